Source: an optimization exercise on an open RTL-to-GDS flow (aim: small area, a short achievable clock period and few clock cycles per item). Production flows keep margins and buffers that such runs may drop.
In this exercise RTL edits were held to simulation tests only and were not proved equivalent to the original.
The runs stand in the order in which they began. Some may have run side by side, so a run need not build on the results above it, and the first need not be the original design.
Some runs may be left out. An edit can pass the tests and still lose a function that they never use.

==> design/flow/config.mk <==
export PLATFORM = sky130hd
export DESIGN_NAME = windowed_multitone_column_synth_core
export DESIGN_NICKNAME = windowed_multitone_column_synth_core
export VERILOG_FILES = /design/flow/design.v
export SDC_FILE = /design/flow/constraint.sdc
export NUM_CORES = 4
export LEC_CHECK = 0
export CAP_MARGIN = 20
export CORE_MARGIN = 2
export CORE_UTILIZATION = 40
export SLEW_MARGIN = 20
export SYNTH_MEMORY_MAX_BITS = 32768
==> design/flow/run.sh <==
#!/bin/bash
# synth_recipe.tcl (not shown) runs the flow's synth.tcl, then flattens the netlist and writes it again
# the make line also repeats each setting of config.mk as NAME=value (left out here)
make -C /OpenROAD-flow-scripts/flow DESIGN_CONFIG=/design/flow/config.mk WORK_HOME=/design/flow/orfs CLKGATE_MAP_FILE= SYNTH_SCRIPT=/design/flow/synth_recipe.tcl finish
==> design/flow/design.v <==
module wmcs_cos_unit (
    input  logic                    i_clk,
    input  logic                    i_en,
    input  logic [31:0]             i_phase,
    output logic signed [16:0]      o_cos
);
    localparam int TABLE_BITS = 10;
    localparam int N  = 1 << TABLE_BITS;
    localparam int AW = TABLE_BITS + 1;
    logic [15:0]           rom_w [0:N];
    logic [TABLE_BITS-1:0] idx;
    logic [AW-1:0]         addr;
    logic                  flip;
    logic                  neg;
    logic [15:0]           r_mag;
    logic                  r_neg;
    initial begin
        $readmemh("wmcs_sine.hex", rom_w);
    end
    assign idx  = i_phase[29 -: TABLE_BITS];
    assign flip = ~i_phase[30];
    assign neg  = i_phase[30] ^ i_phase[31];
    assign addr = flip ? (AW'(N) - {1'b0, idx}) : {1'b0, idx};
    always_ff @(posedge i_clk) begin
        if (i_en) begin
            r_mag <= rom_w[addr];
            r_neg <= neg;
        end
    end
    assign o_cos = r_neg ? -$signed({1'b0, r_mag}) : $signed({1'b0, r_mag});
endmodule
module wmcs_scaler (
    input  logic                    i_clk,
    input  logic                    i_mul1,
    input  logic                    i_mul2,
    input  logic signed [19:0]      i_acc,
    input  logic signed [16:0]      i_win,
    input  logic [14:0]             i_amp,
    output logic signed [15:0]      o_sample
);
    localparam int ACC_W      = 20;   
    localparam int COS_W      = 17;   
    localparam int AMP_W      = 15;
    localparam int P1_W       = ACC_W + COS_W;
    localparam int P2_W       = P1_W + AMP_W + 1;
    localparam int PROD_SHIFT = 30;
    localparam logic signed [15:0] SAMPLE_MAX = 16'sh7fff;
    localparam logic signed [15:0] SAMPLE_MIN = 16'sh8000;
    logic signed [P1_W-1:0] r_p1;
    logic signed [P2_W-1:0] r_p2;
    logic [P2_W-1:0]        mag;
    logic [P2_W-PROD_SHIFT-1:0] mag_hi;
    always_ff @(posedge i_clk) begin
        if (i_mul1) begin
            r_p1 <= i_acc * i_win;
        end
        if (i_mul2) begin
            r_p2 <= r_p1 * $signed({1'b0, i_amp});
        end
    end
    always_comb begin
        mag    = r_p2[P2_W-1] ? P2_W'(-r_p2) : P2_W'(r_p2);
        mag_hi = mag[P2_W-1:PROD_SHIFT];
        if (r_p2[P2_W-1]) begin
            if (mag_hi > 32768) begin
                o_sample = SAMPLE_MIN;
            end else begin
                o_sample = -$signed(mag_hi[15:0]);
            end
        end else begin
            if (mag_hi > 32767) begin
                o_sample = SAMPLE_MAX;
            end else begin
                o_sample = $signed(mag_hi[15:0]);
            end
        end
    end
endmodule
module windowed_multitone_column_synth_core (
    input  logic               i_clk,
    input  logic               i_rst_n,
    input  logic               i_in_valid,
    output logic               o_in_stall,
    input  logic [7:0]         i_column_mask,
    output logic               o_out_valid,
    input  logic               i_out_stall,
    output logic signed [15:0] o_audio_sample,
    output logic               o_column_end,
    input  logic               psel,
    input  logic               penable,
    input  logic               pwrite,
    input  logic [4:0]         paddr,
    input  logic [31:0]        pwdata,
    output logic [31:0]        prdata,
    output logic               pready
);
    localparam int ADDR_W    = 5;
    localparam int DATA_W    = 32;
    localparam int MASK_BITS = 8;
    localparam int ACC_W     = 20;   
    localparam int COS_W     = 17;   
    localparam int AMP_W     = 15;
    localparam int LEN_W     = 16;
    localparam logic [2:0] REG_TOP_STEP    = 3'd0;
    localparam logic [2:0] REG_ROW_SPACING = 3'd1;
    localparam logic [2:0] REG_COLUMN_LEN  = 3'd2;
    localparam logic [2:0] REG_WIN_STEP    = 3'd3;
    localparam logic [2:0] REG_AMPLITUDE   = 3'd4;
    localparam logic [31:0]      RST_TOP_STEP    = 32'd2058005163;
    localparam logic [31:0]      RST_ROW_SPACING = 32'd12782641;
    localparam logic [LEN_W-1:0] RST_COLUMN_LEN  = 16'd480;
    localparam logic [31:0]      RST_WIN_STEP    = 32'd4483265;
    localparam logic [AMP_W-1:0] RST_AMPLITUDE   = 15'd4095;
    localparam logic [31:0] QUARTER_TURN = 32'h4000_0000;
    localparam logic [2:0] S_IDLE = 3'd0;
    localparam logic [2:0] S_LOOK = 3'd1;
    localparam logic [2:0] S_ACC  = 3'd2;
    localparam logic [2:0] S_MUL1 = 3'd3;
    localparam logic [2:0] S_MUL2 = 3'd4;
    localparam logic [2:0] S_OUT  = 3'd5;
    localparam int ROWS = 8;
    localparam int CW   = $clog2(ROWS + 1);
    localparam int RW = $clog2(ROWS);
    logic [2:0] r_state;
    logic [2:0] n_state;
    logic [31:0]      r_top_step;
    logic [31:0]      r_row_spacing;
    logic [LEN_W-1:0] r_col_len;
    logic [31:0]      r_win_step;
    logic [AMP_W-1:0] r_amp;
    logic [31:0]      r_row_phase [0:ROWS-1];
    logic [31:0]      r_win_phase;
    logic [LEN_W-1:0] r_index;
    logic [7:0]              r_mask;
    logic                    r_last;
    logic [CW-1:0]           r_cnt;
    logic [31:0]             r_inc;
    logic signed [ACC_W-1:0] r_acc;
    logic               r_out_valid;
    logic signed [15:0] r_out_sample;
    logic               r_out_end;
    logic                    in_xfer;
    logic                    cfg_wr;
    logic                    lookup_en;
    logic                    out_load;
    logic                    row_phase_sel;
    logic                    sound;
    logic [31:0]             look_phase;
    logic signed [COS_W-1:0] cos_val;
    logic signed [15:0]      sample;
    logic                    mul1;
    logic                    mul2;
    assign pready = 1'b1;
    assign cfg_wr = psel & penable & pwrite & pready;
    always_ff @(posedge i_clk) begin
        if (!i_rst_n) begin
            r_top_step    <= RST_TOP_STEP;
            r_row_spacing <= RST_ROW_SPACING;
            r_col_len     <= RST_COLUMN_LEN;
            r_win_step    <= RST_WIN_STEP;
            r_amp         <= RST_AMPLITUDE;
        end else if (cfg_wr) begin
            unique case (paddr[4:2])
                REG_TOP_STEP:    r_top_step    <= pwdata;
                REG_ROW_SPACING: r_row_spacing <= pwdata;
                REG_COLUMN_LEN:  r_col_len     <= pwdata[LEN_W-1:0];
                REG_WIN_STEP:    r_win_step    <= pwdata;
                REG_AMPLITUDE:   r_amp         <= pwdata[AMP_W-1:0];
                default: ;
            endcase
        end
    end
    always_comb begin
        unique case (paddr[4:2])
            REG_TOP_STEP:    prdata = r_top_step;
            REG_ROW_SPACING: prdata = r_row_spacing;
            REG_COLUMN_LEN:  prdata = DATA_W'(r_col_len);
            REG_WIN_STEP:    prdata = r_win_step;
            REG_AMPLITUDE:   prdata = DATA_W'(r_amp);
            default:         prdata = '0;
        endcase
    end
    assign in_xfer       = i_in_valid & ~o_in_stall;
    assign row_phase_sel = (r_cnt < CW'(ROWS));
    always_comb begin
        n_state = r_state;
        unique case (r_state)
            S_IDLE: if (in_xfer) n_state = S_LOOK;
            S_LOOK: n_state = S_ACC;
            S_ACC:  n_state = row_phase_sel ? S_LOOK : S_MUL1;
            S_MUL1: n_state = S_MUL2;
            S_MUL2: n_state = S_OUT;
            S_OUT:  if (out_load) n_state = S_IDLE;
            default: n_state = S_IDLE;
        endcase
    end
    always_comb begin
        o_in_stall      = (r_state != S_IDLE);
        lookup_en       = (r_state == S_LOOK);
        mul1            = (r_state == S_MUL1);
        mul2            = (r_state == S_MUL2);
        out_load        = (r_state == S_OUT) && (!r_out_valid || !i_out_stall);
    end
    always_ff @(posedge i_clk) begin
        if (!i_rst_n) begin
            r_state <= S_IDLE;
        end else begin
            r_state <= n_state;
        end
    end
    assign look_phase = row_phase_sel ? r_row_phase[r_cnt[RW-1:0]]
                                      : (r_win_phase - QUARTER_TURN);
    assign sound = (32'(r_cnt) < MASK_BITS) && r_mask[3'(r_cnt)];
    wmcs_cos_unit u_cos (
        .i_clk  (i_clk),
        .i_en   (lookup_en),
        .i_phase(look_phase),
        .o_cos  (cos_val)
    );
    wmcs_scaler u_scaler (
        .i_clk   (i_clk),
        .i_mul1  (mul1),
        .i_mul2  (mul2),
        .i_acc   (r_acc),
        .i_win   (cos_val),
        .i_amp   (r_amp),
        .o_sample(sample)
    );
    always_ff @(posedge i_clk) begin
        if (in_xfer) begin
            r_mask <= i_column_mask;
            r_last <= ((17'(r_index) + 17'd1) >= 17'(r_col_len));
            r_inc  <= r_top_step;
            r_acc  <= '0;
        end
        if (lookup_en && row_phase_sel) begin
            r_inc <= r_inc - r_row_spacing;
        end
        if (r_state == S_ACC && row_phase_sel && sound) begin
            r_acc <= r_acc + ACC_W'(cos_val);
        end
    end
    always_ff @(posedge i_clk) begin
        if (!i_rst_n) begin
            r_cnt <= '0;
        end else if (in_xfer) begin
            r_cnt <= '0;
        end else if (r_state == S_ACC && row_phase_sel) begin
            r_cnt <= r_cnt + CW'(1);
        end
    end
    always_ff @(posedge i_clk) begin
        if (!i_rst_n) begin
            for (int y = 0; y < ROWS; y++) begin
                r_row_phase[y] <= '0;
            end
            r_win_phase <= '0;
            r_index     <= '0;
        end else begin
            if (lookup_en && row_phase_sel) begin
                r_row_phase[r_cnt[RW-1:0]] <= r_last ? '0
                    : (r_row_phase[r_cnt[RW-1:0]] + r_inc);
            end
            if (mul1) begin
                r_win_phase <= r_last ? '0 : (r_win_phase + r_win_step);
                r_index     <= r_last ? '0 : (r_index + LEN_W'(1));
            end
        end
    end
    always_ff @(posedge i_clk) begin
        if (!i_rst_n) begin
            r_out_valid <= 1'b0;
        end else if (out_load) begin
            r_out_valid <= 1'b1;
        end else if (!i_out_stall) begin
            r_out_valid <= 1'b0;
        end
    end
    always_ff @(posedge i_clk) begin
        if (out_load) begin
            r_out_sample <= sample;
            r_out_end    <= r_last;
        end
    end
    assign o_out_valid    = r_out_valid;
    assign o_audio_sample = r_out_sample;
    assign o_column_end   = r_out_end;
endmodule
==> design/flow/wmcs_sine.hex <==
0000
0032
0065
0097
00c9
00fb
012e
0160
0192
01c4
01f7
0229
025b
028d
02c0
02f2
0324
0356
0389
03bb
03ed
041f
0452
0484
04b6
04e8
051b
054d
057f
05b1
05e3
0616
0648
067a
06ac
06de
0711
0743
0775
07a7
07d9
080c
083e
0870
08a2
08d4
0906
0938
096b
099d
09cf
0a01
0a33
0a65
0a97
0ac9
0afb
0b2d
0b60
0b92
0bc4
0bf6
0c28
0c5a
0c8c
0cbe
0cf0
0d22
0d54
0d86
0db8
0dea
0e1c
0e4e
0e80
0eb2
0ee4
0f15
0f47
0f79
0fab
0fdd
100f
1041
1073
10a4
10d6
1108
113a
116c
119e
11cf
1201
1233
1265
1296
12c8
12fa
132b
135d
138f
13c1
13f2
1424
1455
1487
14b9
14ea
151c
154d
157f
15b1
15e2
1614
1645
1677
16a8
16da
170b
173c
176e
179f
17d1
1802
1833
1865
1896
18c7
18f9
192a
195b
198d
19be
19ef
1a20
1a51
1a83
1ab4
1ae5
1b16
1b47
1b78
1ba9
1bda
1c0c
1c3d
1c6e
1c9f
1cd0
1d01
1d31
1d62
1d93
1dc4
1df5
1e26
1e57
1e88
1eb8
1ee9
1f1a
1f4b
1f7b
1fac
1fdd
200e
203e
206f
209f
20d0
2101
2131
2162
2192
21c3
21f3
2224
2254
2284
22b5
22e5
2316
2346
2376
23a7
23d7
2407
2437
2467
2498
24c8
24f8
2528
2558
2588
25b8
25e8
2618
2648
2678
26a8
26d8
2708
2738
2768
2797
27c7
27f7
2827
2856
2886
28b6
28e5
2915
2945
2974
29a4
29d3
2a03
2a32
2a62
2a91
2ac1
2af0
2b1f
2b4f
2b7e
2bad
2bdc
2c0c
2c3b
2c6a
2c99
2cc8
2cf7
2d26
2d55
2d84
2db3
2de2
2e11
2e40
2e6f
2e9e
2ecc
2efb
2f2a
2f59
2f87
2fb6
2fe5
3013
3042
3070
309f
30cd
30fc
312a
3159
3187
31b5
31e4
3212
3240
326e
329d
32cb
32f9
3327
3355
3383
33b1
33df
340d
343b
3469
3497
34c4
34f2
3520
354e
357b
35a9
35d7
3604
3632
365f
368d
36ba
36e8
3715
3742
3770
379d
37ca
37f7
3825
3852
387f
38ac
38d9
3906
3933
3960
398d
39ba
39e7
3a13
3a40
3a6d
3a9a
3ac6
3af3
3b20
3b4c
3b79
3ba5
3bd2
3bfe
3c2a
3c57
3c83
3caf
3cdc
3d08
3d34
3d60
3d8c
3db8
3de4
3e10
3e3c
3e68
3e94
3ec0
3eec
3f17
3f43
3f6f
3f9a
3fc6
3ff1
401d
4048
4074
409f
40cb
40f6
4121
414d
4178
41a3
41ce
41f9
4224
424f
427a
42a5
42d0
42fb
4326
4351
437b
43a6
43d1
43fb
4426
4450
447b
44a5
44d0
44fa
4524
454f
4579
45a3
45cd
45f7
4621
464b
4675
469f
46c9
46f3
471d
4747
4770
479a
47c4
47ed
4817
4840
486a
4893
48bd
48e6
490f
4939
4962
498b
49b4
49dd
4a06
4a2f
4a58
4a81
4aaa
4ad3
4afb
4b24
4b4d
4b75
4b9e
4bc7
4bef
4c17
4c40
4c68
4c91
4cb9
4ce1
4d09
4d31
4d59
4d81
4da9
4dd1
4df9
4e21
4e49
4e71
4e98
4ec0
4ee8
4f0f
4f37
4f5e
4f85
4fad
4fd4
4ffb
5023
504a
5071
5098
50bf
50e6
510d
5134
515b
5181
51a8
51cf
51f5
521c
5243
5269
5290
52b6
52dc
5303
5329
534f
5375
539b
53c1
53e7
540d
5433
5459
547f
54a4
54ca
54f0
5515
553b
5560
5586
55ab
55d0
55f6
561b
5640
5665
568a
56af
56d4
56f9
571e
5743
5767
578c
57b1
57d5
57fa
581e
5843
5867
588c
58b0
58d4
58f8
591c
5940
5964
5988
59ac
59d0
59f4
5a18
5a3b
5a5f
5a82
5aa6
5ac9
5aed
5b10
5b34
5b57
5b7a
5b9d
5bc0
5be3
5c06
5c29
5c4c
5c6f
5c91
5cb4
5cd7
5cf9
5d1c
5d3e
5d61
5d83
5da5
5dc8
5dea
5e0c
5e2e
5e50
5e72
5e94
5eb6
5ed7
5ef9
5f1b
5f3c
5f5e
5f80
5fa1
5fc2
5fe4
6005
6026
6047
6068
6089
60aa
60cb
60ec
610d
612e
614e
616f
6190
61b0
61d1
61f1
6211
6232
6252
6272
6292
62b2
62d2
62f2
6312
6332
6351
6371
6391
63b0
63d0
63ef
640f
642e
644d
646c
648b
64ab
64ca
64e9
6507
6526
6545
6564
6582
65a1
65c0
65de
65fc
661b
6639
6657
6675
6693
66b2
66d0
66ed
670b
6729
6747
6764
6782
67a0
67bd
67da
67f8
6815
6832
6850
686d
688a
68a7
68c4
68e0
68fd
691a
6937
6953
6970
698c
69a9
69c5
69e1
69fd
6a1a
6a36
6a52
6a6e
6a89
6aa5
6ac1
6add
6af8
6b14
6b30
6b4b
6b66
6b82
6b9d
6bb8
6bd3
6bee
6c09
6c24
6c3f
6c5a
6c75
6c8f
6caa
6cc4
6cdf
6cf9
6d14
6d2e
6d48
6d62
6d7c
6d96
6db0
6dca
6de4
6dfe
6e17
6e31
6e4a
6e64
6e7d
6e97
6eb0
6ec9
6ee2
6efb
6f14
6f2d
6f46
6f5f
6f78
6f90
6fa9
6fc2
6fda
6ff2
700b
7023
703b
7053
706b
7083
709b
70b3
70cb
70e3
70fa
7112
712a
7141
7158
7170
7187
719e
71b5
71cc
71e3
71fa
7211
7228
723f
7255
726c
7282
7299
72af
72c5
72dc
72f2
7308
731e
7334
734a
735f
7375
738b
73a0
73b6
73cb
73e1
73f6
740b
7421
7436
744b
7460
7475
7489
749e
74b3
74c7
74dc
74f0
7505
7519
752d
7542
7556
756a
757e
7592
75a6
75b9
75cd
75e1
75f4
7608
761b
762e
7642
7655
7668
767b
768e
76a1
76b4
76c7
76d9
76ec
76fe
7711
7723
7736
7748
775a
776c
777e
7790
77a2
77b4
77c6
77d8
77e9
77fb
780c
781e
782f
7840
7851
7863
7874
7885
7895
78a6
78b7
78c8
78d8
78e9
78f9
790a
791a
792a
793a
794a
795b
796a
797a
798a
799a
79aa
79b9
79c9
79d8
79e7
79f7
7a06
7a15
7a24
7a33
7a42
7a51
7a60
7a6e
7a7d
7a8c
7a9a
7aa8
7ab7
7ac5
7ad3
7ae1
7aef
7afd
7b0b
7b19
7b27
7b34
7b42
7b50
7b5d
7b6a
7b78
7b85
7b92
7b9f
7bac
7bb9
7bc6
7bd3
7bdf
7bec
7bf9
7c05
7c11
7c1e
7c2a
7c36
7c42
7c4e
7c5a
7c66
7c72
7c7e
7c89
7c95
7ca0
7cac
7cb7
7cc2
7cce
7cd9
7ce4
7cef
7cfa
7d05
7d0f
7d1a
7d25
7d2f
7d3a
7d44
7d4e
7d58
7d63
7d6d
7d77
7d81
7d8a
7d94
7d9e
7da7
7db1
7dba
7dc4
7dcd
7dd6
7de0
7de9
7df2
7dfb
7e03
7e0c
7e15
7e1e
7e26
7e2f
7e37
7e3f
7e48
7e50
7e58
7e60
7e68
7e70
7e78
7e7f
7e87
7e8e
7e96
7e9d
7ea5
7eac
7eb3
7eba
7ec1
7ec8
7ecf
7ed6
7edd
7ee3
7eea
7ef0
7ef7
7efd
7f03
7f0a
7f10
7f16
7f1c
7f22
7f27
7f2d
7f33
7f38
7f3e
7f43
7f49
7f4e
7f53
7f58
7f5d
7f62
7f67
7f6c
7f71
7f75
7f7a
7f7e
7f83
7f87
7f8b
7f90
7f94
7f98
7f9c
7fa0
7fa3
7fa7
7fab
7fae
7fb2
7fb5
7fb9
7fbc
7fbf
7fc2
7fc5
7fc8
7fcb
7fce
7fd1
7fd3
7fd6
7fd9
7fdb
7fdd
7fe0
7fe2
7fe4
7fe6
7fe8
7fea
7fec
7fed
7fef
7ff1
7ff2
7ff4
7ff5
7ff6
7ff7
7ff8
7ff9
7ffa
7ffb
7ffc
7ffd
7ffe
7ffe
7fff
7fff
7fff
8000
8000
8000
8000
==> design/flow/constraint.sdc <==
create_clock -name core_clock -period 9.0 [get_ports {i_clk}]
set_input_delay 1.8000 -clock core_clock [delete_from_list [all_inputs] [get_ports {i_clk}]]
set_output_delay 1.8000 -clock core_clock [all_outputs]
set_load 0.01 [all_outputs]
==> results of run 1 <==
==> metal layers <==
layer | GRT usage (%) | vias to the layer above
met4 | 14.6 | 10
met3 | 6.35 | 861
li1 | - | 27631
met5 | 0 | -
met2 | 44.8 | 3246
met1 | 38.3 | 31377
==> state kept, by name, summed over array words and instances (netlist names), 15 cells and up, named ones only <==
name and count:
r_acc 20, r_amp 15, r_col_len 16, r_inc 32, r_index 16, r_out_sample 16
r_row_phase 256, r_row_spacing 32, r_top_step 32, r_win_phase 32, r_win_step 32, u_cos.r_mag 16
u_scaler.r_p1 37, u_scaler.r_p2 53
==> cell families (layout without fill, tap and decap cells) <==
kind of cell    after synthesis  after routing  share of synthesized area (%)
compound gates             1716           1716                           15.3
xor+xnor                    239            239                           2.93
fa+ha+maj                  1233           1233                           29.9
buf+inv                    1526           1473                           8.22
flops                       627            627                           23.2
mux                         142            142                           2.86
other cells                   1              6                        0.00512
simple gates               2837           2837                           17.6
==> critical path: cells and delay by family (launching register included) <==
family / cells / cell delay, ps
AO/OA/AOI/OAI: 11 / 2210
XOR/XNOR: 2 / 300
adder cells (fa/ha/maj): 7 / 3270
AND/OR/NAND/NOR: 7 / 1770
flip-flops: 1 / 480
buffers and inverters: 3 / 260
==> final cells by class <==
class,instances,share of cell area [%]
Multi-Input combinational cell,6168,63.4
Sequential cell,627,21.3
Inverter,982,4.63
Timing Repair Buffer,362,3.84
Tap cell,2385,3.74
Clock buffer,84,2.40
Clock inverter,45,0.679
Antenna cell,5,0.0157
==> cell usage in the layout, fill, tap and decap left out, types with 165 or more instances in the layout <==
master and count:
dfxtp_1 184, nor2_1 678, fa_1 864, o21ai_0 373
and2_1 359, nand2_1 1173, edfxtp_1 441, ha_1 368
a21oi_1 397, nand3_1 165, buf_4 254, inv_1 974
==> timing repair <==
item,CTS,global route
endpoints found under the setup margin,0,3
gates resized for setup,0,3
hold endpoints to repair,0,0
==> worst max path at each step <==
| stage | from | to | slack, ps | cells past startpoint |
|---|---|---|---|---|
| 2_1_floorplan | u_cos.r_mag[0]$_SDFFCE_PP0P_ | u_scaler.r_p1[32]$_DFFE_PN_ | 1070 | 32 |
| 3_3_place_gp | u_cos.r_mag[3]$_SDFFCE_PP0P_ | u_scaler.r_p1[36]$_DFFE_PN_ | 510 | 30 |
| 3_5_place_dp | u_cos.r_mag[3]$_SDFFCE_PP0P_ | u_scaler.r_p1[32]$_DFFE_PN_ | 400 | 30 |
| 4_1_cts | u_cos.r_mag[3]$_SDFFCE_PP0P_ | u_scaler.r_p1[32]$_DFFE_PN_ | 380 | 30 |
| 5_1_grt | u_cos.r_mag[0]$_SDFFCE_PP0P_ | u_scaler.r_p1[32]$_DFFE_PN_ | 10 | 30 |
| 6_report | u_cos.r_mag[3]$_SDFFCE_PP0P_ | u_scaler.r_p1[32]$_DFFE_PN_ | 450 | 30 |
==> per-stage QoR <==
step / hold WS (ps) / cell area [um^2] / std cells / utilization [%]
floorplan: 443 / 73300 / 8321 / -
global placement: 452 / 77300 / 10524 / 42.4
detailed placement: 458 / 77300 / 10524 / 42.4
CTS: 468 / 79800 / 10653 / 43.7
global route: 489 / 79800 / 10653 / 43.7
finish: 468 / 79800 / 10658 / 43.7
==> results.cfg, run 1 <==
[run_status]
status = timing/DRC/antenna clean

[worst_hold_path]
hold_path_class = reg -> reg
holdPathEnd = r_col_len[13]$_SDFFE_PN0P_
hold_path.startpoint = r_col_len[13]$_SDFFE_PN0P_
holdPathStages = 2

[floorplan]
boundaryPins = 104
floorplan.die.height_um = 432
cell_rows = 157
coreArea_mm2 = 0.182
starting_utilization_of_the_core_area_pct = 40.1
fp.dieW_um = 432
dieArea_mm2 = 0.187

[timing]
timing.final.ws_setup_ps = 450
finalCritPeriodShare_pct = 95.0
setup_repair_after_global_routing_missed_its_margin = false
finClkSkew_ps = 33.0
finalSetupViolations = 0
post-route-min-period_ps = 8550
clock.fmax_mhz = 117
final_hold_viol_count = 0
slew_headroom_pct = 16.9
timing.setup.tns_ps = 0
tightest_slew_ps = 1240
slew_viol_final = 0

[grt]
track_usage_pct = 29.0
grt-ovfl-total = 0
first_pass_grt_wire_length_um = 411000
grt_max_degree = 102
initial_antenna_violation_count = 9
vias_in_the_first_global_route = 64339

[setup_path]
crit-reg2reg-launch = u_cos.r_mag[3]$_SDFFCE_PP0P_
critical_path_required_ps = 9430
worstReg2RegEnd = u_scaler.r_p1[32]$_DFFE_PN_
largest_stage_delay_on_the_critical_path_ps = 550
worstRegToRegCells = 30
timing.critical_path.from_type = register
crit_slowest_cell = fa_1
classification_of_the_worst_setup_path = reg -> reg
setup.reg_to_reg.worst_slack_ps = 450
critical_path_arrival_ps = 8980
critical_path.endpoint_type = register
crit_top_cell = fa_1
critical_path_peak_fanout = 8

[detailed_routing]
topRoutingLayerUsed = met5
route.layer.met1.wl_um = 112000
detail-route-antenna-nets = 0
drt_iter0_drc = 6881
detail_route.drc_violations = 0
met3_wirelength_um = 24300
route.met2.wl_um = 119000
finalWirelength_um = 272000
first_pass_iters = 8
detail_routed_net_length_per_standard_cell_um = 25.5
via_count = 63125
route.detailed.vias_per_inst = 5.92

[place]
gp_congestion = 1.07
pre_cts_slack_ps = 397
dp.final_hpwl_um = 201000
buffers_added_on_ports = 100

[cells_and_area]
seqCellArea_mm2 = 0.0170
area_of_combinational_cells_with_multiple_inputs_mm2 = 0.0506
num-fill-cells = 17825
design.final.nets = 9499
flow.area_growth_from_synthesis_pct = 8.92
layout-drive-gt1-share_pct = 7.38

[clock_tree]
cts.repair_timing.setup_buffer_count = 0
clk_transition_reported_paths_ps = 60
clk_latency_ps = 700
ctsRootBufferMaster = clkbuf_16
clkSinkCount = 627
cts_htree_levels = 3
cts_buf_count = 73
clock_tree_from_tritoncts = built
cts-root-to-sink-buffers = 3
post_cts_hold_buffer_count = 0

[logic_synthesis]
yosys.area.top_type = fa_1
syn_area_mm2 = 0.0733
ys_types = 109
synth-seq-area-share_pct = 23.2
synth_commonest_cells = 1177 x nand2_1, 976 x inv_1, 864 x fa_1
synth.ff_latch_count = 627
postSynthNetCount = 9606
yosys_warnings = 3
synth-async-reset-ratio_pct = 0
synth.top_cells.by_area = fa_1 24%, edfxtp_1 18%, ha_1 6.3%
postSynth.topFlopCell = edfxtp_1
synthesis.area_per_instance_um2 = 8.81
synth-edff-count = 441
yosysTopAreaCellShare_pct = 23.6
synthCells = 8321
synth_most_common_cell = nand2_1

[run]
max_cap_viol_count = 0
Testbench counts, summed over its fixed seeds: cycles 112,672, items 5,120.
Power of run 1 is left out: the tool's default activity adds up to more than one toggle a clock period on the data nets, which glitch-free logic cannot reach.
--- run 2: outline of the changes from run 1 ---
design/flow/design.v: 288 -> 4589 lines; modules unchanged: 0
  wmcs_cos_unit: edited, 31 -> 270 lines
  wmcs_cos_interp: new, 67 lines
  wmcs_scaler: edited, 47 -> 2456 lines, shown in part
  windowed_multitone_column_synth_core: edited, 210 -> 1796 lines, not shown
==> module wmcs_cos_unit as of run 2 <==
module wmcs_cos_unit (
    input  logic [10:0] i_addr,    
    output logic [17:0] o_b,       
    output logic [7:0]  o_s,       
    output logic        o_c        
);
    always_comb begin
        unique case (i_addr[10:2])
            9'd0: begin o_b = 18'd0; o_s = 8'd202; end
            9'd1: begin o_b = 18'd804; o_s = 8'd202; end
            9'd2: begin o_b = 18'd1608; o_s = 8'd202; end
            9'd3: begin o_b = 18'd2412; o_s = 8'd202; end
            9'd4: begin o_b = 18'd3216; o_s = 8'd202; end
            9'd5: begin o_b = 18'd4020; o_s = 8'd202; end
            9'd6: begin o_b = 18'd4824; o_s = 8'd202; end
            9'd7: begin o_b = 18'd5629; o_s = 8'd201; end
            9'd8: begin o_b = 18'd6432; o_s = 8'd201; end
            9'd9: begin o_b = 18'd7236; o_s = 8'd201; end
            9'd10: begin o_b = 18'd8039; o_s = 8'd201; end
            9'd11: begin o_b = 18'd8840; o_s = 8'd201; end
            9'd12: begin o_b = 18'd9644; o_s = 8'd201; end
            9'd13: begin o_b = 18'd10444; o_s = 8'd201; end
            9'd14: begin o_b = 18'd11246; o_s = 8'd201; end
            9'd15: begin o_b = 18'd12048; o_s = 8'd201; end
            9'd16: begin o_b = 18'd12848; o_s = 8'd201; end
            9'd17: begin o_b = 18'd13648; o_s = 8'd201; end
            9'd18: begin o_b = 18'd14448; o_s = 8'd201; end
            9'd19: begin o_b = 18'd15248; o_s = 8'd199; end
            9'd20: begin o_b = 18'd16047; o_s = 8'd199; end
            9'd21: begin o_b = 18'd16844; o_s = 8'd199; end
            9'd22: begin o_b = 18'd17642; o_s = 8'd199; end
            9'd23: begin o_b = 18'd18438; o_s = 8'd199; end
            9'd24: begin o_b = 18'd19233; o_s = 8'd199; end
            9'd25: begin o_b = 18'd20029; o_s = 8'd199; end
            9'd26: begin o_b = 18'd20822; o_s = 8'd199; end
            9'd27: begin o_b = 18'd21616; o_s = 8'd199; end
            9'd28: begin o_b = 18'd22409; o_s = 8'd199; end
            9'd29: begin o_b = 18'd23203; o_s = 8'd197; end
            9'd30: begin o_b = 18'd23994; o_s = 8'd197; end
            9'd31: begin o_b = 18'd24783; o_s = 8'd197; end
            9'd32: begin o_b = 18'd25573; o_s = 8'd197; end
            9'd33: begin o_b = 18'd26360; o_s = 8'd197; end
            9'd34: begin o_b = 18'd27148; o_s = 8'd197; end
            9'd35: begin o_b = 18'd27932; o_s = 8'd197; end
            9'd36: begin o_b = 18'd28720; o_s = 8'd197; end
            9'd37: begin o_b = 18'd29505; o_s = 8'd195; end
            9'd38: begin o_b = 18'd30287; o_s = 8'd195; end
            9'd39: begin o_b = 18'd31069; o_s = 8'd195; end
            9'd40: begin o_b = 18'd31849; o_s = 8'd195; end
            9'd41: begin o_b = 18'd32629; o_s = 8'd195; end
            9'd42: begin o_b = 18'd33406; o_s = 8'd195; end
            9'd43: begin o_b = 18'd34184; o_s = 8'd194; end
            9'd44: begin o_b = 18'd34961; o_s = 8'd193; end
            9'd45: begin o_b = 18'd35735; o_s = 8'd193; end
            9'd46: begin o_b = 18'd36508; o_s = 8'd193; end
            9'd47: begin o_b = 18'd37279; o_s = 8'd193; end
            9'd48: begin o_b = 18'd38048; o_s = 8'd193; end
            9'd49: begin o_b = 18'd38816; o_s = 8'd193; end
            9'd50: begin o_b = 18'd39584; o_s = 8'd193; end
            9'd51: begin o_b = 18'd40352; o_s = 8'd191; end
            9'd52: begin o_b = 18'd41116; o_s = 8'd191; end
            9'd53: begin o_b = 18'd41878; o_s = 8'd191; end
            9'd54: begin o_b = 18'd42640; o_s = 8'd190; end
            9'd55: begin o_b = 18'd43400; o_s = 8'd190; end
            9'd56: begin o_b = 18'd44159; o_s = 8'd189; end
            9'd57: begin o_b = 18'd44915; o_s = 8'd189; end
            9'd58: begin o_b = 18'd45668; o_s = 8'd189; end
            9'd59: begin o_b = 18'd46420; o_s = 8'd189; end
            9'd60: begin o_b = 18'd47172; o_s = 8'd189; end
            9'd61: begin o_b = 18'd47920; o_s = 8'd189; end
            9'd62: begin o_b = 18'd48670; o_s = 8'd187; end
            9'd63: begin o_b = 18'd49416; o_s = 8'd186; end
            9'd64: begin o_b = 18'd50160; o_s = 8'd186; end
            9'd65: begin o_b = 18'd50903; o_s = 8'd185; end
            9'd66: begin o_b = 18'd51643; o_s = 8'd185; end
            9'd67: begin o_b = 18'd52380; o_s = 8'd185; end
            9'd68: begin o_b = 18'd53116; o_s = 8'd185; end
            9'd69: begin o_b = 18'd53852; o_s = 8'd183; end
            9'd70: begin o_b = 18'd54584; o_s = 8'd183; end
            9'd71: begin o_b = 18'd55313; o_s = 8'd183; end
            9'd72: begin o_b = 18'd56043; o_s = 8'd181; end
            9'd73: begin o_b = 18'd56768; o_s = 8'd181; end
            9'd74: begin o_b = 18'd57492; o_s = 8'd181; end
            9'd75: begin o_b = 18'd58212; o_s = 8'd181; end
            9'd76: begin o_b = 18'd58934; o_s = 8'd179; end
            9'd77: begin o_b = 18'd59650; o_s = 8'd179; end
            9'd78: begin o_b = 18'd60365; o_s = 8'd179; end
            9'd79: begin o_b = 18'd61079; o_s = 8'd177; end
            9'd80: begin o_b = 18'd61789; o_s = 8'd177; end
            9'd81: begin o_b = 18'd62496; o_s = 8'd177; end
            9'd82: begin o_b = 18'd63200; o_s = 8'd177; end
            9'd83: begin o_b = 18'd63904; o_s = 8'd177; end
            9'd84: begin o_b = 18'd64606; o_s = 8'd175; end
            9'd85: begin o_b = 18'd65304; o_s = 8'd174; end
            9'd86: begin o_b = 18'd66000; o_s = 8'd174; end
            9'd87: begin o_b = 18'd66695; o_s = 8'd173; end
            9'd88: begin o_b = 18'd67384; o_s = 8'd173; end
            9'd89: begin o_b = 18'd68072; o_s = 8'd173; end
            9'd90: begin o_b = 18'd68761; o_s = 8'd171; end
            9'd91: begin o_b = 18'd69444; o_s = 8'd170; end
            9'd92: begin o_b = 18'd70124; o_s = 8'd170; end
            9'd93: begin o_b = 18'd70803; o_s = 8'd169; end
            9'd94: begin o_b = 18'd71476; o_s = 8'd169; end
            9'd95: begin o_b = 18'd72148; o_s = 8'd169; end
            9'd96: begin o_b = 18'd72821; o_s = 8'd167; end
            9'd97: begin o_b = 18'd73488; o_s = 8'd166; end
            9'd98: begin o_b = 18'd74152; o_s = 8'd166; end
            9'd99: begin o_b = 18'd74815; o_s = 8'd165; end
            9'd100: begin o_b = 18'd75472; o_s = 8'd165; end
            9'd101: begin o_b = 18'd76128; o_s = 8'd165; end
            9'd102: begin o_b = 18'd76782; o_s = 8'd163; end
            9'd103: begin o_b = 18'd77435; o_s = 8'd161; end
            9'd104: begin o_b = 18'd78082; o_s = 8'd161; end
            9'd105: begin o_b = 18'd78724; o_s = 8'd161; end
            9'd106: begin o_b = 18'd79364; o_s = 8'd161; end
            9'd107: begin o_b = 18'd80006; o_s = 8'd159; end
            9'd108: begin o_b = 18'd80641; o_s = 8'd159; end
            9'd109: begin o_b = 18'd81272; o_s = 8'd158; end
            9'd110: begin o_b = 18'd81903; o_s = 8'd157; end
            9'd111: begin o_b = 18'd82528; o_s = 8'd157; end
            9'd112: begin o_b = 18'd83153; o_s = 8'd155; end
            9'd113: begin o_b = 18'd83772; o_s = 8'd155; end
            9'd114: begin o_b = 18'd84391; o_s = 8'd153; end
            9'd115: begin o_b = 18'd85004; o_s = 8'd153; end
            9'd116: begin o_b = 18'd85612; o_s = 8'd153; end
            9'd117: begin o_b = 18'd86222; o_s = 8'd151; end
            9'd118: begin o_b = 18'd86825; o_s = 8'd151; end
            9'd119: begin o_b = 18'd87427; o_s = 8'd149; end
            9'd120: begin o_b = 18'd88024; o_s = 8'd149; end
            9'd121: begin o_b = 18'd88616; o_s = 8'd149; end
            9'd122: begin o_b = 18'd89209; o_s = 8'd147; end
            9'd123: begin o_b = 18'd89796; o_s = 8'd146; end
            9'd124: begin o_b = 18'd90380; o_s = 8'd146; end
            9'd125: begin o_b = 18'd90960; o_s = 8'd145; end
            9'd126: begin o_b = 18'd91536; o_s = 8'd145; end
            9'd127: begin o_b = 18'd92113; o_s = 8'd143; end
            9'd128: begin o_b = 18'd92681; o_s = 8'd143; end
            9'd129: begin o_b = 18'd93251; o_s = 8'd141; end
            9'd130: begin o_b = 18'd93812; o_s = 8'd141; end
            9'd131: begin o_b = 18'd94374; o_s = 8'd139; end
            9'd132: begin o_b = 18'd94929; o_s = 8'd139; end
            9'd133: begin o_b = 18'd95483; o_s = 8'd137; end
            9'd134: begin o_b = 18'd96032; o_s = 8'd137; end
            9'd135: begin o_b = 18'd96576; o_s = 8'd137; end
            9'd136: begin o_b = 18'd97118; o_s = 8'd135; end
            9'd137: begin o_b = 18'd97659; o_s = 8'd133; end
            9'd138: begin o_b = 18'd98192; o_s = 8'd133; end
            9'd139: begin o_b = 18'd98720; o_s = 8'd133; end
            9'd140: begin o_b = 18'd99250; o_s = 8'd131; end
            9'd141: begin o_b = 18'd99773; o_s = 8'd131; end
            9'd142: begin o_b = 18'd100292; o_s = 8'd130; end
            9'd143: begin o_b = 18'd100808; o_s = 8'd129; end
            9'd144: begin o_b = 18'd101322; o_s = 8'd127; end
            9'd145: begin o_b = 18'd101829; o_s = 8'd127; end
            9'd146: begin o_b = 18'd102335; o_s = 8'd125; end
            9'd147: begin o_b = 18'd102834; o_s = 8'd125; end
            9'd148: begin o_b = 18'd103332; o_s = 8'd123; end
            9'd149: begin o_b = 18'd103824; o_s = 8'd123; end
            9'd150: begin o_b = 18'd104312; o_s = 8'd122; end
            9'd151: begin o_b = 18'd104797; o_s = 8'd121; end
            9'd152: begin o_b = 18'd105280; o_s = 8'd119; end
            9'd153: begin o_b = 18'd105756; o_s = 8'd119; end
            9'd154: begin o_b = 18'd106228; o_s = 8'd118; end
            9'd155: begin o_b = 18'd106699; o_s = 8'd117; end
            9'd156: begin o_b = 18'd107165; o_s = 8'd115; end
            9'd157: begin o_b = 18'd107625; o_s = 8'd115; end
            9'd158: begin o_b = 18'd108083; o_s = 8'd113; end
            9'd159: begin o_b = 18'd108535; o_s = 8'd113; end
            9'd160: begin o_b = 18'd108984; o_s = 8'd111; end
            9'd161: begin o_b = 18'd109428; o_s = 8'd111; end
            9'd162: begin o_b = 18'd109868; o_s = 8'd110; end
            9'd163: begin o_b = 18'd110304; o_s = 8'd109; end
            9'd164: begin o_b = 18'd110736; o_s = 8'd109; end
            9'd165: begin o_b = 18'd111165; o_s = 8'd107; end
            9'd166: begin o_b = 18'd111591; o_s = 8'd105; end
            9'd167: begin o_b = 18'd112008; o_s = 8'd105; end
            9'd168: begin o_b = 18'd112426; o_s = 8'd103; end
            9'd169: begin o_b = 18'd112836; o_s = 8'd102; end
            9'd170: begin o_b = 18'd113244; o_s = 8'd101; end
            9'd171: begin o_b = 18'd113644; o_s = 8'd101; end
            9'd172: begin o_b = 18'd114045; o_s = 8'd99; end
            9'd173: begin o_b = 18'd114441; o_s = 8'd97; end
            9'd174: begin o_b = 18'd114828; o_s = 8'd97; end
            9'd175: begin o_b = 18'd115212; o_s = 8'd97; end
            9'd176: begin o_b = 18'd115596; o_s = 8'd95; end
            9'd177: begin o_b = 18'd115972; o_s = 8'd94; end
            9'd178: begin o_b = 18'd116344; o_s = 8'd93; end
            9'd179: begin o_b = 18'd116712; o_s = 8'd93; end
            9'd180: begin o_b = 18'd117077; o_s = 8'd91; end
            9'd181: begin o_b = 18'd117436; o_s = 8'd90; end
            9'd182: begin o_b = 18'd117792; o_s = 8'd89; end
            9'd183: begin o_b = 18'd118142; o_s = 8'd87; end
            9'd184: begin o_b = 18'd118488; o_s = 8'd86; end
            9'd185: begin o_b = 18'd118831; o_s = 8'd85; end
            9'd186: begin o_b = 18'd119169; o_s = 8'd83; end
            9'd187: begin o_b = 18'd119500; o_s = 8'd82; end
            9'd188: begin o_b = 18'd119829; o_s = 8'd81; end
            9'd189: begin o_b = 18'd120152; o_s = 8'd81; end
            9'd190: begin o_b = 18'd120472; o_s = 8'd79; end
            9'd191: begin o_b = 18'd120787; o_s = 8'd77; end
            9'd192: begin o_b = 18'd121096; o_s = 8'd77; end
            9'd193: begin o_b = 18'd121400; o_s = 8'd77; end
            9'd194: begin o_b = 18'd121701; o_s = 8'd75; end
            9'd195: begin o_b = 18'd121999; o_s = 8'd73; end
            9'd196: begin o_b = 18'd122288; o_s = 8'd73; end
            9'd197: begin o_b = 18'd122578; o_s = 8'd71; end
            9'd198: begin o_b = 18'd122860; o_s = 8'd70; end
            9'd199: begin o_b = 18'd123136; o_s = 8'd70; end
            9'd200: begin o_b = 18'd123412; o_s = 8'd67; end
            9'd201: begin o_b = 18'd123680; o_s = 8'd66; end
            9'd202: begin o_b = 18'd123944; o_s = 8'd65; end
            9'd203: begin o_b = 18'd124202; o_s = 8'd64; end
            9'd204: begin o_b = 18'd124458; o_s = 8'd63; end
            9'd205: begin o_b = 18'd124709; o_s = 8'd61; end
            9'd206: begin o_b = 18'd124952; o_s = 8'd61; end
            9'd207: begin o_b = 18'd125194; o_s = 8'd59; end
            9'd208: begin o_b = 18'd125431; o_s = 8'd57; end
            9'd209: begin o_b = 18'd125660; o_s = 8'd57; end
            9'd210: begin o_b = 18'd125884; o_s = 8'd57; end
            9'd211: begin o_b = 18'd126108; o_s = 8'd55; end
            9'd212: begin o_b = 18'd126324; o_s = 8'd54; end
            9'd213: begin o_b = 18'd126536; o_s = 8'd53; end
            9'd214: begin o_b = 18'd126745; o_s = 8'd51; end
            9'd215: begin o_b = 18'd126949; o_s = 8'd49; end
            9'd216: begin o_b = 18'd127144; o_s = 8'd49; end
            9'd217: begin o_b = 18'd127336; o_s = 8'd49; end
            9'd218: begin o_b = 18'd127525; o_s = 8'd47; end
            9'd219: begin o_b = 18'd127708; o_s = 8'd46; end
            9'd220: begin o_b = 18'd127888; o_s = 8'd45; end
            9'd221: begin o_b = 18'd128062; o_s = 8'd43; end
            9'd222: begin o_b = 18'd128232; o_s = 8'd41; end
            9'd223: begin o_b = 18'd128396; o_s = 8'd41; end
            9'd224: begin o_b = 18'd128554; o_s = 8'd39; end
            9'd225: begin o_b = 18'd128708; o_s = 8'd38; end
            9'd226: begin o_b = 18'd128859; o_s = 8'd37; end
            9'd227: begin o_b = 18'd129004; o_s = 8'd35; end
            9'd228: begin o_b = 18'd129144; o_s = 8'd34; end
            9'd229: begin o_b = 18'd129279; o_s = 8'd33; end
            9'd230: begin o_b = 18'd129408; o_s = 8'd33; end
            9'd231: begin o_b = 18'd129533; o_s = 8'd31; end
            9'd232: begin o_b = 18'd129655; o_s = 8'd29; end
            9'd233: begin o_b = 18'd129768; o_s = 8'd29; end
            9'd234: begin o_b = 18'd129881; o_s = 8'd27; end
            9'd235: begin o_b = 18'd129987; o_s = 8'd25; end
            9'd236: begin o_b = 18'd130088; o_s = 8'd25; end
            9'd237: begin o_b = 18'd130184; o_s = 8'd23; end
            9'd238: begin o_b = 18'd130273; o_s = 8'd23; end
            9'd239: begin o_b = 18'd130360; o_s = 8'd21; end
            9'd240: begin o_b = 18'd130440; o_s = 8'd21; end
            9'd241: begin o_b = 18'd130517; o_s = 8'd19; end
            9'd242: begin o_b = 18'd130588; o_s = 8'd18; end
            9'd243: begin o_b = 18'd130658; o_s = 8'd15; end
            9'd244: begin o_b = 18'd130717; o_s = 8'd15; end
            9'd245: begin o_b = 18'd130775; o_s = 8'd13; end
            9'd246: begin o_b = 18'd130824; o_s = 8'd13; end
            9'd247: begin o_b = 18'd130873; o_s = 8'd11; end
            9'd248: begin o_b = 18'd130917; o_s = 8'd9; end
            9'd249: begin o_b = 18'd130952; o_s = 8'd9; end
            9'd250: begin o_b = 18'd130985; o_s = 8'd7; end
            9'd251: begin o_b = 18'd131012; o_s = 8'd6; end
            9'd252: begin o_b = 18'd131032; o_s = 8'd5; end
            9'd253: begin o_b = 18'd131048; o_s = 8'd5; end
            9'd254: begin o_b = 18'd131064; o_s = 8'd2; end
            9'd255: begin o_b = 18'd131071; o_s = 8'd1; end
            9'd256: begin o_b = 18'd131074; o_s = 8'd0; end
            default: begin o_b = 18'd0; o_s = 8'd0; end
        endcase
    end
    assign o_c = (i_addr == 11'd813);
endmodule
==> module wmcs_cos_interp as of run 2 <==
module wmcs_cos_interp (
    input  logic [17:0] i_b,
    input  logic [7:0]  i_s,
    input  logic [1:0]  i_f,       
    input  logic        i_c,
    output logic [15:0] o_mag
);
    logic ci0;
    logic ci1;
    logic ci2;
    logic ci3;
    logic ci4;
    logic ci5;
    logic ci6;
    logic ci7;
    logic ci8;
    logic ci9;
    logic ci10;
    logic ci11;
    logic ci12;
    logic ci13;
    logic ci14;
    logic ci15;
    logic ci16;
    logic ci17;
    logic ci18;
    logic ci19;
    logic ci20;
    logic ci21;
    logic ci22;
    logic ci23;
    logic ci24;
    logic ci25;
    logic ci26;
    logic ci27;
    assign ci0 = i_b[2] ^ (i_f[0] & i_s[2]);
    assign ci1 = i_b[2] & (i_f[0] & i_s[2]);
    assign ci2 = i_b[3] ^ (i_f[0] & i_s[3]);
    assign ci3 = i_b[3] & (i_f[0] & i_s[3]);
    assign ci4 = i_b[4] ^ (i_f[0] & i_s[4]);
    assign ci5 = i_b[4] & (i_f[0] & i_s[4]);
    assign ci6 = i_b[5] ^ (i_f[0] & i_s[5]);
    assign ci7 = i_b[5] & (i_f[0] & i_s[5]);
    assign ci8 = i_b[6] ^ (i_f[0] & i_s[6]);
    assign ci9 = i_b[6] & (i_f[0] & i_s[6]);
    assign ci10 = i_b[7] ^ (i_f[0] & i_s[7]);
    assign ci11 = i_b[7] & (i_f[0] & i_s[7]);
    assign ci12 = i_b[1] ^ (i_f[0] & i_s[1]);
    assign ci13 = i_b[1] & (i_f[0] & i_s[1]);
    assign ci14 = ci0 ^ (i_f[1] & i_s[1]) ^ i_c;
    assign ci15 = (ci0 & (i_f[1] & i_s[1])) | (ci0 & i_c) | ((i_f[1] & i_s[1]) & i_c);
    assign ci16 = ci1 ^ ci2 ^ (i_f[1] & i_s[2]);
    assign ci17 = (ci1 & ci2) | (ci1 & (i_f[1] & i_s[2])) | (ci2 & (i_f[1] & i_s[2]));
    assign ci18 = ci3 ^ ci4 ^ (i_f[1] & i_s[3]);
    assign ci19 = (ci3 & ci4) | (ci3 & (i_f[1] & i_s[3])) | (ci4 & (i_f[1] & i_s[3]));
    assign ci20 = ci5 ^ ci6 ^ (i_f[1] & i_s[4]);
    assign ci21 = (ci5 & ci6) | (ci5 & (i_f[1] & i_s[4])) | (ci6 & (i_f[1] & i_s[4]));
    assign ci22 = ci7 ^ ci8 ^ (i_f[1] & i_s[5]);
    assign ci23 = (ci7 & ci8) | (ci7 & (i_f[1] & i_s[5])) | (ci8 & (i_f[1] & i_s[5]));
    assign ci24 = ci9 ^ ci10 ^ (i_f[1] & i_s[6]);
    assign ci25 = (ci9 & ci10) | (ci9 & (i_f[1] & i_s[6])) | (ci10 & (i_f[1] & i_s[6]));
    assign ci26 = ci11 ^ i_b[8] ^ (i_f[1] & i_s[7]);
    assign ci27 = (ci11 & i_b[8]) | (ci11 & (i_f[1] & i_s[7])) | (i_b[8] & (i_f[1] & i_s[7]));
    logic [17:0] g;
    assign g = {i_b[17], i_b[16], i_b[15], i_b[14], i_b[13], i_b[12], i_b[11], i_b[10], ci27, ci25, ci23, ci21, ci19, ci17, ci15, ci13, ci12, i_b[0]} + {1'b0, 1'b0, 1'b0, 1'b0, 1'b0, 1'b0, 1'b0, 1'b0, i_b[9], ci26, ci24, ci22, ci20, ci18, ci16, ci14, (i_f[1] & i_s[0]), (i_f[0] & i_s[0])};
    assign o_mag = g[17:2];
endmodule
==> module wmcs_scaler, changes in run 2, first 44 of 2491 lines <==
@@ -1,45 +1,2454 @@
 module wmcs_scaler (
-    input  logic                    i_clk,
-    input  logic                    i_mul1,
-    input  logic                    i_mul2,
-    input  logic signed [19:0]      i_acc,
-    input  logic signed [16:0]      i_win,
-    input  logic [14:0]             i_amp,
-    output logic signed [15:0]      o_sample
+    input  logic         i_clk,
+    input  logic [15:0]  i_wmag,    
+    input  logic         i_wneg,    
+    input  logic [14:0]  i_amp,     
+    input  logic [127:0] i_x,       
+    input  logic [7:0]   i_neg,     
+    input  logic [3:0]   i_nneg,    
+    output logic [15:0]  o_sample
 );
-    localparam int ACC_W      = 20;   
-    localparam int COS_W      = 17;   
-    localparam int AMP_W      = 15;
-    localparam int P1_W       = ACC_W + COS_W;
-    localparam int P2_W       = P1_W + AMP_W + 1;
-    localparam int PROD_SHIFT = 30;
-    localparam logic signed [15:0] SAMPLE_MAX = 16'sh7fff;
-    localparam logic signed [15:0] SAMPLE_MIN = 16'sh8000;
-    logic signed [P1_W-1:0] r_p1;
-    logic signed [P2_W-1:0] r_p2;
-    logic [P2_W-1:0]        mag;
-    logic [P2_W-PROD_SHIFT-1:0] mag_hi;
+    logic [16:0] r_amp3;
     always_ff @(posedge i_clk) begin
-        if (i_mul1) begin
-            r_p1 <= i_acc * i_win;
+        r_amp3 <= {2'b00, i_amp} + {1'b0, i_amp, 1'b0};
+    end
+    logic [17:0] wm;
+    assign wm = {2'b00, i_wmag};
+    logic [5:0] wd1, wd2, wd3, wd4, wdn;
+    always_comb begin
+        for (int i = 0; i < 6; i++) begin
+            logic [3:0] q;
+            q = {wm[3*i+2], wm[3*i+1], wm[3*i], (i == 0) ? 1'b0 : wm[3*i-1]};
+            wd1[i] = (q == 4'd1) || (q == 4'd2) || (q == 4'd13) || (q == 4'd14);
removed: design/flow/wmcs_sine.hex
--- a/design/flow/config.mk
+++ b/design/flow/config.mk
@@ -7,2 +7,3 @@
 export LEC_CHECK = 0
+export ABC_AREA = 1
 export CAP_MARGIN = 20
@@ -10,2 +11,3 @@
 export CORE_UTILIZATION = 40
+export SETUP_SLACK_MARGIN = 5
 export SLEW_MARGIN = 20
==> run 2 against run 1 <==
Clock-buffer cell count grew 140. Design area grew 82%. Synthesized area grew 81%. Clock skew grew 84 ps. Routed wire length grew 140%. Cell count grew 120%. Still clean. First-iteration DRC count grew to 2.9 times the previous value. Die area grew 80%. Register-to-register slack gained 4400 ps.
==> results.cfg, run 2 <==
[logic_synthesis]
yosys_warnings = 23
ys_types = 81
synthesis.area_per_instance_um2 = 6.95
yosys.area.top_type = dfxtp_1
yosysTopAreaCellShare_pct = 19.0
postSynthNetCount = 20760
synth-async-reset-ratio_pct = 0
syn_area_mm2 = 0.133
synth_commonest_cells = 3500 x nand2_1, 2535 x inv_1, 1742 x nor2_1
synthCells = 19102
synth.ff_latch_count = 1428
synth_most_common_cell = nand2_1
synth.top_cells.by_area = dfxtp_1 19%, ha_1 10%, nand2_1 9.9%
synth-edff-count = 170
synth-seq-area-share_pct = 22.8
postSynth.topFlopCell = dfxtp_1

[setup_path]
worstReg2RegEnd = r_tb2a[5][4]$_SDFF_PP0_
timing.critical_path.from_type = register
critical_path.top_delay_family = compound AO/OA/AOI/OAI gates
critical_path.endpoint_type = register
classification_of_the_worst_setup_path = reg -> reg
critical_path_peak_fanout = 40
setup.reg_to_reg.worst_slack_ps = 4820
timing.critical_path.cells = buf_4, clkinv_1, buf_4, ha_1, o21ai_0, inv_1, a21oi_1, o21ai_0, a211oi_1, nor2_1, a21oi_1, a31oi_1
crit_slowest_cell = o21ai_0
worstRegToRegCells = 12
worst_setup_path_endpoint = r_tb2a[5][4]$_SDFF_PP0_
cp.buffers_inverters = 4
critical_path_arrival_ps = 4890
worstSetupStartpoint = r_addr1[5][4]$_DFF_P_
worstSetupPathDepth = 12
largest_stage_delay_on_the_critical_path_ps = 1020
crit-reg2reg-launch = r_addr1[5][4]$_DFF_P_
critical_path_required_ps = 9720

[grt]
track_usage_pct = 37.1
initial_antenna_violation_count = 40
vias_in_the_first_global_route = 136709
grt_max_degree = 74
grt-ovfl-total = 0
first_pass_grt_wire_length_um = 944000

[cells_and_area]
most_frequent_standard_cell_in_the_layout_excluding_fill_and_tap_cells = nand2_1
biggestRegsByFlops = r_q x153, r_tb2a x144, r_x2 x128
num-fill-cells = 34653
layout_common_cells = 3493 x nand2_1, 2516 x inv_1, 1708 x nor2_1
largest_register_ff_count = 153
layout.cells.non_filler = 23371
finalCoreUtilization_pct = 43.8
design.final.nets = 20524
flow.area_growth_from_synthesis_pct = 9.07
layout-drive-gt1-share_pct = 4.79
top_register = r_q

[place]
buffers_added_on_ports = 100
placed_cells = 23016
gp_congestion = 1.06
dp.final_hpwl_um = 491000

[clock_tree]
cts_htree_levels = 4
post_cts_hold_buffer_count = 0
clock_tree_from_tritoncts = built
clkSinkCount = 1428
cts_buf_count = 170
clk_transition_reported_paths_ps = 80
cts-root-to-sink-buffers = 4
ctsRootBufferMaster = clkbuf_16
clk_latency_ps = 880

[floorplan]
fp.dieW_um = 580
boundaryPins = 104
cell_rows = 211
coreArea_mm2 = 0.331
dieArea_mm2 = 0.337
starting_utilization_of_the_core_area_pct = 40.2
floorplan.die.height_um = 580

[timing]
clock.fmax_mhz = 239
tightest_slew_ps = 1270
setup_repair_after_global_routing_missed_its_margin = false
slew_viol_final = 0
finClkSkew_ps = 117
slew_headroom_pct = 14.3
timing.setup.tns_ps = 0
post-route-min-period_ps = 4180
finalSetupViolations = 0
finalCritPeriodShare_pct = 46.4
final_hold_viol_count = 0

[detailed_routing]
via_count = 144725
topRoutingLayerUsed = met5
finalWirelength_um = 652000
detail_routed_net_length_per_standard_cell_um = 27.9
drt_iter0_drc = 20208
route.layer.met1.wl_um = 264000
route.detailed.vias_per_inst = 6.19
route.met2.wl_um = 276000
detail-route-antenna-nets = 0
detail_route.drc_violations = 0
met3_wirelength_um = 72400
first_pass_iters = 7

[worst_hold_path]
hold_path_class = reg -> reg

[run]
max_cap_viol_count = 0

[run_status]
status = timing/DRC/antenna clean
## run 2: timing repair
item | CTS | global route
pin swaps | 1 | 3
gates resized for setup | 35 | 80
endpoints found under the setup margin | 111 | 78
setup buffers | 12 | 29
## run 2: worst min-delay path by stage
stage	slack (ps)	end	startpoint	cells after the start
after global placement	310	r_m1a[7]$_DFF_P_	r_m0[7]$_DFF_P_	0
after CTS	320	r_m1[0]$_DFF_P_	r_m1a[0]$_DFF_P_	0
after detailed placement	310	r_last2a$_DFF_P_	r_last1$_DFF_P_	0
after global routing	330	r_tf2a[0][0]$_DFF_P_	r_addr1[0][0]$_DFF_P_	0
after floorplan	310	r_last1$_DFF_P_	r_last1a$_DFF_P_	0
final	310	r_tf2a[0][0]$_DFF_P_	r_addr1[0][0]$_DFF_P_	0
## run 2: per-stage QoR
stage | setup slack [ps] | area, um^2 | hold WS (ps)
finish | 4820 | 145000 | 315
global route | 4990 | 145000 | 327
CTS | 4940 | 144000 | 320
detailed placement | 3740 | 138000 | 313
global placement | 3730 | 138000 | 310
floorplan | 4500 | 133000 | 310
## run 2: per-layer routing
metal	vias to the layer above	global-route usage (%)
met5	-	0.170
met4	28	18.4
met3	2276	8.92
met2	9694	56.3
met1	68178	48.8
li1	64549	-
## run 2: final cells by class
class	instances	area [um^2]	area share, %
Clock buffer	224	4770	3.29
Inverter	2625	9950	6.87
Timing Repair Buffer	469	3810	2.63
Clock inverter	73	938	0.648
Tap cell	4366	5460	3.77
Multi-Input combinational cell	14172	89600	61.8
Sequential cell	1428	30300	20.9
Antenna cell	14	35.0	0.0242
## run 2: kinds of logic after synthesis
kind of cell	Yosys count	share of synthesized area [%]
other	1	0.00282
XOR/XNOR	772	5.09
buffers and inverters	3502	10.0
flip-flops	1428	22.8
AND/OR/NAND/NOR	6584	20.3
AO/OA/AOI/OAI	5205	23.7
adder cells (fa/ha/maj)	1607	18.0
multiplexers	3	0.0226
## run 2: worst reg2reg max path, delay by kind of cell, from the launching register on
family | cells | cell delay, ps
AOI/OAI and AO/OA | 6 | 2230
buffers and inverters | 4 | 1110
DFF | 1 | 300
adders and majority gates | 1 | 350
and+or+nand+nor | 1 | 110
Testbench counts for the RTL of run 2, summed over its fixed seeds: cycles 5,408, items 5,120.
Power of run 2 is not shown: the default activity estimate is doubtful for this run.
==> run 3: changes to the inputs <==
--- a/design/flow/design.v
+++ b/design/flow/design.v
@@ -2,4 +2,4 @@
     input  logic [10:0] i_addr,    
-    output logic [17:0] o_b,       
-    output logic [7:0]  o_s,       
+    output logic [18:0] o_b,       
+    output logic [8:0]  o_s,       
     output logic        o_c        
@@ -7,269 +7,193 @@
     always_comb begin
-        unique case (i_addr[10:2])
-            9'd0: begin o_b = 18'd0; o_s = 8'd202; end
-            9'd1: begin o_b = 18'd804; o_s = 8'd202; end
-            9'd2: begin o_b = 18'd1608; o_s = 8'd202; end
-            9'd3: begin o_b = 18'd2412; o_s = 8'd202; end
-            9'd4: begin o_b = 18'd3216; o_s = 8'd202; end
-            9'd5: begin o_b = 18'd4020; o_s = 8'd202; end
-            9'd6: begin o_b = 18'd4824; o_s = 8'd202; end
-            9'd7: begin o_b = 18'd5629; o_s = 8'd201; end
-            9'd8: begin o_b = 18'd6432; o_s = 8'd201; end
-            9'd9: begin o_b = 18'd7236; o_s = 8'd201; end
-            9'd10: begin o_b = 18'd8039; o_s = 8'd201; end
-            9'd11: begin o_b = 18'd8840; o_s = 8'd201; end
-            9'd12: begin o_b = 18'd9644; o_s = 8'd201; end
-            9'd13: begin o_b = 18'd10444; o_s = 8'd201; end
-            9'd14: begin o_b = 18'd11246; o_s = 8'd201; end
-            9'd15: begin o_b = 18'd12048; o_s = 8'd201; end
-            9'd16: begin o_b = 18'd12848; o_s = 8'd201; end
-            9'd17: begin o_b = 18'd13648; o_s = 8'd201; end
-            9'd18: begin o_b = 18'd14448; o_s = 8'd201; end
-            9'd19: begin o_b = 18'd15248; o_s = 8'd199; end
-            9'd20: begin o_b = 18'd16047; o_s = 8'd199; end
-            9'd21: begin o_b = 18'd16844; o_s = 8'd199; end
-            9'd22: begin o_b = 18'd17642; o_s = 8'd199; end
-            9'd23: begin o_b = 18'd18438; o_s = 8'd199; end
-            9'd24: begin o_b = 18'd19233; o_s = 8'd199; end
-            9'd25: begin o_b = 18'd20029; o_s = 8'd199; end
-            9'd26: begin o_b = 18'd20822; o_s = 8'd199; end
-            9'd27: begin o_b = 18'd21616; o_s = 8'd199; end
-            9'd28: begin o_b = 18'd22409; o_s = 8'd199; end
-            9'd29: begin o_b = 18'd23203; o_s = 8'd197; end
-            9'd30: begin o_b = 18'd23994; o_s = 8'd197; end
-            9'd31: begin o_b = 18'd24783; o_s = 8'd197; end
-            9'd32: begin o_b = 18'd25573; o_s = 8'd197; end
-            9'd33: begin o_b = 18'd26360; o_s = 8'd197; end
-            9'd34: begin o_b = 18'd27148; o_s = 8'd197; end
-            9'd35: begin o_b = 18'd27932; o_s = 8'd197; end
-            9'd36: begin o_b = 18'd28720; o_s = 8'd197; end
-            9'd37: begin o_b = 18'd29505; o_s = 8'd195; end
-            9'd38: begin o_b = 18'd30287; o_s = 8'd195; end
-            9'd39: begin o_b = 18'd31069; o_s = 8'd195; end
-            9'd40: begin o_b = 18'd31849; o_s = 8'd195; end
-            9'd41: begin o_b = 18'd32629; o_s = 8'd195; end
-            9'd42: begin o_b = 18'd33406; o_s = 8'd195; end
-            9'd43: begin o_b = 18'd34184; o_s = 8'd194; end
-            9'd44: begin o_b = 18'd34961; o_s = 8'd193; end
-            9'd45: begin o_b = 18'd35735; o_s = 8'd193; end
-            9'd46: begin o_b = 18'd36508; o_s = 8'd193; end
-            9'd47: begin o_b = 18'd37279; o_s = 8'd193; end
-            9'd48: begin o_b = 18'd38048; o_s = 8'd193; end
-            9'd49: begin o_b = 18'd38816; o_s = 8'd193; end
-            9'd50: begin o_b = 18'd39584; o_s = 8'd193; end
-            9'd51: begin o_b = 18'd40352; o_s = 8'd191; end
-            9'd52: begin o_b = 18'd41116; o_s = 8'd191; end
-            9'd53: begin o_b = 18'd41878; o_s = 8'd191; end
-            9'd54: begin o_b = 18'd42640; o_s = 8'd190; end
-            9'd55: begin o_b = 18'd43400; o_s = 8'd190; end
-            9'd56: begin o_b = 18'd44159; o_s = 8'd189; end
-            9'd57: begin o_b = 18'd44915; o_s = 8'd189; end
-            9'd58: begin o_b = 18'd45668; o_s = 8'd189; end
-            9'd59: begin o_b = 18'd46420; o_s = 8'd189; end
-            9'd60: begin o_b = 18'd47172; o_s = 8'd189; end
-            9'd61: begin o_b = 18'd47920; o_s = 8'd189; end
-            9'd62: begin o_b = 18'd48670; o_s = 8'd187; end
-            9'd63: begin o_b = 18'd49416; o_s = 8'd186; end
-            9'd64: begin o_b = 18'd50160; o_s = 8'd186; end
-            9'd65: begin o_b = 18'd50903; o_s = 8'd185; end
-            9'd66: begin o_b = 18'd51643; o_s = 8'd185; end
-            9'd67: begin o_b = 18'd52380; o_s = 8'd185; end
-            9'd68: begin o_b = 18'd53116; o_s = 8'd185; end
-            9'd69: begin o_b = 18'd53852; o_s = 8'd183; end
-            9'd70: begin o_b = 18'd54584; o_s = 8'd183; end
-            9'd71: begin o_b = 18'd55313; o_s = 8'd183; end
-            9'd72: begin o_b = 18'd56043; o_s = 8'd181; end
-            9'd73: begin o_b = 18'd56768; o_s = 8'd181; end
-            9'd74: begin o_b = 18'd57492; o_s = 8'd181; end
-            9'd75: begin o_b = 18'd58212; o_s = 8'd181; end
-            9'd76: begin o_b = 18'd58934; o_s = 8'd179; end
-            9'd77: begin o_b = 18'd59650; o_s = 8'd179; end
-            9'd78: begin o_b = 18'd60365; o_s = 8'd179; end
-            9'd79: begin o_b = 18'd61079; o_s = 8'd177; end
-            9'd80: begin o_b = 18'd61789; o_s = 8'd177; end
-            9'd81: begin o_b = 18'd62496; o_s = 8'd177; end
-            9'd82: begin o_b = 18'd63200; o_s = 8'd177; end
-            9'd83: begin o_b = 18'd63904; o_s = 8'd177; end
-            9'd84: begin o_b = 18'd64606; o_s = 8'd175; end
-            9'd85: begin o_b = 18'd65304; o_s = 8'd174; end
-            9'd86: begin o_b = 18'd66000; o_s = 8'd174; end
-            9'd87: begin o_b = 18'd66695; o_s = 8'd173; end
-            9'd88: begin o_b = 18'd67384; o_s = 8'd173; end
-            9'd89: begin o_b = 18'd68072; o_s = 8'd173; end
-            9'd90: begin o_b = 18'd68761; o_s = 8'd171; end
-            9'd91: begin o_b = 18'd69444; o_s = 8'd170; end
-            9'd92: begin o_b = 18'd70124; o_s = 8'd170; end
-            9'd93: begin o_b = 18'd70803; o_s = 8'd169; end
-            9'd94: begin o_b = 18'd71476; o_s = 8'd169; end
-            9'd95: begin o_b = 18'd72148; o_s = 8'd169; end
-            9'd96: begin o_b = 18'd72821; o_s = 8'd167; end
-            9'd97: begin o_b = 18'd73488; o_s = 8'd166; end
-            9'd98: begin o_b = 18'd74152; o_s = 8'd166; end
-            9'd99: begin o_b = 18'd74815; o_s = 8'd165; end
-            9'd100: begin o_b = 18'd75472; o_s = 8'd165; end
-            9'd101: begin o_b = 18'd76128; o_s = 8'd165; end
-            9'd102: begin o_b = 18'd76782; o_s = 8'd163; end
-            9'd103: begin o_b = 18'd77435; o_s = 8'd161; end
-            9'd104: begin o_b = 18'd78082; o_s = 8'd161; end
-            9'd105: begin o_b = 18'd78724; o_s = 8'd161; end
-            9'd106: begin o_b = 18'd79364; o_s = 8'd161; end
-            9'd107: begin o_b = 18'd80006; o_s = 8'd159; end
-            9'd108: begin o_b = 18'd80641; o_s = 8'd159; end
-            9'd109: begin o_b = 18'd81272; o_s = 8'd158; end
-            9'd110: begin o_b = 18'd81903; o_s = 8'd157; end
-            9'd111: begin o_b = 18'd82528; o_s = 8'd157; end
-            9'd112: begin o_b = 18'd83153; o_s = 8'd155; end
-            9'd113: begin o_b = 18'd83772; o_s = 8'd155; end
-            9'd114: begin o_b = 18'd84391; o_s = 8'd153; end
-            9'd115: begin o_b = 18'd85004; o_s = 8'd153; end
-            9'd116: begin o_b = 18'd85612; o_s = 8'd153; end
-            9'd117: begin o_b = 18'd86222; o_s = 8'd151; end
-            9'd118: begin o_b = 18'd86825; o_s = 8'd151; end
-            9'd119: begin o_b = 18'd87427; o_s = 8'd149; end
-            9'd120: begin o_b = 18'd88024; o_s = 8'd149; end
-            9'd121: begin o_b = 18'd88616; o_s = 8'd149; end
-            9'd122: begin o_b = 18'd89209; o_s = 8'd147; end
-            9'd123: begin o_b = 18'd89796; o_s = 8'd146; end
-            9'd124: begin o_b = 18'd90380; o_s = 8'd146; end
-            9'd125: begin o_b = 18'd90960; o_s = 8'd145; end
-            9'd126: begin o_b = 18'd91536; o_s = 8'd145; end
-            9'd127: begin o_b = 18'd92113; o_s = 8'd143; end
-            9'd128: begin o_b = 18'd92681; o_s = 8'd143; end
-            9'd129: begin o_b = 18'd93251; o_s = 8'd141; end
-            9'd130: begin o_b = 18'd93812; o_s = 8'd141; end
-            9'd131: begin o_b = 18'd94374; o_s = 8'd139; end
-            9'd132: begin o_b = 18'd94929; o_s = 8'd139; end
-            9'd133: begin o_b = 18'd95483; o_s = 8'd137; end
-            9'd134: begin o_b = 18'd96032; o_s = 8'd137; end
-            9'd135: begin o_b = 18'd96576; o_s = 8'd137; end
-            9'd136: begin o_b = 18'd97118; o_s = 8'd135; end
-            9'd137: begin o_b = 18'd97659; o_s = 8'd133; end
-            9'd138: begin o_b = 18'd98192; o_s = 8'd133; end
-            9'd139: begin o_b = 18'd98720; o_s = 8'd133; end
-            9'd140: begin o_b = 18'd99250; o_s = 8'd131; end
-            9'd141: begin o_b = 18'd99773; o_s = 8'd131; end
-            9'd142: begin o_b = 18'd100292; o_s = 8'd130; end
-            9'd143: begin o_b = 18'd100808; o_s = 8'd129; end
-            9'd144: begin o_b = 18'd101322; o_s = 8'd127; end
-            9'd145: begin o_b = 18'd101829; o_s = 8'd127; end
-            9'd146: begin o_b = 18'd102335; o_s = 8'd125; end
-            9'd147: begin o_b = 18'd102834; o_s = 8'd125; end
-            9'd148: begin o_b = 18'd103332; o_s = 8'd123; end
-            9'd149: begin o_b = 18'd103824; o_s = 8'd123; end
-            9'd150: begin o_b = 18'd104312; o_s = 8'd122; end
-            9'd151: begin o_b = 18'd104797; o_s = 8'd121; end
-            9'd152: begin o_b = 18'd105280; o_s = 8'd119; end
-            9'd153: begin o_b = 18'd105756; o_s = 8'd119; end
-            9'd154: begin o_b = 18'd106228; o_s = 8'd118; end
-            9'd155: begin o_b = 18'd106699; o_s = 8'd117; end
-            9'd156: begin o_b = 18'd107165; o_s = 8'd115; end
-            9'd157: begin o_b = 18'd107625; o_s = 8'd115; end
-            9'd158: begin o_b = 18'd108083; o_s = 8'd113; end
-            9'd159: begin o_b = 18'd108535; o_s = 8'd113; end
-            9'd160: begin o_b = 18'd108984; o_s = 8'd111; end
-            9'd161: begin o_b = 18'd109428; o_s = 8'd111; end
-            9'd162: begin o_b = 18'd109868; o_s = 8'd110; end
-            9'd163: begin o_b = 18'd110304; o_s = 8'd109; end
-            9'd164: begin o_b = 18'd110736; o_s = 8'd109; end
-            9'd165: begin o_b = 18'd111165; o_s = 8'd107; end
-            9'd166: begin o_b = 18'd111591; o_s = 8'd105; end
-            9'd167: begin o_b = 18'd112008; o_s = 8'd105; end
-            9'd168: begin o_b = 18'd112426; o_s = 8'd103; end
-            9'd169: begin o_b = 18'd112836; o_s = 8'd102; end
-            9'd170: begin o_b = 18'd113244; o_s = 8'd101; end
-            9'd171: begin o_b = 18'd113644; o_s = 8'd101; end
-            9'd172: begin o_b = 18'd114045; o_s = 8'd99; end
-            9'd173: begin o_b = 18'd114441; o_s = 8'd97; end
-            9'd174: begin o_b = 18'd114828; o_s = 8'd97; end
-            9'd175: begin o_b = 18'd115212; o_s = 8'd97; end
-            9'd176: begin o_b = 18'd115596; o_s = 8'd95; end
-            9'd177: begin o_b = 18'd115972; o_s = 8'd94; end
-            9'd178: begin o_b = 18'd116344; o_s = 8'd93; end
-            9'd179: begin o_b = 18'd116712; o_s = 8'd93; end
-            9'd180: begin o_b = 18'd117077; o_s = 8'd91; end
-            9'd181: begin o_b = 18'd117436; o_s = 8'd90; end
-            9'd182: begin o_b = 18'd117792; o_s = 8'd89; end
-            9'd183: begin o_b = 18'd118142; o_s = 8'd87; end
-            9'd184: begin o_b = 18'd118488; o_s = 8'd86; end
-            9'd185: begin o_b = 18'd118831; o_s = 8'd85; end
-            9'd186: begin o_b = 18'd119169; o_s = 8'd83; end
-            9'd187: begin o_b = 18'd119500; o_s = 8'd82; end
-            9'd188: begin o_b = 18'd119829; o_s = 8'd81; end
-            9'd189: begin o_b = 18'd120152; o_s = 8'd81; end
-            9'd190: begin o_b = 18'd120472; o_s = 8'd79; end
-            9'd191: begin o_b = 18'd120787; o_s = 8'd77; end
-            9'd192: begin o_b = 18'd121096; o_s = 8'd77; end
-            9'd193: begin o_b = 18'd121400; o_s = 8'd77; end
-            9'd194: begin o_b = 18'd121701; o_s = 8'd75; end
-            9'd195: begin o_b = 18'd121999; o_s = 8'd73; end
-            9'd196: begin o_b = 18'd122288; o_s = 8'd73; end
-            9'd197: begin o_b = 18'd122578; o_s = 8'd71; end
-            9'd198: begin o_b = 18'd122860; o_s = 8'd70; end
-            9'd199: begin o_b = 18'd123136; o_s = 8'd70; end
-            9'd200: begin o_b = 18'd123412; o_s = 8'd67; end
-            9'd201: begin o_b = 18'd123680; o_s = 8'd66; end
-            9'd202: begin o_b = 18'd123944; o_s = 8'd65; end
-            9'd203: begin o_b = 18'd124202; o_s = 8'd64; end
-            9'd204: begin o_b = 18'd124458; o_s = 8'd63; end
-            9'd205: begin o_b = 18'd124709; o_s = 8'd61; end
-            9'd206: begin o_b = 18'd124952; o_s = 8'd61; end
-            9'd207: begin o_b = 18'd125194; o_s = 8'd59; end
-            9'd208: begin o_b = 18'd125431; o_s = 8'd57; end
-            9'd209: begin o_b = 18'd125660; o_s = 8'd57; end
-            9'd210: begin o_b = 18'd125884; o_s = 8'd57; end
-            9'd211: begin o_b = 18'd126108; o_s = 8'd55; end
-            9'd212: begin o_b = 18'd126324; o_s = 8'd54; end
-            9'd213: begin o_b = 18'd126536; o_s = 8'd53; end
-            9'd214: begin o_b = 18'd126745; o_s = 8'd51; end
-            9'd215: begin o_b = 18'd126949; o_s = 8'd49; end
-            9'd216: begin o_b = 18'd127144; o_s = 8'd49; end
-            9'd217: begin o_b = 18'd127336; o_s = 8'd49; end
-            9'd218: begin o_b = 18'd127525; o_s = 8'd47; end
-            9'd219: begin o_b = 18'd127708; o_s = 8'd46; end
-            9'd220: begin o_b = 18'd127888; o_s = 8'd45; end
-            9'd221: begin o_b = 18'd128062; o_s = 8'd43; end
-            9'd222: begin o_b = 18'd128232; o_s = 8'd41; end
-            9'd223: begin o_b = 18'd128396; o_s = 8'd41; end
-            9'd224: begin o_b = 18'd128554; o_s = 8'd39; end
-            9'd225: begin o_b = 18'd128708; o_s = 8'd38; end
-            9'd226: begin o_b = 18'd128859; o_s = 8'd37; end
-            9'd227: begin o_b = 18'd129004; o_s = 8'd35; end
-            9'd228: begin o_b = 18'd129144; o_s = 8'd34; end
-            9'd229: begin o_b = 18'd129279; o_s = 8'd33; end
-            9'd230: begin o_b = 18'd129408; o_s = 8'd33; end
-            9'd231: begin o_b = 18'd129533; o_s = 8'd31; end
-            9'd232: begin o_b = 18'd129655; o_s = 8'd29; end
-            9'd233: begin o_b = 18'd129768; o_s = 8'd29; end
-            9'd234: begin o_b = 18'd129881; o_s = 8'd27; end
-            9'd235: begin o_b = 18'd129987; o_s = 8'd25; end
-            9'd236: begin o_b = 18'd130088; o_s = 8'd25; end
-            9'd237: begin o_b = 18'd130184; o_s = 8'd23; end
-            9'd238: begin o_b = 18'd130273; o_s = 8'd23; end
-            9'd239: begin o_b = 18'd130360; o_s = 8'd21; end
-            9'd240: begin o_b = 18'd130440; o_s = 8'd21; end
-            9'd241: begin o_b = 18'd130517; o_s = 8'd19; end
-            9'd242: begin o_b = 18'd130588; o_s = 8'd18; end
-            9'd243: begin o_b = 18'd130658; o_s = 8'd15; end
-            9'd244: begin o_b = 18'd130717; o_s = 8'd15; end
-            9'd245: begin o_b = 18'd130775; o_s = 8'd13; end
-            9'd246: begin o_b = 18'd130824; o_s = 8'd13; end
-            9'd247: begin o_b = 18'd130873; o_s = 8'd11; end
-            9'd248: begin o_b = 18'd130917; o_s = 8'd9; end
-            9'd249: begin o_b = 18'd130952; o_s = 8'd9; end
-            9'd250: begin o_b = 18'd130985; o_s = 8'd7; end
-            9'd251: begin o_b = 18'd131012; o_s = 8'd6; end
-            9'd252: begin o_b = 18'd131032; o_s = 8'd5; end
-            9'd253: begin o_b = 18'd131048; o_s = 8'd5; end
-            9'd254: begin o_b = 18'd131064; o_s = 8'd2; end
-            9'd255: begin o_b = 18'd131071; o_s = 8'd1; end
-            9'd256: begin o_b = 18'd131074; o_s = 8'd0; end
-            default: begin o_b = 18'd0; o_s = 8'd0; end
+        unique case (i_addr[10:3])
+            8'd0: begin o_b = 19'd4; o_s = 9'd402; end
+            8'd1: begin o_b = 19'd3220; o_s = 9'd402; end
+            8'd2: begin o_b = 19'd6436; o_s = 9'd402; end
+            8'd3: begin o_b = 19'd9654; o_s = 9'd401; end
+            8'd4: begin o_b = 19'd12868; o_s = 9'd401; end
+            8'd5: begin o_b = 19'd16079; o_s = 9'd401; end
+            8'd6: begin o_b = 19'd19288; o_s = 9'd401; end
+            8'd7: begin o_b = 19'd22494; o_s = 9'd401; end
+            8'd8: begin o_b = 19'd25696; o_s = 9'd401; end
+            8'd9: begin o_b = 19'd28900; o_s = 9'd399; end
+            8'd10: begin o_b = 19'd32092; o_s = 9'd399; end
+            8'd11: begin o_b = 19'd35284; o_s = 9'd398; end
+            8'd12: begin o_b = 19'd38466; o_s = 9'd398; end
+            8'd13: begin o_b = 19'd41646; o_s = 9'd397; end
+            8'd14: begin o_b = 19'd44823; o_s = 9'd395; end
+            8'd15: begin o_b = 19'd47986; o_s = 9'd395; end
+            8'd16: begin o_b = 19'd51149; o_s = 9'd393; end
+            8'd17: begin o_b = 19'd54296; o_s = 9'd393; end
+            8'd18: begin o_b = 19'd57445; o_s = 9'd391; end
+            8'd19: begin o_b = 19'd60573; o_s = 9'd391; end
+            8'd20: begin o_b = 19'd63698; o_s = 9'd390; end
+            8'd21: begin o_b = 19'd66812; o_s = 9'd389; end
+            8'd22: begin o_b = 19'd69921; o_s = 9'd387; end
+            8'd23: begin o_b = 19'd73019; o_s = 9'd385; end
+            8'd24: begin o_b = 19'd76096; o_s = 9'd385; end
+            8'd25: begin o_b = 19'd79172; o_s = 9'd383; end
+            8'd26: begin o_b = 19'd82234; o_s = 9'd381; end
+            8'd27: begin o_b = 19'd85280; o_s = 9'd380; end
+            8'd28: begin o_b = 19'd88318; o_s = 9'd378; end
+            8'd29: begin o_b = 19'd91336; o_s = 9'd377; end
+            8'd30: begin o_b = 19'd94347; o_s = 9'd375; end
+            8'd31: begin o_b = 19'd97340; o_s = 9'd373; end
+            8'd32: begin o_b = 19'd100322; o_s = 9'd371; end
+            8'd33: begin o_b = 19'd103287; o_s = 9'd369; end
+            8'd34: begin o_b = 19'd106236; o_s = 9'd367; end
+            8'd35: begin o_b = 19'd109169; o_s = 9'd365; end
+            8'd36: begin o_b = 19'd112086; o_s = 9'd362; end
+            8'd37: begin o_b = 19'd114984; o_s = 9'd361; end
+            8'd38: begin o_b = 19'd117868; o_s = 9'd358; end
+            8'd39: begin o_b = 19'd120735; o_s = 9'd355; end
+            8'd40: begin o_b = 19'd123581; o_s = 9'd353; end
+            8'd41: begin o_b = 19'd126400; o_s = 9'd353; end
+            8'd42: begin o_b = 19'd129212; o_s = 9'd349; end
+            8'd43: begin o_b = 19'd132002; o_s = 9'd347; end
+            8'd44: begin o_b = 19'd134768; o_s = 9'd345; end
+            8'd45: begin o_b = 19'd137524; o_s = 9'd341; end
+            8'd46: begin o_b = 19'd140250; o_s = 9'd339; end
+            8'd47: begin o_b = 19'd142952; o_s = 9'd337; end
+            8'd48: begin o_b = 19'd145644; o_s = 9'd333; end
+            8'd49: begin o_b = 19'd148306; o_s = 9'd331; end
+            8'd50: begin o_b = 19'd150944; o_s = 9'd329; end
+            8'd51: begin o_b = 19'd153564; o_s = 9'd325; end
+            8'd52: begin o_b = 19'd156166; o_s = 9'd321; end
+            8'd53: begin o_b = 19'd158734; o_s = 9'd319; end
+            8'd54: begin o_b = 19'd161287; o_s = 9'd315; end
+            8'd55: begin o_b = 19'd163807; o_s = 9'd313; end
+            8'd56: begin o_b = 19'd166309; o_s = 9'd309; end
+            8'd57: begin o_b = 19'd168782; o_s = 9'd306; end
+            8'd58: begin o_b = 19'd171230; o_s = 9'd303; end
+            8'd59: begin o_b = 19'd173655; o_s = 9'd299; end
+            8'd60: begin o_b = 19'd176048; o_s = 9'd297; end
+            8'd61: begin o_b = 19'd178420; o_s = 9'd293; end
+            8'd62: begin o_b = 19'd180766; o_s = 9'd289; end
+            8'd63: begin o_b = 19'd183077; o_s = 9'd287; end
+            8'd64: begin o_b = 19'd185367; o_s = 9'd283; end
+            8'd65: begin o_b = 19'd187630; o_s = 9'd279; end
+            8'd66: begin o_b = 19'd189863; o_s = 9'd275; end
+            8'd67: begin o_b = 19'd192064; o_s = 9'd273; end
+            8'd68: begin o_b = 19'd194236; o_s = 9'd269; end
+            8'd69: begin o_b = 19'd196384; o_s = 9'd265; end
+            8'd70: begin o_b = 19'd198503; o_s = 9'd261; end
+            8'd71: begin o_b = 19'd200590; o_s = 9'd257; end
+            8'd72: begin o_b = 19'd202647; o_s = 9'd253; end
+            8'd73: begin o_b = 19'd204668; o_s = 9'd250; end
+            8'd74: begin o_b = 19'd206664; o_s = 9'd246; end
+            8'd75: begin o_b = 19'd208630; o_s = 9'd241; end
+            8'd76: begin o_b = 19'd210560; o_s = 9'd238; end
+            8'd77: begin o_b = 19'd212458; o_s = 9'd235; end
+            8'd78: begin o_b = 19'd214330; o_s = 9'd230; end
+            8'd79: begin o_b = 19'd216166; o_s = 9'd226; end
+            8'd80: begin o_b = 19'd217968; o_s = 9'd222; end
+            8'd81: begin o_b = 19'd219742; o_s = 9'd217; end
+            8'd82: begin o_b = 19'd221479; o_s = 9'd213; end
+            8'd83: begin o_b = 19'd223183; o_s = 9'd209; end
+            8'd84: begin o_b = 19'd224852; o_s = 9'd205; end
+            8'd85: begin o_b = 19'd226488; o_s = 9'd201; end
+            8'd86: begin o_b = 19'd228092; o_s = 9'd196; end
+            8'd87: begin o_b = 19'd229656; o_s = 9'd193; end
+            8'd88: begin o_b = 19'd231192; o_s = 9'd188; end
+            8'd89: begin o_b = 19'd232688; o_s = 9'd185; end
+            8'd90: begin o_b = 19'd234159; o_s = 9'd179; end
+            8'd91: begin o_b = 19'd235588; o_s = 9'd174; end
+            8'd92: begin o_b = 19'd236978; o_s = 9'd171; end
+            8'd93: begin o_b = 19'd238340; o_s = 9'd165; end
+            8'd94: begin o_b = 19'd239661; o_s = 9'd161; end
+            8'd95: begin o_b = 19'd240944; o_s = 9'd156; end
+            8'd96: begin o_b = 19'd242192; o_s = 9'd153; end
+            8'd97: begin o_b = 19'd243407; o_s = 9'd147; end
+            8'd98: begin o_b = 19'd244582; o_s = 9'd143; end
+            8'd99: begin o_b = 19'd245724; o_s = 9'd138; end
+            8'd100: begin o_b = 19'd246826; o_s = 9'd133; end
+            8'd101: begin o_b = 19'd247895; o_s = 9'd127; end
+            8'd102: begin o_b = 19'd248916; o_s = 9'd124; end
+            8'd103: begin o_b = 19'd249910; o_s = 9'd119; end
+            8'd104: begin o_b = 19'd250862; o_s = 9'd114; end
+            8'd105: begin o_b = 19'd251772; o_s = 9'd111; end
+            8'd106: begin o_b = 19'd252654; o_s = 9'd105; end
+            8'd107: begin o_b = 19'd253492; o_s = 9'd100; end
+            8'd108: begin o_b = 19'd254288; o_s = 9'd97; end
+            8'd109: begin o_b = 19'd255055; o_s = 9'd91; end
+            8'd110: begin o_b = 19'd255780; o_s = 9'd86; end
+            8'd111: begin o_b = 19'd256464; o_s = 9'd82; end
+            8'd112: begin o_b = 19'd257108; o_s = 9'd77; end
+            8'd113: begin o_b = 19'd257719; o_s = 9'd71; end
+            8'd114: begin o_b = 19'd258290; o_s = 9'd67; end
+            8'd115: begin o_b = 19'd258823; o_s = 9'd61; end
+            8'd116: begin o_b = 19'd259311; o_s = 9'd57; end
+            8'd117: begin o_b = 19'd259767; o_s = 9'd51; end
+            8'd118: begin o_b = 19'd260180; o_s = 9'd47; end
+            8'd119: begin o_b = 19'd260550; o_s = 9'd42; end
+            8'd120: begin o_b = 19'd260887; o_s = 9'd37; end
+            8'd121: begin o_b = 19'd261183; o_s = 9'd31; end
+            8'd122: begin o_b = 19'd261439; o_s = 9'd27; end
+            8'd123: begin o_b = 19'd261653; o_s = 9'd23; end
+            8'd124: begin o_b = 19'd261837; o_s = 9'd17; end
+            8'd125: begin o_b = 19'd261972; o_s = 9'd13; end
+            8'd126: begin o_b = 19'd262064; o_s = 9'd9; end
+            8'd127: begin o_b = 19'd262130; o_s = 9'd3; end
+            8'd128: begin o_b = 19'd262148; o_s = 9'd0; end
+            default: begin o_b = 19'd0; o_s = 9'd0; end
+        endcase
+    end
+    always_comb begin
+        unique case (i_addr)
+            11'd31,
+            11'd117,
+            11'd170,
+            11'd250,
+            11'd292,
+            11'd317,
+            11'd338,
+            11'd410,
+            11'd413,
+            11'd460,
+            11'd477,
+            11'd517,
+            11'd533,
+            11'd546,
+            11'd549,
+            11'd585,
+            11'd607,
+            11'd659,
+            11'd674,
+            11'd692,
+            11'd707,
+            11'd731,
+            11'd763,
+            11'd765,
+            11'd781,
+            11'd804,
+            11'd813,
+            11'd818,
+            11'd820,
+            11'd836,
+            11'd860,
+            11'd883,
+            11'd898,
+            11'd905,
+            11'd906,
+            11'd907,
+            11'd908,
+            11'd923,
+            11'd941,
+            11'd955,
+            11'd956,
+            11'd963,
+            11'd970,
+            11'd971,
+            11'd972,
+            11'd973,
+            11'd974,
+            11'd981: o_c = 1'b1;
+            default: o_c = 1'b0;
         endcase
     end
-    assign o_c = (i_addr == 11'd813);
 endmodule
 module wmcs_cos_interp (
-    input  logic [17:0] i_b,
-    input  logic [7:0]  i_s,
-    input  logic [1:0]  i_f,       
+    input  logic [18:0] i_b,
+    input  logic [8:0]  i_s,
+    input  logic [2:0]  i_f,       
     input  logic        i_c,
@@ -305,33 +229,73 @@
     logic ci27;
-    assign ci0 = i_b[2] ^ (i_f[0] & i_s[2]);
-    assign ci1 = i_b[2] & (i_f[0] & i_s[2]);
-    assign ci2 = i_b[3] ^ (i_f[0] & i_s[3]);
-    assign ci3 = i_b[3] & (i_f[0] & i_s[3]);
-    assign ci4 = i_b[4] ^ (i_f[0] & i_s[4]);
-    assign ci5 = i_b[4] & (i_f[0] & i_s[4]);
-    assign ci6 = i_b[5] ^ (i_f[0] & i_s[5]);
-    assign ci7 = i_b[5] & (i_f[0] & i_s[5]);
-    assign ci8 = i_b[6] ^ (i_f[0] & i_s[6]);
-    assign ci9 = i_b[6] & (i_f[0] & i_s[6]);
-    assign ci10 = i_b[7] ^ (i_f[0] & i_s[7]);
-    assign ci11 = i_b[7] & (i_f[0] & i_s[7]);
-    assign ci12 = i_b[1] ^ (i_f[0] & i_s[1]);
-    assign ci13 = i_b[1] & (i_f[0] & i_s[1]);
-    assign ci14 = ci0 ^ (i_f[1] & i_s[1]) ^ i_c;
-    assign ci15 = (ci0 & (i_f[1] & i_s[1])) | (ci0 & i_c) | ((i_f[1] & i_s[1]) & i_c);
-    assign ci16 = ci1 ^ ci2 ^ (i_f[1] & i_s[2]);
-    assign ci17 = (ci1 & ci2) | (ci1 & (i_f[1] & i_s[2])) | (ci2 & (i_f[1] & i_s[2]));
-    assign ci18 = ci3 ^ ci4 ^ (i_f[1] & i_s[3]);
-    assign ci19 = (ci3 & ci4) | (ci3 & (i_f[1] & i_s[3])) | (ci4 & (i_f[1] & i_s[3]));
-    assign ci20 = ci5 ^ ci6 ^ (i_f[1] & i_s[4]);
-    assign ci21 = (ci5 & ci6) | (ci5 & (i_f[1] & i_s[4])) | (ci6 & (i_f[1] & i_s[4]));
-    assign ci22 = ci7 ^ ci8 ^ (i_f[1] & i_s[5]);
-    assign ci23 = (ci7 & ci8) | (ci7 & (i_f[1] & i_s[5])) | (ci8 & (i_f[1] & i_s[5]));
-    assign ci24 = ci9 ^ ci10 ^ (i_f[1] & i_s[6]);
-    assign ci25 = (ci9 & ci10) | (ci9 & (i_f[1] & i_s[6])) | (ci10 & (i_f[1] & i_s[6]));
-    assign ci26 = ci11 ^ i_b[8] ^ (i_f[1] & i_s[7]);
-    assign ci27 = (ci11 & i_b[8]) | (ci11 & (i_f[1] & i_s[7])) | (i_b[8] & (i_f[1] & i_s[7]));
-    logic [17:0] g;
-    assign g = {i_b[17], i_b[16], i_b[15], i_b[14], i_b[13], i_b[12], i_b[11], i_b[10], ci27, ci25, ci23, ci21, ci19, ci17, ci15, ci13, ci12, i_b[0]} + {1'b0, 1'b0, 1'b0, 1'b0, 1'b0, 1'b0, 1'b0, 1'b0, i_b[9], ci26, ci24, ci22, ci20, ci18, ci16, ci14, (i_f[1] & i_s[0]), (i_f[0] & i_s[0])};
-    assign o_mag = g[17:2];
+    logic ci28;
+    logic ci29;
+    logic ci30;
+    logic ci31;
+    logic ci32;
+    logic ci33;
+    logic ci34;
+    logic ci35;
+    logic ci36;
+    logic ci37;
+    logic ci38;
+    logic ci39;
+    logic ci40;
+    logic ci41;
+    logic ci42;
+    logic ci43;
+    logic ci44;
+    logic ci45;
+    logic ci46;
+    logic ci47;
+    assign ci0 = i_b[3] ^ (i_f[0] & i_s[3]);
+    assign ci1 = i_b[3] & (i_f[0] & i_s[3]);
+    assign ci2 = i_b[4] ^ (i_f[0] & i_s[4]);
+    assign ci3 = i_b[4] & (i_f[0] & i_s[4]);
+    assign ci4 = i_b[5] ^ (i_f[0] & i_s[5]);
+    assign ci5 = i_b[5] & (i_f[0] & i_s[5]);
+    assign ci6 = i_b[6] ^ (i_f[0] & i_s[6]);
+    assign ci7 = i_b[6] & (i_f[0] & i_s[6]);
+    assign ci8 = i_b[7] ^ (i_f[0] & i_s[7]);
+    assign ci9 = i_b[7] & (i_f[0] & i_s[7]);
+    assign ci10 = i_b[8] ^ (i_f[0] & i_s[8]);
+    assign ci11 = i_b[8] & (i_f[0] & i_s[8]);
+    assign ci12 = i_b[2] ^ (i_f[0] & i_s[2]);
+    assign ci13 = i_b[2] & (i_f[0] & i_s[2]);
+    assign ci14 = ci0 ^ (i_f[1] & i_s[2]) ^ (i_f[2] & i_s[1]);
+    assign ci15 = (ci0 & (i_f[1] & i_s[2])) | (ci0 & (i_f[2] & i_s[1])) | ((i_f[1] & i_s[2]) & (i_f[2] & i_s[1]));
+    assign ci16 = ci1 ^ ci2 ^ (i_f[1] & i_s[3]);
+    assign ci17 = (ci1 & ci2) | (ci1 & (i_f[1] & i_s[3])) | (ci2 & (i_f[1] & i_s[3]));
+    assign ci18 = ci3 ^ ci4 ^ (i_f[1] & i_s[4]);
+    assign ci19 = (ci3 & ci4) | (ci3 & (i_f[1] & i_s[4])) | (ci4 & (i_f[1] & i_s[4]));
+    assign ci20 = ci5 ^ ci6 ^ (i_f[1] & i_s[5]);
+    assign ci21 = (ci5 & ci6) | (ci5 & (i_f[1] & i_s[5])) | (ci6 & (i_f[1] & i_s[5]));
+    assign ci22 = ci7 ^ ci8 ^ (i_f[1] & i_s[6]);
+    assign ci23 = (ci7 & ci8) | (ci7 & (i_f[1] & i_s[6])) | (ci8 & (i_f[1] & i_s[6]));
+    assign ci24 = ci9 ^ ci10 ^ (i_f[1] & i_s[7]);
+    assign ci25 = (ci9 & ci10) | (ci9 & (i_f[1] & i_s[7])) | (ci10 & (i_f[1] & i_s[7]));
+    assign ci26 = ci11 ^ i_b[9] ^ (i_f[1] & i_s[8]);
+    assign ci27 = (ci11 & i_b[9]) | (ci11 & (i_f[1] & i_s[8])) | (i_b[9] & (i_f[1] & i_s[8]));
+    assign ci28 = i_b[1] ^ (i_f[0] & i_s[1]);
+    assign ci29 = i_b[1] & (i_f[0] & i_s[1]);
+    assign ci30 = ci12 ^ (i_f[1] & i_s[1]) ^ (i_f[2] & i_s[0]);
+    assign ci31 = (ci12 & (i_f[1] & i_s[1])) | (ci12 & (i_f[2] & i_s[0])) | ((i_f[1] & i_s[1]) & (i_f[2] & i_s[0]));
+    assign ci32 = ci13 ^ ci14 ^ i_c;
+    assign ci33 = (ci13 & ci14) | (ci13 & i_c) | (ci14 & i_c);
+    assign ci34 = ci15 ^ ci16 ^ (i_f[2] & i_s[2]);
+    assign ci35 = (ci15 & ci16) | (ci15 & (i_f[2] & i_s[2])) | (ci16 & (i_f[2] & i_s[2]));
+    assign ci36 = ci17 ^ ci18 ^ (i_f[2] & i_s[3]);
+    assign ci37 = (ci17 & ci18) | (ci17 & (i_f[2] & i_s[3])) | (ci18 & (i_f[2] & i_s[3]));
+    assign ci38 = ci19 ^ ci20 ^ (i_f[2] & i_s[4]);
+    assign ci39 = (ci19 & ci20) | (ci19 & (i_f[2] & i_s[4])) | (ci20 & (i_f[2] & i_s[4]));
+    assign ci40 = ci21 ^ ci22 ^ (i_f[2] & i_s[5]);
+    assign ci41 = (ci21 & ci22) | (ci21 & (i_f[2] & i_s[5])) | (ci22 & (i_f[2] & i_s[5]));
+    assign ci42 = ci23 ^ ci24 ^ (i_f[2] & i_s[6]);
+    assign ci43 = (ci23 & ci24) | (ci23 & (i_f[2] & i_s[6])) | (ci24 & (i_f[2] & i_s[6]));
+    assign ci44 = ci25 ^ ci26 ^ (i_f[2] & i_s[7]);
+    assign ci45 = (ci25 & ci26) | (ci25 & (i_f[2] & i_s[7])) | (ci26 & (i_f[2] & i_s[7]));
+    assign ci46 = ci27 ^ i_b[10] ^ (i_f[2] & i_s[8]);
+    assign ci47 = (ci27 & i_b[10]) | (ci27 & (i_f[2] & i_s[8])) | (i_b[10] & (i_f[2] & i_s[8]));
+    logic [19:0] g;
+    assign g = {1'b0, i_b[18], i_b[17], i_b[16], i_b[15], i_b[14], i_b[13], i_b[12], ci47, ci45, ci43, ci41, ci39, ci37, ci35, ci33, ci31, ci29, ci28, i_b[0]} + {1'b0, 1'b0, 1'b0, 1'b0, 1'b0, 1'b0, 1'b0, 1'b0, i_b[11], ci46, ci44, ci42, ci40, ci38, ci36, ci34, ci32, ci30, (i_f[1] & i_s[0]), (i_f[0] & i_s[0])};
+    assign o_mag = g[18:3];
 endmodule
@@ -2815,3 +2779,3 @@
     localparam int LEN_W = 16;
-    localparam int CAP   = 10;
+    localparam int CAP   = 9;
     localparam int QD    = CAP - 1;    
@@ -2898,12 +2862,2 @@
     assign o_in_stall = r_in_stall;
-    logic       r_v0;
-    logic [7:0] r_m0;
-    always_ff @(posedge i_clk) begin
-        if (!i_rst_n) begin
-            r_v0 <= 1'b0;
-        end else begin
-            r_v0 <= in_xfer;
-        end
-        r_m0 <= i_column_mask;
-    end
     logic [31:0]      r_a;        
@@ -2921,3 +2875,3 @@
         end else begin
-            if (r_v0) begin
+            if (in_xfer) begin
                 r_a <= r_lastn ? '0 : (r_a + r_top_step);
@@ -2928,2 +2882,4 @@
                                    : ((17'(r_n) + 17'd2) >= 17'(r_col_len));
+            end else if (cfg_wr && (paddr[4:2] == REG_COLUMN_LEN)) begin
+                r_lastn <= (17'(r_n) + 17'd1) >= 17'(pwdata[LEN_W-1:0]);
             end else begin
@@ -3840,5 +3796,5 @@
         end else begin
-            r_v1a <= r_v0;
+            r_v1a <= in_xfer;
         end
-        r_m1a     <= r_m0;
+        r_m1a     <= i_column_mask;
         r_last1a  <= r_lastn;
@@ -4393,4 +4349,4 @@
     assign top[7] = {ph261, ph259, ph257, ph255, ph253, ph251, ph249, ph247, ph245, ph243, ph241, ph240} + {ph262, ph260, ph258, ph256, ph254, ph252, ph250, ph248, ph246, ph244, ph242, r_c1a[7][0]};
-    logic [17:0] wb;
-    logic [7:0]  ws;
+    logic [18:0] wb;
+    logic [8:0]  ws;
     logic        wc;
@@ -4407,5 +4363,5 @@
     logic        r_sgn1 [0:ROWS-1];
-    logic [17:0] r_wb1;
-    logic [7:0]  r_ws1;
-    logic [1:0]  r_wf1;
+    logic [18:0] r_wb1;
+    logic [8:0]  r_ws1;
+    logic [2:0]  r_wf1;
     logic        r_wc1;
@@ -4426,3 +4382,3 @@
         r_ws1   <= ws;
-        r_wf1   <= r_waddr1a[1:0];
+        r_wf1   <= r_waddr1a[2:0];
         r_wc1   <= wc;
@@ -4430,4 +4386,4 @@
     end
-    logic [17:0] tb [0:ROWS-1];
-    logic [7:0]  ts [0:ROWS-1];
+    logic [18:0] tb [0:ROWS-1];
+    logic [8:0]  ts [0:ROWS-1];
     logic        tc [0:ROWS-1];
@@ -4451,5 +4407,5 @@
     logic        r_last2a;
-    logic [17:0] r_tb2a [0:ROWS-1];
-    logic [7:0]  r_ts2a [0:ROWS-1];
-    logic [1:0]  r_tf2a [0:ROWS-1];
+    logic [18:0] r_tb2a [0:ROWS-1];
+    logic [8:0]  r_ts2a [0:ROWS-1];
+    logic [2:0]  r_tf2a [0:ROWS-1];
     logic        r_tc2a [0:ROWS-1];
@@ -4469,3 +4425,3 @@
             r_ts2a[y]  <= ts[y];
-            r_tf2a[y]  <= r_addr1[y][1:0];
+            r_tf2a[y]  <= r_addr1[y][2:0];
             r_tc2a[y]  <= tc[y];
==> design/flow/flow/run.sh (new file) <==
#!/bin/bash
set -euo pipefail
bash standard.sh SETUP_SLACK_MARGIN=5.8 finish > orfs_make.log 2>&1
==> design/flow/standard.sh (new file) <==
#!/bin/bash
# synth_recipe.tcl (not shown) runs the flow's synth.tcl, then flattens the netlist and writes it again
# the make line also repeats each setting of config.mk as NAME=value (left out here)
make -C /OpenROAD-flow-scripts/flow DESIGN_CONFIG=/design/flow/config.mk WORK_HOME=/design/flow/orfs CLKGATE_MAP_FILE= SYNTH_SCRIPT=/design/flow/synth_recipe.tcl "${@:-finish}"
removed: design/flow/run.sh
==> run 3 against run 2 <==
Via count decreased by 9.6%. Cell count decreased by 4.8%. Die area shrank 4.5%. Worst setup slack better by 490 ps. Worst hold slack worse by 11 ps. Critical path depth is 2 higher. First-iteration DRC count down 20%. Synthesized area shrank 4.5%. Maximum frequency grew 13%. Synthesized cell count shrank 8.0%. Non-clock buffer count grew 442. Sequential share of layout area down 0.88 points.
==> results.cfg, run 3 <==
[timing]
timing.final.ws_setup_ps = 5310
tightest_slew_ps = 1170
final_hold_viol_count = 0
slew_viol_final = 0
post-route-min-period_ps = 3690
finClkSkew_ps = 90.0
slew_headroom_pct = 22.0
finalSetupViolations = 0
setup_repair_after_global_routing_missed_its_margin = true
timing.setup.tns_ps = 0
finalCritPeriodShare_pct = 41.0
clock.fmax_mhz = 271

[floorplan]
coreArea_mm2 = 0.315
dieArea_mm2 = 0.322
floorplan.die.height_um = 567
fp.dieW_um = 567
starting_utilization_of_the_core_area_pct = 40.3
boundaryPins = 104
cell_rows = 206

[cells_and_area]
layout.cell_area.non_filler_mm2 = 0.152
top_register = r_tb2a
area_of_combinational_cells_with_multiple_inputs_mm2 = 0.0915
most_frequent_standard_cell_in_the_layout_excluding_fill_and_tap_cells = nand2_1
seqCellArea_mm2 = 0.0304
layout-drive-gt1-share_pct = 15.2
layout_common_cells = 3057 x nand2_1, 2269 x inv_1, 1427 x nor2_1
largest_register_ff_count = 152
flow.area_growth_from_synthesis_pct = 19.5
biggestRegsByFlops = r_tb2a x152, r_q x136, r_x2 x128
design.final.nets = 19753
layout.cells.non_filler = 22239
num-fill-cells = 30834

[setup_path]
critical_path_arrival_ps = 4560
critical_path_required_ps = 9870
timing.critical_path.from_type = register
classification_of_the_worst_setup_path = reg -> reg
critical_path.endpoint_type = register
critical_path_peak_fanout = 6

[run]
max_cap_viol_count = 0

[clock_tree]
post_cts_hold_buffer_count = 0
cts_buf_count = 169
clk_transition_reported_paths_ps = 60
clock_tree_from_tritoncts = built
ctsRootBufferMaster = clkbuf_16
clk_latency_ps = 910
cts_htree_levels = 4
cts-root-to-sink-buffers = 4
clkSinkCount = 1425

[detailed_routing]
first_pass_iters = 13
route.detailed.vias_per_inst = 5.88
finalWirelength_um = 532000
detail-route-antenna-nets = 0
detail_routed_net_length_per_standard_cell_um = 23.9
via_count = 130780
drt_iter0_drc = 16158
detail_route.drc_violations = 0

[run_status]
status = timing/DRC/antenna clean

[worst_hold_path]
hold_path_class = reg -> reg

[place]
dpl_cell_area_mm2 = 0.132
gp_congestion = 1.01
dp.final_hpwl_um = 382000
pre_cts_slack_ps = 3990
placed_cells = 21295
buffers_added_on_ports = 100

[logic_synthesis]
yosys_warnings = 23
synth-async-reset-ratio_pct = 0
synth-edff-count = 153
synth_commonest_cells = 3214 x nand2_1, 2521 x inv_1, 1560 x nor2_1
synthesis.area_per_instance_um2 = 7.22
synth.top_cells.by_area = dfxtp_1 20%, ha_1 12%, nand2_1 9.5%
synth_most_common_cell = nand2_1
postSynthNetCount = 19385
synth-seq-area-share_pct = 23.7
ys_types = 75
postSynth.topFlopCell = dfxtp_1
synthCells = 17571
yosys.area.top_type = dfxtp_1
synth.ff_latch_count = 1425
syn_area_mm2 = 0.127
yosysTopAreaCellShare_pct = 20.1

[grt]
track_usage_pct = 31.4
vias_in_the_first_global_route = 124741
initial_antenna_violation_count = 21
first_pass_grt_wire_length_um = 784000
grt_max_degree = 103
grt-ovfl-total = 0
==> run 3: cell count changes after synthesis, sizes merged, moves of 76 or more <==
| cell | change |
|---|---|
| a21oi | -314 |
| a31oi | -78 |
| a41oi | +76 |
| buf | -123 |
| fa | +81 |
| nand2 | -279 |
| nand3 | -171 |
| nor2 | -189 |
| o21ai | -278 |
==> run 3: logic make-up (layout without fill, tap and decap cells) <==
kind of cell               count (synthesis)  after routing  synth area share [%]
adders and majority gates               1764           1764                  20.9
buffers and inverters                   3308           3802                  9.87
muxes                                      3              3                0.0237
AOI/OAI and AO/OA                       4398           4398                  21.3
other                                      1              9               0.00296
xor gates and xnor gates                 757            757                  5.23
and+or+nand+nor                         5915           5921                  19.0
DFF                                     1425           1425                  23.7
==> run 3: path summary, 6_finish.rpt <==
| path | cells after the start | start | to | slack (ps) |
|---|---|---|---|---|
| min | 0 | r_m1a[2]$_DFF_P_ | r_m1[2]$_DFF_P_ | 300 |
| max reg2reg | 14 | r_wmag2a[5]$_DFF_P_ | u_scaler.r_w1[17]$_DFF_P_ | 5310 |
| min reg2reg | 0 | r_m1a[2]$_DFF_P_ | r_m1[2]$_DFF_P_ | 300 |
| max | 14 | r_wmag2a[5]$_DFF_P_ | u_scaler.r_w1[17]$_DFF_P_ | 5310 |
==> run 3: area by class of cell <==
cell class                 instances  area share (%)
antenna                            8          0.0132
clock buffer                     230            3.16
clock inverter                    73           0.558
inverter                        2581            6.74
multi-input combinational      12844            60.4
sequential                      1425            20.1
tap                             4160            3.43
timing repair buffer             911            5.64
timing repair inverter             7          0.0355
==> run 3: layer usage <==
layer	part of all wire, %	GRT usage, %	vias up	wire length [um]
met3	10	6.86	1876	53700
met4	5.3	13.8	16	28300
met2	43	48.2	7292	229000
li1	-	-	60096	-
met1	42	42.1	61500	221000
met5	0.020	0	-	109
==> run 3: critical path, cell delays in order (launching register included) <==
cell,delay [ps]
dfxtp_4,410
inv_12,80
nor2_4,30
a22oi_2,320
clkinvlp_4,270
nand2_2,130
o2111ai_4,110
xor2_2,190
fa_1,510
inv_2,40
fa_1,510
inv_2,40
fa_1,480
inv_2,40
fa_2,510
==> run 3: repair_timing <==
action | 4_1_cts | 5_1_grt
setup buffers | 396 | 205
pin swaps | 313 | 415
gates cloned | 30 | 2
gates resized for setup | 1362 | 963
endpoints found under the setup margin | 830 | 499
==> run 3: per-stage QoR <==
step                      util, %  hold WS [ps]
after floorplan                 -           310
after global placement       42.0           311
after detailed placement     42.0           312
after CTS                    46.4           298
after global routing         48.1           317
final                        48.1           304
Testbench counts for the RTL of run 3, summed over its fixed seeds: cycles 5,376, items 5,120.
Power of run 3 is left out: the tool's default activity adds up to more than one toggle a clock period on the data nets, which glitch-free logic cannot reach.
==> run 4: changes to the inputs <==
==> design/flow/run.sh (new file) <==
#!/bin/bash
# synth_recipe.tcl (not shown) runs the flow's synth.tcl, then flattens the netlist and writes it again
# the make line also repeats each setting of config.mk as NAME=value (left out here)
make -C /OpenROAD-flow-scripts/flow DESIGN_CONFIG=/design/flow/config.mk WORK_HOME=/design/flow/orfs CLKGATE_MAP_FILE= SYNTH_SCRIPT=/design/flow/synth_recipe.tcl finish
removed: design/flow/flow/run.sh
removed: design/flow/standard.sh
==> run 4 against run 3 <==
Highest routed layer unchanged. First-iteration DRC count shrank 5.7%. Non-clock buffer count down 574. Synthesized area unchanged. Cell count is 2.6% lower. Worst hold slack worse by 5.8 ps. Design area decreased by 8.6%. Maximum frequency shrank 5.6%. Register-to-register slack got worse by 220 ps. Flip-flop and latch count unchanged. Sequential share of layout area up 1.7 points. Synthesized cell count stayed put. Worst setup slack worse by 220 ps. Still clean.
==> results.cfg, run 4 <==
[timing]
finalCritPeriodShare_pct = 43.4
finClkSkew_ps = 82.6
setup_repair_after_global_routing_missed_its_margin = true
slew_viol_final = 0
tightest_slew_ps = 1140
timing.setup.tns_ps = 0
slew_headroom_pct = 24.1
final_hold_viol_count = 0
post-route-min-period_ps = 3910
clock.fmax_mhz = 256
hold_slack_ps = 298
finalSetupViolations = 0

[logic_synthesis]
synth-async-reset-ratio_pct = 0
ys_types = 75
synth_commonest_cells = 3214 x nand2_1, 2521 x inv_1, 1560 x nor2_1
synth-edff-count = 153
yosys_warnings = 23
yosys.area.top_type = dfxtp_1
postSynth.topFlopCell = dfxtp_1
syn_area_mm2 = 0.127
synthCells = 17571
synth_xor_xnor_area_share_pct = 5.23
postSynthNetCount = 19385
synth-seq-area-share_pct = 23.7
yosysTopAreaCellShare_pct = 20.1
synth_comb_area_leader = compound AO/OA/AOI/OAI gates
synthesized_area_fraction_occupied_by_ao_oa_aoi_and_oai_cells_pct = 21.3
post_synth_and_or_nand_nor_area_fraction_pct = 19.0
synth.top_cells.by_area = dfxtp_1 20%, ha_1 12%, nand2_1 9.5%
synth.ff_latch_count = 1425
synth_most_common_cell = nand2_1
synth.area.mux_share_pct = 0.0237
synthesis.area_per_instance_um2 = 7.22
synth-adder-area-share_pct = 20.9

[place]
dp.final_hpwl_um = 374000
dpl_cell_area_mm2 = 0.132
buffers_added_on_ports = 100
gp_congestion = 1.04

[floorplan]
fp.dieW_um = 567
cell_rows = 206
boundaryPins = 104
floorplan.die.height_um = 567
dieArea_mm2 = 0.322
starting_utilization_of_the_core_area_pct = 40.3
coreArea_mm2 = 0.315

[cells_and_area]
top_register = r_tb2a
most_frequent_standard_cell_in_the_layout_excluding_fill_and_tap_cells = nand2_1
layout_common_cells = 3206 x nand2_1, 2500 x inv_1, 1533 x nor2_1
largest_register_ff_count = 152
layout-drive-gt1-share_pct = 4.33
layout.cell_area.non_filler_mm2 = 0.139
design.final.nets = 19171
biggestRegsByFlops = r_tb2a x152, r_q x136, r_x2 x128
flow.area_growth_from_synthesis_pct = 9.26

[grt]
grt-ovfl-total = 0
track_usage_pct = 29.6
vias_in_the_first_global_route = 120088
first_pass_grt_wire_length_um = 743000
grt_max_degree = 86
initial_antenna_violation_count = 16

[detailed_routing]
via_count = 126067
first_pass_iters = 9
detail_routed_net_length_per_standard_cell_um = 22.9
finalWirelength_um = 496000
detail_route.drc_violations = 0
drt_iter0_drc = 15230
detail-route-antenna-nets = 0
route.detailed.vias_per_inst = 5.82

[run_status]
status = timing/DRC/antenna clean

[clock_tree]
cts_htree_levels = 4
cts_buf_count = 174
clk_latency_ps = 910
post_cts_hold_buffer_count = 0
cts-root-to-sink-buffers = 4
ctsRootBufferMaster = clkbuf_16
clkSinkCount = 1425
clock_tree_from_tritoncts = built
clk_transition_reported_paths_ps = 60

[setup_path]
crit-reg2reg-launch = r_waddr1a[4]$_DFF_P_
critical_path.top_delay_family = simple AND/OR/NAND/NOR gates
cp.buffers_inverters = 2
setup.reg_to_reg.worst_slack_ps = 5090
crit_top_cell = inv_1
worstReg2RegEnd = r_wb1[2]$_DFF_P_
largest_stage_delay_on_the_critical_path_ps = 840
critical_path_peak_fanout = 13
worstRegToRegCells = 9
classification_of_the_worst_setup_path = reg -> reg
crit_slowest_cell = dfxtp_1
critical_path.endpoint_type = register
timing.critical_path.from_type = register
critical_path_arrival_ps = 4670
critical_path_required_ps = 9760
timing.critical_path.cells = inv_1, ha_1, nand2_1, inv_1, nor2_1, o22ai_1, o21ai_0, nand4_1, a21o_1

[worst_hold_path]
hold_path.startpoint = r_last3$_DFF_P_
hold_path_class = reg -> reg
holdPathEnd = r_last4$_DFF_P_
holdPathStages = 0

[run]
max_cap_viol_count = 0
## run 4: cell counts after synthesis
No cell type changed its count.
## run 4: area by class of cell
class,count,area (um^2)
clock buffers,222,4820
flip-flops and latches,1425,30100
multi-input cells,12838,84700
clock inverters,91,1220
inverters,2581,9780
diodes,2,5.00
fillers,32643,177000
well taps,4160,5200
repair buffers,337,2790
## run 4: metal layers
layer	up-vias	GRT usage, %	wire length, um
met3	1506	5.85	48400
met2	6822	45.6	213000
met5	-	0	67
met4	10	13.0	24900
li1	58883	-	-
met1	58846	40.0	210000
## run 4: repair_timing
item	in CTS	in global routing
gates resized for setup	43	89
setup buffers	5	25
pin swaps	1	3
setup endpoints to repair	92	136
## run 4: through the flow
stage                     cells  setup WS (ps)  utilization (%)
after floorplan           17571           5170                -
after detailed placement  21311           4300             41.9
final                     21656           5090             44.0
after global placement    21310           4300             41.8
after CTS                 21629           4940             43.8
after global routing      21655           4970             44.0
## run 4: cell families after synthesis
kind of cell / count (synthesis)
AOI/OAI and AO/OA: 4398
buffers and inverters: 3308
muxes: 3
xor gates and xnor gates: 757
other: 1
DFF: 1425
adders and majority gates: 1764
and+or+nand+nor: 5915
## run 4: how the worst max path moves through the flow
stage / from / end / cells after the start
floorplan: r_wmag2a[2]$_DFF_P_ / u_scaler.r_w1[17]$_DFF_P_ / 14
global placement: r_bh1a[4]$_DFF_P_ / r_addr1[5][10]$_SDFF_PN0_ / 16
detailed placement: r_bh1a[4]$_DFF_P_ / r_addr1[5][10]$_SDFF_PN0_ / 16
CTS: r_ah1a[1]$_DFF_P_ / r_addr1[5][10]$_SDFF_PN0_ / 16
global route: r_bh1a[4]$_DFF_P_ / r_addr1[5][10]$_SDFF_PN0_ / 16
finish: r_waddr1a[4]$_DFF_P_ / r_wb1[2]$_DFF_P_ / 9
Power of run 4 is left out for the same reason.
==> run 5: changes to the inputs <==
==> design/flow/flow/run.sh (new file) <==
#!/bin/bash
set -euo pipefail
bash standard.sh SETUP_SLACK_MARGIN=5.8 finish > orfs_make.log 2>&1
==> design/flow/standard.sh (new file) <==
#!/bin/bash
# synth_recipe.tcl (not shown) runs the flow's synth.tcl, then flattens the netlist and writes it again
# the make line also repeats each setting of config.mk as NAME=value (left out here)
make -C /OpenROAD-flow-scripts/flow DESIGN_CONFIG=/design/flow/config.mk WORK_HOME=/design/flow/orfs CLKGATE_MAP_FILE= SYNTH_SCRIPT=/design/flow/synth_recipe.tcl "${@:-finish}"
--- a/design/flow/config.mk
+++ b/design/flow/config.mk
@@ -10,3 +10,3 @@
 export CORE_MARGIN = 2
-export CORE_UTILIZATION = 40
+export CORE_UTILIZATION = 44
 export SETUP_SLACK_MARGIN = 5
removed: design/flow/run.sh
==> run 5 against run 4 <==
Cell count rose by 1.2%. Synthesized cell count did not move. Design area rose by 10%. Worst setup slack improved by 250 ps. Maximum frequency rose by 6.8%. Clock skew fell by 11 ps. Synthesized area did not move. Flip-flop and latch count did not move. Die area fell by 9.0%. Sequential share of layout area fell by 1.8 points.
==> results.cfg, run 5 <==
[run_status]
status = timing/DRC/antenna clean

[logic_synthesis]
synth.top_cells.by_area = dfxtp_1 20%, ha_1 12%, nand2_1 9.5%
postSynth.topFlopCell = dfxtp_1
synth_most_common_cell = nand2_1
yosys.area.top_type = dfxtp_1
synth-async-reset-ratio_pct = 0
ys_types = 75
synthesis.area_per_instance_um2 = 7.22
synth-edff-count = 153
yosysTopAreaCellShare_pct = 20.1
syn_area_mm2 = 0.127
synth.ff_latch_count = 1425
postSynthNetCount = 19385
yosys_warnings = 23
synth_commonest_cells = 3214 x nand2_1, 2521 x inv_1, 1560 x nor2_1
synth-seq-area-share_pct = 23.7
synthCells = 17571

[cells_and_area]
top_register = r_tb2a
largest_register_ff_count = 152
layout_common_cells = 3034 x nand2_1, 2260 x inv_1, 1428 x nor2_1
layout-drive-gt1-share_pct = 15.7
finalCoreUtilization_pct = 53.1
flow.area_growth_from_synthesis_pct = 20.2
most_frequent_standard_cell_in_the_layout_excluding_fill_and_tap_cells = nand2_1
num-fill-cells = 27412
biggestRegsByFlops = r_tb2a x152, r_q x136, r_x2 x128
design.final.nets = 19804

[clock_tree]
clkSinkCount = 1425
clk_transition_reported_paths_ps = 80
cts_htree_levels = 4
clock_tree_from_tritoncts = built
post_cts_hold_buffer_count = 0
clk_latency_ps = 910
cts_buf_count = 167
ctsRootBufferMaster = clkbuf_16
cts-root-to-sink-buffers = 4

[detailed_routing]
detail_routed_net_length_per_standard_cell_um = 24.2
detail-route-antenna-nets = 0
via_count = 131770
finalWirelength_um = 530000
first_pass_iters = 10
detail_route.drc_violations = 0
drt_iter0_drc = 17255
route.detailed.vias_per_inst = 6.02

[timing]
finalCritPeriodShare_pct = 40.7
clock.fmax_mhz = 273
post-route-min-period_ps = 3660
slew_headroom_pct = 22.2
timing.setup.tns_ps = 0
final_hold_viol_count = 0
hold_slack_ps = 287
tightest_slew_ps = 1170
finalSetupViolations = 0
setup_repair_after_global_routing_missed_its_margin = true
finClkSkew_ps = 71.6
slew_viol_final = 0

[floorplan]
coreArea_mm2 = 0.287
fp.dieW_um = 541
dieArea_mm2 = 0.293
boundaryPins = 104
starting_utilization_of_the_core_area_pct = 44.1
cell_rows = 197
floorplan.die.height_um = 541

[worst_hold_path]
hold_path_class = reg -> reg

[place]
buffers_added_on_ports = 100
gp_congestion = 1.02
dp.final_hpwl_um = 373000

[grt]
track_usage_pct = 34.0
vias_in_the_first_global_route = 124435
initial_antenna_violation_count = 16
grt-ovfl-total = 0
grt_max_degree = 85
first_pass_grt_wire_length_um = 774000

[setup_path]
critical_path_peak_fanout = 5
critical_path.endpoint_type = register
classification_of_the_worst_setup_path = reg -> reg
timing.critical_path.from_type = register
critical_path_required_ps = 9740
critical_path_arrival_ps = 4400

[run]
max_cap_viol_count = 0
==> run 5: cell counts after synthesis <==
Identical to the previous run, type by type.
==> run 5: critical path, stage by stage, from the launching register on <==
cell        delay [ps]
dfxtp_2            350
clkinvlp_4          90
buf_12             150
buf_12             120
fa_2               410
fa_1               550
inv_1               60
ha_1               180
a21oi_2            150
nand2_2             90
or2_4              230
nand2_2             90
inv_2               70
nor3_4             220
nand3_2            150
nor2_2             140
nand4_1            180
a21oi_4            290
==> run 5: what timing repair did <==
| item | 4_1_cts | 5_1_grt |
|---|---|---|
| pin swaps | 391 | 479 |
| setup endpoints to repair | 712 | 759 |
| resized for setup | 1507 | 987 |
| setup buffers | 438 | 224 |
| gates cloned | 31 | 4 |
==> run 5: cell type report <==
| class | instances | area (um^2) | area share, % |
|---|---|---|---|
| tap | 3781 | 4730 | 3.10 |
| clock buffer | 216 | 4620 | 3.03 |
| inverter | 2581 | 10300 | 6.74 |
| timing repair buffer | 966 | 9360 | 6.13 |
| antenna | 2 | 5.00 | 0.00328 |
| timing repair inverter | 7 | 51.3 | 0.0336 |
| sequential | 1425 | 30400 | 19.9 |
| multi-input combinational | 12842 | 91900 | 60.3 |
| clock inverter | 86 | 1170 | 0.769 |
==> run 5: cells by family after synthesis <==
logic type               share of synthesized area, %
adder cells (fa/ha/maj)                          20.9
AO/OA/AOI/OAI                                    21.3
other                                         0.00296
multiplexers                                   0.0237
AND/OR/NAND/NOR                                  19.0
flip-flops                                       23.7
buffers and inverters                            9.87
XOR/XNOR                                         5.23
==> run 5: worst paths after layout <==
kind / slack [ps] / start / to / cells after the start
worst min-delay path: 290 / r_m1a[1]$_DFF_P_ / r_m1[1]$_DFF_P_ / 0
worst max-delay path: 5340 / r_ah1a[1]$_DFF_P_ / r_addr1[6][10]$_SDFF_PN0_ / 17
worst max register to register: 5340 / r_ah1a[1]$_DFF_P_ / r_addr1[6][10]$_SDFF_PN0_ / 17
worst min register to register: 290 / r_m1a[1]$_DFF_P_ / r_m1[1]$_DFF_P_ / 0
==> run 5: stage by stage <==
stage | area, um^2 | setup WS (ps) | cells
5_1_grt | 153000 | 5230 | 21905
2_1_floorplan | 128000 | 5530 | 17571
3_5_place_dp | 132000 | 3260 | 20905
6_report | 153000 | 5340 | 21906
3_3_place_gp | 132000 | 3240 | 20905
4_1_cts | 147000 | 5440 | 21676
==> run 5: per-layer routing <==
| layer | track usage (%) | wire length, um | vias to the layer above |
|---|---|---|---|
| met3 | 7.47 | 55300 | 1878 |
| met4 | 14.4 | 27700 | 10 |
| met2 | 51.5 | 226000 | 7839 |
| met1 | 46.4 | 221000 | 61809 |
| li1 | - | - | 60234 |
| met5 | 0.132 | 104 | - |
Power of run 5 is left out for the same reason.
==> run 6: changes to the inputs <==
==> design/flow/run.sh (new file) <==
#!/bin/bash
# synth_recipe.tcl (not shown) runs the flow's synth.tcl, then flattens the netlist and writes it again
# the make line also repeats each setting of config.mk as NAME=value (left out here)
make -C /OpenROAD-flow-scripts/flow DESIGN_CONFIG=/design/flow/config.mk WORK_HOME=/design/flow/orfs CLKGATE_MAP_FILE= SYNTH_SCRIPT=/design/flow/synth_recipe.tcl finish
--- a/design/flow/config.mk
+++ b/design/flow/config.mk
@@ -10,3 +10,3 @@
 export CORE_MARGIN = 2
-export CORE_UTILIZATION = 44
+export CORE_UTILIZATION = 45
 export SETUP_SLACK_MARGIN = 5
removed: design/flow/flow/run.sh
removed: design/flow/standard.sh
==> run 6 against run 5 <==
Maximum frequency down 8.3%. Worst setup slack worse by 330 ps. Flip-flop and latch count unchanged. Clock-buffer cell count up 1. First-iteration DRC count down 12%. Global-route usage about the same. Utilization down 3.6 points. Synthesized area unchanged. Routed wire length down 4.9%. Sequential share of layout area up 1.8 points. Via count down 3.8%. Critical endpoint is now u_scaler.r_w1[19]$_DFF_P_. Clock skew up 12 ps.
==> results.cfg, run 6 <==
[clock_tree]
cts_htree_levels = 4
cts-root-to-sink-buffers = 4
cts_buf_count = 173
post_cts_hold_buffer_count = 0
ctsRootBufferMaster = clkbuf_16
clk_latency_ps = 910
clkSinkCount = 1425
clock_tree_from_tritoncts = built
clk_transition_reported_paths_ps = 60

[timing]
final_hold_viol_count = 0
finalCritPeriodShare_pct = 44.3
post-route-min-period_ps = 3990
setup_repair_after_global_routing_missed_its_margin = true
finClkSkew_ps = 83.2
timing.setup.tns_ps = 0
finalSetupViolations = 0
slew_headroom_pct = 23.6
clock.fmax_mhz = 251
slew_viol_final = 0
tightest_slew_ps = 1150

[place]
gp_congestion = 1.03
dp.final_hpwl_um = 378000
buffers_added_on_ports = 100
placed_cells = 20873

[detailed_routing]
detail_routed_net_length_per_standard_cell_um = 23.7
detail-route-antenna-nets = 0
finalWirelength_um = 504000
drt_iter0_drc = 15220
route.detailed.vias_per_inst = 5.97
first_pass_iters = 8
detail_route.drc_violations = 0
via_count = 126773

[cells_and_area]
design.final.nets = 19185
layout_common_cells = 3204 x nand2_1, 2490 x inv_1, 1534 x nor2_1
top_register = r_tb2a
layout.cells.non_filler = 21238
layout-drive-gt1-share_pct = 4.56
most_frequent_standard_cell_in_the_layout_excluding_fill_and_tap_cells = nand2_1
largest_register_ff_count = 152
biggestRegsByFlops = r_tb2a x152, r_q x136, r_x2 x128
flow.area_growth_from_synthesis_pct = 9.13

[grt]
grt-ovfl-total = 0
vias_in_the_first_global_route = 121178
first_pass_grt_wire_length_um = 755000
initial_antenna_violation_count = 21
grt_max_degree = 90
track_usage_pct = 33.9

[floorplan]
dieArea_mm2 = 0.286
cell_rows = 194
fp.dieW_um = 535
boundaryPins = 104
coreArea_mm2 = 0.280
floorplan.die.height_um = 535
starting_utilization_of_the_core_area_pct = 45.3

[setup_path]
crit_slowest_cell = dfxtp_1
largest_stage_delay_on_the_critical_path_ps = 860
classification_of_the_worst_setup_path = reg -> reg
timing.critical_path.from_type = register
timing.critical_path.cells = inv_1, o22ai_1, nor2_1, xor2_1, ha_1, fa_1, inv_1, fa_1, inv_1, fa_1
critical_path_peak_fanout = 14
cp.buffers_inverters = 3
critical_path_arrival_ps = 4720
critical_path.endpoint_type = register
critical_path.top_delay_family = adder cells
critical_path_required_ps = 9730

[logic_synthesis]
yosys_warnings = 23
yosysTopAreaCellShare_pct = 20.1
synth_commonest_cells = 3214 x nand2_1, 2521 x inv_1, 1560 x nor2_1
synthCells = 17571
synth-edff-count = 153
ys_types = 75
synth.ff_latch_count = 1425
synth-async-reset-ratio_pct = 0
postSynthNetCount = 19385
synth-seq-area-share_pct = 23.7
syn_area_mm2 = 0.127
postSynth.topFlopCell = dfxtp_1
synth.top_cells.by_area = dfxtp_1 20%, ha_1 12%, nand2_1 9.5%
yosys.area.top_type = dfxtp_1
synth_most_common_cell = nand2_1
synthesis.area_per_instance_um2 = 7.22

[worst_hold_path]
hold_path_class = reg -> reg

[run]
max_cap_viol_count = 0

[run_status]
status = timing/DRC/antenna clean
## run 6: cell counts after synthesis
No cell type changed its count.
## run 6: layout make-up
class,count,area [um^2]
clock buffers,217,4800
flip-flops and latches,1425,30100
inverters,2581,9810
diodes,10,25.0
multi-input cells,12838,84800
clock inverters,91,1340
well taps,3724,4660
repair buffers,352,2940
fillers,28093,141000
## run 6: repair_timing
item / CTS / global route
setup buffers: 10 / 36
endpoints found under the setup margin: 95 / 128
pin swaps: 1 / 5
gates resized for setup: 51 / 107
endpoints found under the hold margin: 0 / 0
## run 6: path summary, 6_finish.rpt
| kind | start | end | slack (ps) | cells after the start |
|---|---|---|---|---|
| hold reg to reg | r_last3a$_DFF_P_ | r_last3$_DFF_P_ | 320 | 0 |
| hold / removal | r_last3a$_DFF_P_ | r_last3$_DFF_P_ | 320 | 0 |
| setup reg to reg | r_amp[12]$_SDFFE_PN0P_ | u_scaler.r_w1[19]$_DFF_P_ | 5010 | 10 |
| setup / recovery | r_amp[12]$_SDFFE_PN0P_ | u_scaler.r_w1[19]$_DFF_P_ | 5010 | 10 |
## run 6: cell families after synthesis
logic type / after synthesis / share of synthesized area, %
other: 1 / 0.00296
muxes: 3 / 0.0237
adders and majority gates: 1764 / 20.9
DFF: 1425 / 23.7
AOI/OAI and AO/OA: 4398 / 21.3
and+or+nand+nor: 5915 / 19.0
xor gates and xnor gates: 757 / 5.23
buffers and inverters: 3308 / 9.87
## run 6: per-layer routing
| layer | vias up | GRT usage, % | share of wire, % |
|---|---|---|---|
| li1 | 58877 | - | - |
| met1 | 59178 | 46.0 | 42 |
| met2 | 7064 | 51.9 | 43 |
| met3 | 1646 | 6.73 | 9.8 |
| met4 | 8 | 15.6 | 5.4 |
| met5 | - | 0 | 0.011 |
## run 6: metrics by stage
step / hold slack [ps] / instance area, um^2 / utilization (%) / setup WS (ps)
floorplan: 310 / 127000 / - / 5170
global placement: 311 / 131000 / 46.9 / 4240
detailed placement: 312 / 131000 / 46.9 / 4210
CTS: 323 / 138000 / 49.2 / 4960
global route: 330 / 138000 / 49.5 / 4860
finish: 322 / 138000 / 49.5 / 5010
Power of run 6 is left out for the same reason.

re-timing with driven ports:
How much do the figures lean on ideal ports? The routed layouts below were timed once more, with nothing changed but the port constraints. Step 1, drivers: a clkbuf_16 drives i_clk and a buf_2 each remaining input, both assumed. Step 2 adds t to the input delays and takes it off the output delays; t is the mean of the earliest and latest rising clock arrival at the registers after step 1. Input paths then give back, and output paths get back, about the clock's delay inside the block. Slacks: no drivers / after step 1 / after step 2; pairs: no drivers / after step 1.
run | shift t [ns] | setup WS [ns] | worst register clock-pin slew, ns
run 1 | 0.765 | 0.450 / 0.450 / 0.450 | 0.07 / 0.07
run 2 | 0.928 | 4.823 / 4.823 / 4.367 | 0.08 / 0.08
run 3 | 0.999 | 5.310 / 5.310 / 4.811 | 0.07 / 0.07
run 4 | 0.970 | 5.092 / 5.092 / 4.431 | 0.07 / 0.07
run 5 | 0.965 | 5.340 / 5.340 / 4.896 | 0.08 / 0.08
run 6 | 0.984 | 5.010 / 5.010 / 4.325 | 0.07 / 0.07
After both steps every run listed still meets setup and hold. For run 6, which loses most, drivers alone change the setup slack by 0.000 ns; drivers and shift together by -0.685 ns.
